What follows belongs to an exercise in optimizing a design on an open flow for small area and a short achievable clock period; a production flow would make more cautious choices.
Function was checked by simulation only, so behaviour that the tests miss may differ from the original.
Runs are listed by start time; runs that overlapped did not see each other's results, and the first one shown may already differ from the original design.
Some runs may be left out. An edit can pass the tests and still lose a function that they never use.
No driver is modelled on the clock port, so clocking that relies on it looks cheaper here than on a real chip.

==> design.v <==
package mdu_pkg;
    localparam int MDU_OP_W = 3;
    localparam logic [MDU_OP_W-1:0] MDU_NONE  = 3'd0;
    localparam logic [MDU_OP_W-1:0] MDU_MULT  = 3'd1;
    localparam logic [MDU_OP_W-1:0] MDU_MULTU = 3'd2;
    localparam logic [MDU_OP_W-1:0] MDU_DIV   = 3'd3;
    localparam logic [MDU_OP_W-1:0] MDU_DIVU  = 3'd4;
    localparam logic [MDU_OP_W-1:0] MDU_MTHI  = 3'd5;
    localparam logic [MDU_OP_W-1:0] MDU_MTLO  = 3'd6;
    localparam int MDU_MULT_CYCLES_DEF = 5;
    localparam int MDU_DIV_CYCLES_DEF  = 10;
    function automatic logic mdu_is_multicycle(input logic [MDU_OP_W-1:0] op);
        mdu_is_multicycle = (op == MDU_MULT) || (op == MDU_MULTU) ||
               (op == MDU_DIV)  || (op == MDU_DIVU);
    endfunction
endpackage
module mdu_hilo #(
    parameter int MULT_CYCLES = mdu_pkg::MDU_MULT_CYCLES_DEF,
    parameter int DIV_CYCLES  = mdu_pkg::MDU_DIV_CYCLES_DEF
) (
    input  logic                clk,
    input  logic                reset,
    input  logic                start,
    input  logic [mdu_pkg::MDU_OP_W-1:0] op,
    input  logic [31:0]         rs_val,
    input  logic [31:0]         rt_val,
    input  logic                cancel,
    output logic                busy,
    output logic                stall_req,
    output logic [31:0]         hi,
    output logic [31:0]         lo
);
    localparam int MAX_CYCLES = (MULT_CYCLES > DIV_CYCLES) ? MULT_CYCLES : DIV_CYCLES;
    localparam int CNT_W      = $clog2(MAX_CYCLES + 1);
    logic [CNT_W-1:0] r_cnt;
    logic             r_is_div;
    logic             r_signed;
    logic [31:0]      r_a;
    logic [31:0]      r_b;
    logic [31:0]      r_hi;
    logic [31:0]      r_lo;
    logic        w_op_valid;
    logic        w_accept;
    logic [63:0] w_a64;
    logic [63:0] w_b64;
    logic [63:0] w_prod;
    logic        w_a_neg;
    logic        w_b_neg;
    logic [31:0] w_ua;
    logic [31:0] w_ub;
    logic [31:0] w_ub_safe;
    logic [31:0] w_qmag;
    logic [31:0] w_rmag;
    logic [31:0] w_quo;
    logic [31:0] w_rem;
    assign w_op_valid = (op >= mdu_pkg::MDU_MULT) && (op <= mdu_pkg::MDU_MTLO);
    assign w_accept   = start & ~cancel & ~busy & w_op_valid;
    assign busy      = (r_cnt != '0);
    assign stall_req = busy | (start & ~cancel & mdu_pkg::mdu_is_multicycle(op));
    assign hi        = r_hi;
    assign lo        = r_lo;
    assign w_a64  = r_signed ? {{32{r_a[31]}}, r_a} : {32'b0, r_a};
    assign w_b64  = r_signed ? {{32{r_b[31]}}, r_b} : {32'b0, r_b};
    assign w_prod = w_a64 * w_b64;
    assign w_a_neg   = r_signed & r_a[31];
    assign w_b_neg   = r_signed & r_b[31];
    assign w_ua      = w_a_neg ? (~r_a + 32'd1) : r_a;
    assign w_ub      = w_b_neg ? (~r_b + 32'd1) : r_b;
    assign w_ub_safe = (w_ub == 32'd0) ? 32'd1 : w_ub;
    assign w_qmag    = w_ua / w_ub_safe;
    assign w_rmag    = w_ua % w_ub_safe;
    assign w_quo     = (w_a_neg ^ w_b_neg) ? (~w_qmag + 32'd1) : w_qmag;
    assign w_rem     = w_a_neg ? (~w_rmag + 32'd1) : w_rmag;
    always_ff @(posedge clk) begin
        if (reset) begin
            r_cnt    <= '0;
            r_is_div <= 1'b0;
            r_signed <= 1'b0;
            r_a      <= '0;
            r_b      <= '0;
            r_hi     <= '0;
            r_lo     <= '0;
        end else if (w_accept) begin
            case (op)
                mdu_pkg::MDU_MULT, mdu_pkg::MDU_MULTU, mdu_pkg::MDU_DIV, mdu_pkg::MDU_DIVU: begin
                    r_is_div <= (op == mdu_pkg::MDU_DIV) || (op == mdu_pkg::MDU_DIVU);
                    r_signed <= (op == mdu_pkg::MDU_MULT) || (op == mdu_pkg::MDU_DIV);
                    r_a      <= rs_val;
                    r_b      <= rt_val;
                    r_cnt    <= ((op == mdu_pkg::MDU_DIV) || (op == mdu_pkg::MDU_DIVU)) ?
                                CNT_W'(DIV_CYCLES) : CNT_W'(MULT_CYCLES);
                end
                mdu_pkg::MDU_MTHI: r_hi <= rs_val;
                mdu_pkg::MDU_MTLO: r_lo <= rs_val;
                default: ;
            endcase
        end else if (busy) begin
            r_cnt <= r_cnt - 1'b1;
            if (r_cnt == CNT_W'(1)) begin
                if (!r_is_div) begin
                    r_hi <= w_prod[63:32];
                    r_lo <= w_prod[31:0];
                end else if (r_b != 32'd0) begin
                    r_hi <= w_rem;
                    r_lo <= w_quo;
                end
            end
        end
    end
endmodule
==> run.sh <==
#!/bin/bash
# synth_recipe.tcl (not shown) runs the flow's synth.tcl, then flattens the netlist and writes it again
# the make line also repeats each setting of config.mk as NAME=value (left out here)
make -C /OpenROAD-flow-scripts/flow DESIGN_CONFIG=/design/flow/config.mk WORK_HOME=/design/flow/orfs CLKGATE_MAP_FILE= SYNTH_SCRIPT=/design/flow/synth_recipe.tcl finish
==> config.mk <==
export PLATFORM = sky130hd
export DESIGN_NAME = mdu_hilo
export DESIGN_NICKNAME = mdu_hilo
export VERILOG_FILES = /design/flow/design.v
export SDC_FILE = /design/flow/constraint.sdc
export NUM_CORES = 4
export LEC_CHECK = 0
export CAP_MARGIN = 20
export CORE_MARGIN = 2
export CORE_UTILIZATION = 40
export SLEW_MARGIN = 20
==> constraint.sdc <==
create_clock -name core_clock -period 110.0 [get_ports {clk}]
set_input_delay 22.0000 -clock core_clock [delete_from_list [all_inputs] [get_ports {clk}]]
set_output_delay 22.0000 -clock core_clock [all_outputs]
set_load 0.01 [all_outputs]
==> results of run 1 <==
## synth_stat cells (23+ instances only)
library cell and instances:
ha_1 803, o22ai_1 25, a21boi_0 44, nor3_1 206, o21ai_0 413, fa_1 1442, a2111oi_0 33, o2111ai_1 27
o31ai_1 69, nor2b_1 67, nand4_1 94, dfxtp_1 134, and3_1 95, a41oi_1 26, nand3_1 181, a211oi_1 138
or4_1 28, or2_2 36, xor2_1 197, and2_1 359, inv_1 1526, nand2b_1 89, mux2_2 30, o211ai_1 82
nand2_1 1599, a31o_2 24, xnor2_1 365, o21bai_1 64, nor4_1 76, a21o_1 305, o21ai_1 29, a31oi_1 118
mux2i_1 51, buf_2 23, a311oi_1 31, or3_1 100, a211o_1 38, o311ai_0 29, clkbuf_1 387, o21a_1 103
nor2_1 720, buf_1 122, a221oi_1 28, a21oi_1 686
## layer usage
layer / share of wire / vias to the layer above / routed length, um / GRT usage
met4: 0.088 / 18 / 38100 / 0.266
met3: 0.092 / 1297 / 40000 / 0.0663
met2: 0.44 / 5246 / 190000 / 0.578
met5: 0.00028 / - / 120 / 0
li1: - / 38265 / - / -
met1: 0.38 / 44506 / 165000 / 0.467
## cells by family after synthesis
family / after synthesis / synth area share
adders and majority gates: 2245 / 0.430
buffers and inverters: 2082 / 0.0879
DFF: 134 / 0.0297
and+or+nand+nor: 3776 / 0.196
AOI/OAI and AO/OA: 2592 / 0.193
muxes: 82 / 0.00954
xor gates and xnor gates: 562 / 0.0544
## sequential cells by signal, indices dropped and copies added, names as in the netlist
| name | flops |
|---|---|
| r_a | 32 |
| r_b | 32 |
| r_hi | 32 |
| r_lo | 32 |
| r_cnt | 4 |
| r_is_div | 1 |
| r_signed | 1 |
## through the flow
step	hold WS, ps	worst slack, ps	util	cells
2_1_floorplan	476	26780	-	11473
3_3_place_gp	452	11640	0.425	14294
3_5_place_dp	455	11910	0.425	14296
4_1_cts	464	11460	0.428	14328
5_1_grt	470	3280	0.428	14336
6_report	462	8020	0.428	14346
## final cells by class
type / instances / area [um2] / share of cell area
clock buffer: 18 / 429 / 0.00445
clock inverter: 14 / 221 / 0.00230
inverter: 1532 / 5750 / 0.0597
sequential: 134 / 2750 / 0.0286
tap: 2992 / 3740 / 0.0389
multi-input combinational: 9257 / 80200 / 0.832
antenna: 15 / 37.5 / 0.000390
timing repair buffer: 384 / 3220 / 0.0334
## final timing paths
| kind | to | slack, ps | from | cells past startpoint |
|---|---|---|---|---|
| setup reg to reg | r_lo[31]$_SDFFE_PP0P_ | 8020 | r_b[2]$_SDFFE_PP0P_ | 357 |
| setup / recovery | r_lo[31]$_SDFFE_PP0P_ | 8020 | r_b[2]$_SDFFE_PP0P_ | 357 |
| hold reg to reg | r_hi[13]$_SDFFE_PP0P_ | 460 | r_hi[13]$_SDFFE_PP0P_ | 2 |
| hold / removal | r_hi[13]$_SDFFE_PP0P_ | 460 | r_hi[13]$_SDFFE_PP0P_ | 2 |
## worst min-delay path, stage by stage (launching register included)
cell	delay (ps)
dfxtp_1	310
nand2_1	50
a21oi_1	50
==> summary.txt, run 1 <==
Run status
  – Status: no timing/DRC/antenna violations

Route
  – Routed len/inst: 30.2 um
  – DR pass1 iterations: 6
  – Vias: 89332
  – Drt via density: 6.23
  – Routed wire length: 433000 um
  – Initial DRC count: 9488
  – # DRC: 0
  – Post-DRT Antenna Nets: 0

Logic synthesis
  – EDFF count, synth: 0
  – Post-Syn Instances: 11473
  – Register bit total from synthesis: 134
  – Synth top area cells: fa_1 32%, ha_1 11%, nand2_1 6.6%
  – Netlist cell types: 121
  – Synth Cell Area: 90500 um2
  – FFs w/ async S/R, synth: 0
  – Largest area contributor in the synthesized netlist: fa_1
  – Primary FF master, synth: dfxtp_1
  – Synth top area share: 0.319
  – YS warnings: 1
  – Register area share after synthesis: 0.0297
  – Mapped Nets: 13789
  – Syn Area/Cell: 7.88 um2

Worst setup path
  – Largest fanout on the critical path: 44
  – Buffers and inverters on the worst path: 38
  – Crit path largest cell delay: 1090 ps
  – Family with the most delay on the worst path: compound AO/OA/AOI/OAI gates
  – CP Class: reg -> reg
  – Crit-path most repeated cell: ha_1
  – Nature of the critical path endpoint: flip-flop
  – Crit start category: flip-flop
  – Critical Path RT: 110340 ps
  – Worst EP arrival: 102320 ps
  – Slowest-stage cell, CP: nor4_2

STA
  – Slew Limit Headroom: 0.132
  – Slew at the pin closest to its max-slew limit: 1290 ps
  – Max Clock Skew: 35.3 ps
  – Peak Freq: 9.81 MHz
  – Max Slew Vio Count: 0
  – Fin Setup TNS: 0 ps
  – RSZ-0062 raised after global routing: no
  – Final worst-path cycle share: 0.927
  – Finish-stage setup viols: 0
  – Final hold violations: 0
  – Fin crit period: 101980 ps

Floorplan
  – FP Rows: 174
  – Die area: 230000 um2
  – Initial Util: 0.402
  – Die Span Y: 480 um
  – CORE AREA: 225000 um2
  – Die W: 480 um
  – Ports: 137

Cells and area
  – Area Overhead vs Synth: 6.52%
  – Filler cells: 22685
  – Share of cells above drive strength 1: 0.0494
  – Commonest non-fill, non-tap cell in the layout: nand2_1
  – Commonest cells after routing, fill and taps aside: 1596 x nand2_1, 1524 x inv_1, 1441 x fa_1
  – Total Nets Final: 13642
  – Non-Filler Cell Area, Final: 96400 um2

GRT
  – Gr usage total: 0.372
  – Antenna violations before repair: 26
  – Vias in the first global route: 90454
  – Largest net degree at the start of global routing: 69
  – First-pass GRT wire length: 629000 um
  – GRT overflow: 0

Clock network
  – Worst skew pair latency: 510 ps
  – # clock sinks: 134
  – Post-CTS resize count: 0
  – Number of setup buffers added after CTS: 0
  – Clock transition at path regs: 70 ps
  – CTS hold repair buffers: 0
  – CTS buffer count: 17
  – Maximum clock path buffer count: 2
  – H-tree Lvls: 4
  – Clock root buffer: clkbuf_16
  – CTS tree: done

Placement
  – PortBufs: 136
  – Post-DP HPWL: 342000 um
  – Placed cell area: 95600 um2
  – GP Congestion: 1.10

Hold path
  – Hold WC Path Type: reg -> reg

Job
  – Max Cap Viol: 0
Power of run 1 is not shown: default switching activity piles up to over one toggle a cycle in this logic, so the estimate is an artifact.
==> run 2, diff against run 1 <==
==> design.v (replaced) <==
package mdu_pkg;
    localparam int MDU_OP_W = 3;
    localparam logic [MDU_OP_W-1:0] MDU_NONE  = 3'd0;
    localparam logic [MDU_OP_W-1:0] MDU_MULT  = 3'd1;
    localparam logic [MDU_OP_W-1:0] MDU_MULTU = 3'd2;
    localparam logic [MDU_OP_W-1:0] MDU_DIV   = 3'd3;
    localparam logic [MDU_OP_W-1:0] MDU_DIVU  = 3'd4;
    localparam logic [MDU_OP_W-1:0] MDU_MTHI  = 3'd5;
    localparam logic [MDU_OP_W-1:0] MDU_MTLO  = 3'd6;
    localparam int MDU_MULT_CYCLES_DEF = 5;
    localparam int MDU_DIV_CYCLES_DEF  = 10;
    function automatic logic mdu_is_multicycle(input logic [MDU_OP_W-1:0] op);
        mdu_is_multicycle = (op == MDU_MULT) || (op == MDU_MULTU) ||
               (op == MDU_DIV)  || (op == MDU_DIVU);
    endfunction
endpackage
module mdu_hilo #(
    parameter int MULT_CYCLES = mdu_pkg::MDU_MULT_CYCLES_DEF,
    parameter int DIV_CYCLES  = mdu_pkg::MDU_DIV_CYCLES_DEF
) (
    input  logic                clk,
    input  logic                reset,
    input  logic                start,
    input  logic [mdu_pkg::MDU_OP_W-1:0] op,
    input  logic [31:0]         rs_val,
    input  logic [31:0]         rt_val,
    input  logic                cancel,
    output logic                busy,
    output logic                stall_req,
    output logic [31:0]         hi,
    output logic [31:0]         lo
);
    localparam int W = 35;
    logic [3:0]   r_cnt;
    logic         r_is_div;
    logic         r_f31;      
    logic         r_bprev;    
    logic [W-1:0] r_h;        
    logic [31:0]  r_l;        
    logic [3:0]   r_lx;       
    logic [32:0]  r_m;        
    logic [31:0]  r_hi;
    logic [31:0]  r_lo;
    logic w_op_valid, w_accept, w_last, w_wb, w_mdiv, w_sgn_op;
    assign w_op_valid = (op >= mdu_pkg::MDU_MULT) && (op <= mdu_pkg::MDU_MTLO);
    assign w_accept   = start & ~cancel & ~busy & w_op_valid;
    assign busy      = (r_cnt != 4'd0);
    assign stall_req = busy | (start & ~cancel & mdu_pkg::mdu_is_multicycle(op));
    assign hi        = r_hi;
    assign lo        = r_lo;
    assign w_last = (r_cnt == 4'd1);
    assign w_mdiv = (op == mdu_pkg::MDU_DIV) || (op == mdu_pkg::MDU_DIVU);
    assign w_sgn_op = (op == mdu_pkg::MDU_MULT) || (op == mdu_pkg::MDU_DIV);
    logic         w_dneg;             
    logic         w_sig;              
    assign w_dneg = r_m[32];
    assign w_sig  = r_is_div & r_f31;
    logic         w_rsg_h;            
    assign w_rsg_h = r_h[32];
    logic [W-1:0] w_mx;               
    assign w_mx = {{(W-33){r_m[32]}}, r_m};
    logic [W-1:0] w_x   [4];
    logic [W-1:0] w_y   [4];
    logic [W-1:0] w_s   [4];
    logic         w_sf  [4];          
    logic         w_one [4];
    logic         w_two [4];
    logic         w_neg [4];
    logic         w_rsg [4];          
    logic         w_p   [4];          
    logic         w_z   [4];          
    logic         w_dw  [4];          
    logic [2:0]   w_bt  [4];          
    function automatic logic [W:0] rcc(input logic [W-1:0] a, input logic [W-1:0] b,
                                       input logic ci);
        rcc[0] = ci;
        for (int k = 0; k < W; k++)
            rcc[k+1] = (a[k] & b[k]) | (rcc[k] & (a[k] ^ b[k]));
    endfunction
    localparam int FK = 12;
    function automatic logic fc32(input logic [W-1:0] a, input logic [W-1:0] b,
                                  input logic ck);
        logic c0, c1;
        c0 = 1'b0;
        c1 = 1'b1;
        for (int k = FK; k < 32; k++) begin
            c0 = (a[k] & (b[k] | c0)) | (b[k] & c0);
            c1 = (a[k] & (b[k] | c1)) | (b[k] & c1);
        end
        fc32 = ck ? c1 : c0;
    endfunction
    function automatic logic [31:0] rinc(input logic [31:0] a, input logic ci);
        logic c;
        c = ci;
        for (int k = 0; k < 32; k++) begin
            rinc[k] = a[k] ^ c;
            c       = a[k] & c;
        end
    endfunction
    genvar r;
    generate
        for (r = 0; r < 4; r++) begin : g_row
            logic [W-1:0] prev;
            if (r == 0) begin : g_p0
                assign prev = r_h;
                assign w_bt[r] = {r_l[1], r_l[0], r_bprev};
            end else begin : g_pn
                assign prev = w_s[r-1];
                assign w_bt[r] = {r_l[2*r+1], r_l[2*r], r_l[2*r-1]};
            end
            assign w_z[r]   = r_lx[3-r];
            assign w_rsg[r] = (r == 0) ? r_h[32] : w_sf[r-1];
            assign w_p[r]   = ~(w_rsg[r] ^ w_sig);
            assign w_dw[r]  = r_is_div & ~(w_last & (r == 0));
            logic mb_one, mb_two, mb_neg, dv_one, dv_two, dv_neg;
            assign mb_one = w_last ? ((r == 0) & r_f31) : (w_bt[r][1] ^ w_bt[r][0]);
            assign mb_two = ~w_last & ((w_bt[r] == 3'b011) | (w_bt[r] == 3'b100));
            assign mb_neg = ~w_last & w_bt[r][2] & ~(w_bt[r][1] & w_bt[r][0]);
            if (r == 0) begin : g_d0
                assign dv_one = ~w_last | (w_rsg_h ^ w_sig);
                assign dv_two = 1'b0;
                assign dv_neg = w_last ? ((w_rsg_h ^ w_sig) & ~(w_rsg_h ^ w_dneg))
                                       : ~(w_rsg[r] ^ w_dneg);
            end else if (r == 1) begin : g_d1
                assign dv_one = ~w_last;
                assign dv_two = w_last;
                assign dv_neg = w_last ? w_dneg : ~(w_rsg[r] ^ w_dneg);
            end else begin : g_dn
                assign dv_one = 1'b1;
                assign dv_two = 1'b0;
                assign dv_neg = ~(w_rsg[r] ^ w_dneg);
            end
            assign w_one[r] = r_is_div ? dv_one : mb_one;
            assign w_two[r] = r_is_div ? dv_two : mb_two;
            assign w_neg[r] = r_is_div ? dv_neg : mb_neg;
            assign w_x[r] = w_dw[r] ? {prev[W-2:0], w_z[r]}
                                    : ((r == 0) ? prev : {{2{prev[W-1]}}, prev[W-1:2]});
            assign w_y[r] = ((w_one[r] ? w_mx : '0) | (w_two[r] ? {w_mx[W-2:0], 1'b0} : '0))
                            ^ {W{w_neg[r]}};
            logic [W:0] cy;
            assign cy     = rcc(w_x[r], w_y[r], w_neg[r]);
            assign w_s[r] = w_x[r] ^ w_y[r] ^ cy[W-1:0];
            assign w_sf[r] = w_x[r][32] ^ w_y[r][32] ^ fc32(w_x[r], w_y[r], cy[FK]);
        end
    endgenerate
    logic        w_corr, w_exact, w_qs, w_inc, w_mz;
    logic [31:0] w_qv, w_qx, w_lov, w_hiv;
    assign w_corr  = w_rsg_h ^ w_sig;
    assign w_exact = w_sig & (w_s[1][W-1:1] == '0);
    assign w_qs    = r_is_div & (w_sig ^ w_dneg);
    assign w_inc   = r_is_div & (w_qs ^ w_exact);
    assign w_qv    = r_is_div ? {r_l[30:0], ~w_corr} : r_l;
    assign w_qx    = w_qv ^ {32{w_qs}};
    assign w_mz    = (r_m == 33'd0);
    assign w_lov = rinc(w_qx, w_inc);
    assign w_hiv = w_exact ? 32'd0 : w_s[0][31:0];
    assign w_wb  = w_last & ~(r_is_div & w_mz);
    always_ff @(posedge clk) begin
        if (reset) begin
            r_cnt <= 4'd0;
        end else if (w_accept) begin
            if (mdu_pkg::mdu_is_multicycle(op))
                r_cnt <= w_mdiv ? 4'(DIV_CYCLES) : 4'(MULT_CYCLES);
        end else if (busy) begin
            r_cnt <= r_cnt - 4'd1;
        end
    end
    always_ff @(posedge clk) begin
        if (reset) begin
            r_hi <= '0;
            r_lo <= '0;
        end else if (w_accept) begin
            if (op == mdu_pkg::MDU_MTHI) r_hi <= rs_val;
            if (op == mdu_pkg::MDU_MTLO) r_lo <= rs_val;
        end else if (w_wb) begin
            r_hi <= w_hiv;
            r_lo <= w_lov;
        end
    end
    always_ff @(posedge clk) begin
        if (!busy) begin
            r_is_div <= w_mdiv;
            r_f31    <= rs_val[31] & ((op == mdu_pkg::MDU_DIV) || (op == mdu_pkg::MDU_MULTU));
            r_bprev  <= 1'b0;
            r_h      <= {W{(op == mdu_pkg::MDU_DIV) & rs_val[31]}};
            r_l      <= rs_val;
            r_lx     <= {4{(op == mdu_pkg::MDU_DIV) & rs_val[31]}};
            r_m      <= {w_sgn_op & rt_val[31], rt_val};
        end else begin
            r_bprev  <= r_l[7];
            r_lx     <= r_l[31:28];
            if (r_is_div) begin
                r_h <= w_s[3];
                r_l <= {r_l[27:0], w_p[0], w_p[1], w_p[2], w_p[3]};
            end else begin
                r_h <= {{2{w_s[3][W-1]}}, w_s[3][W-1:2]};
                r_l <= {w_s[3][1:0], w_s[2][1:0], w_s[1][1:0], w_s[0][1:0], r_l[31:8]};
            end
        end
    end
endmodule
--- a/config.mk
+++ b/config.mk
@@ -5,6 +5,7 @@
 export SDC_FILE = /design/flow/constraint.sdc
 export NUM_CORES = 4
 export LEC_CHECK = 0
+export ABC_AREA = 1
 export CAP_MARGIN = 20
 export CORE_MARGIN = 2
 export CORE_UTILIZATION = 40
==> run 2 against run 1 <==
Clock skew decreased by 17 ps; worst hold slack better by 52 ps; synthesized area is 81% lower; first-iteration DRC count down 82%; sequential share of layout area up 17 points; register-to-register slack improved by 61000 ps; wire length fell by 87%; count of clock-buffer cells in the layout increased by 1; final area is 80% lower; non-clock buffer count is 229 lower; critical endpoint is now stall_req.
==> summary.txt, run 2 <==
Run status
  – Status: no timing/DRC/antenna violations

Cells and area
  – Max FFs per register: 35
  – Total Nets Final: 2589
  – Non-Filler Cell Area, Final: 19000 um2
  – Filler cells: 4330
  – Largest Register: r_h
  – Share of cells above drive strength 1: 0.0502
  – Biggest regs: r_h (35), r_m (33)
  – N_diodes: 0
  – Area Overhead vs Synth: 12.0%
  – Commonest cells after routing, fill and taps aside: 529 x nand2_1, 252 x inv_1, 251 x o21ai_0
  – Commonest non-fill, non-tap cell in the layout: nand2_1

Floorplan
  – CORE AREA: 41900 um2
  – Die area: 44000 um2
  – FP Rows: 75
  – Initial Util: 0.405
  – Ports: 137
  – Die Span Y: 210 um
  – Die W: 210 um

Clock network
  – Clock root buffer: clkbuf_16
  – CTS tree: done
  – CTS buffer count: 17
  – CTS hold repair buffers: 0
  – Clock transition at path regs: 70 ps
  – H-tree Lvls: 4
  – Post-CTS resize count: 0
  – Number of setup buffers added after CTS: 0
  – Worst skew pair latency: 480 ps
  – # clock sinks: 175
  – Maximum clock path buffer count: 2

Worst setup path
  – Crit-path most repeated cell: inv_1
  – Family with the most delay on the worst path: buffers and inverters
  – Nature of the critical path endpoint: output pin
  – Slowest-stage cell, CP: clkdlybuf4s50_1
  – Buffers and inverters on the worst path: 7
  – CP Class: in -> out
  – Crit start category: input pin
  – RR Startpoint: r_cnt[1]$_SDFFE_PP0P_
  – CP Depth: 11
  – Critical Path RT: 88000 ps
  – Worst R2R Path Depth: 149
  – Largest fanout on the critical path: 65
  – Crit path largest cell delay: 540 ps
  – Crit path from: op[2]
  – Reg2reg end: r_h[33]$_DFF_P_
  – Cells along the critical path: clkdlybuf4s50_1 -> inv_1 -> o21ai_0 -> nand2_1 -> nand2_2 -> buf_4 -> inv_1 -> buf_4 -> a21oi_1 -> inv_1 -> clkdlybuf4s50_1
  – Worst EP arrival: 24750 ps
  – End point of the critical path: stall_req
  – Setup slack, reg-to-reg: 69370 ps

GRT
  – Gr usage total: 0.262
  – Largest net degree at the start of global routing: 220
  – Vias in the first global route: 15670
  – First-pass GRT wire length: 89100 um
  – Antenna violations before repair: 1
  – GRT overflow: 0

Logic synthesis
  – Synth top area cells: dfxtp_1 17%, fa_1 16%, nand2_1 12%
  – FFs w/ async S/R, synth: 0
  – Synth top area share: 0.166
  – Post-Syn Instances: 2300
  – Syn Area/Cell: 7.36 um2
  – Primary FF master, synth: dfxtp_1
  – Largest area contributor in the synthesized netlist: dfxtp_1
  – Most frequent cells after synthesis: 533 x nand2_1, 254 x inv_1, 251 x o21ai_0, 140 x dfxtp_1, 138 x o22ai_1
  – Count leader, synth: nand2_1
  – Register bit total from synthesis: 175
  – YS warnings: 13
  – Register area share after synthesis: 0.228
  – Netlist cell types: 52
  – EDFF count, synth: 35
  – Synth Cell Area: 16900 um2
  – Mapped Nets: 2553

Placement
  – Post-DP HPWL: 42500 um
  – GP Congestion: 0.907
  – Placed cell area: 18400 um2
  – PortBufs: 136

STA
  – Slew at the pin closest to its max-slew limit: 1030 ps
  – Peak Freq: 21.4 MHz
  – Final hold violations: 0
  – RSZ-0062 raised after global routing: no
  – Max Clock Skew: 18.0 ps
  – Max Slew Vio Count: 0
  – Slew Limit Headroom: 0.308
  – Finish-stage setup viols: 0
  – Fin Setup TNS: 0 ps
  – Final worst-path cycle share: 0.425
  – Fin crit period: 46750 ps

Route
  – Post-DRT Antenna Nets: 0
  – DR pass1 iterations: 5
  – Drt via density: 5.56
  – Initial DRC count: 1669
  – Routed len/inst: 19.8 um
  – # DRC: 0
  – Routed wire length: 57200 um
  – Vias: 16047

Hold path
  – Hold WC Path Type: reg -> reg
  – Hold path cells: 2

Job
  – Max Cap Viol: 0
==> run 2: cell count changes in the layout (fill, tap and decap cells not counted), sizes merged, moves of 305 or more <==
cell   delta
nor2    -607
nand2  -1058
fa     -1310
a21oi   -655
and2    -359
a21o    -305
ha      -753
xnor2   -343
inv    -1256
==> run 2: per-layer routing <==
metal	share of wire	global-route usage	vias up
li1	-	-	7670
met1	0.44	0.358	7615
met2	0.45	0.419	653
met3	0.077	0.0394	107
met4	0.032	0.0983	2
met5	0.00059	0	-
==> run 2: how the worst min path moves through the flow <==
stage / start / endpoint / slack [ps]
after floorplan: r_l[31]$_DFF_P_ / r_lx[3]$_DFF_P_ / 450
after global placement: r_l[30]$_DFF_P_ / r_lx[2]$_DFF_P_ / 490
after detailed placement: r_l[30]$_DFF_P_ / r_lx[2]$_DFF_P_ / 500
after CTS: r_l[7]$_DFF_P_ / r_bprev$_SDFF_PP0_ / 510
after global routing: r_l[31]$_DFF_P_ / r_lx[3]$_DFF_P_ / 540
final: r_l[31]$_DFF_P_ / r_lx[3]$_DFF_P_ / 510
==> run 2: worst min-delay path, cell delays in order, from the launching register on <==
cell and delay, ps:
dfxtp_1 300, inv_1 80, o21ai_0 90
==> run 2: cell type report <==
type / count / area [um2] / share of cell area
Multi-Input combinational cell: 1693 / 11200 / 0.592
Tap cell: 539 / 674 / 0.0356
Clock buffer: 19 / 453 / 0.0239
Inverter: 294 / 1110 / 0.0584
Timing Repair Buffer: 155 / 1520 / 0.0800
Sequential cell: 175 / 3850 / 0.203
Clock inverter: 13 / 134 / 0.00706
==> run 2: per-stage QoR <==
stage                     cells  hold WS (ps)   util  setup WS (ps)
after floorplan            2300           452      -          64990
after global placement     2856           493  0.439          63310
after detailed placement   2856           500  0.439          63280
after CTS                  2888           515  0.453          63280
after global routing       2888           543  0.453          63050
final                      2888           515  0.453          63250
==> run 2: logic make-up after synthesis <==
group | after synthesis | share of synthesized area
xor+xnor | 139 | 0.0737
buf+inv | 432 | 0.112
fa+ha+maj | 182 | 0.193
compound gates | 556 | 0.189
mux | 10 | 0.00599
simple gates | 806 | 0.199
flops | 175 | 0.228
Power of run 2 is left out for the same reason.
==> run 3, diff against run 2 <==
--- a/design.v
+++ b/design.v
@@ -30,12 +30,13 @@
     output logic [31:0]         hi,
     output logic [31:0]         lo
 );
-    localparam int W = 35;
+    localparam int W = 34;    
+    localparam int HW = 33;   
     logic [3:0]   r_cnt;
     logic         r_is_div;
     logic         r_f31;      
     logic         r_bprev;    
-    logic [W-1:0] r_h;        
+    logic [HW-1:0] r_h;       
     logic [31:0]  r_l;        
     logic [3:0]   r_lx;       
     logic [32:0]  r_m;        
@@ -75,7 +76,7 @@
                                        input logic ci);
         rcc[0] = ci;
         for (int k = 0; k < W; k++)
-            rcc[k+1] = (a[k] & b[k]) | (rcc[k] & (a[k] ^ b[k]));
+            rcc[k+1] = (rcc[k] & a[k]) | (rcc[k] & b[k]) | (a[k] & b[k]);
     endfunction
     localparam int FK = 12;
     function automatic logic fc32(input logic [W-1:0] a, input logic [W-1:0] b,
@@ -102,7 +103,7 @@
         for (r = 0; r < 4; r++) begin : g_row
             logic [W-1:0] prev;
             if (r == 0) begin : g_p0
-                assign prev = r_h;
+                assign prev = {r_h[HW-1], r_h};
                 assign w_bt[r] = {r_l[1], r_l[0], r_bprev};
             end else begin : g_pn
                 assign prev = w_s[r-1];
@@ -182,7 +183,7 @@
             r_is_div <= w_mdiv;
             r_f31    <= rs_val[31] & ((op == mdu_pkg::MDU_DIV) || (op == mdu_pkg::MDU_MULTU));
             r_bprev  <= 1'b0;
-            r_h      <= {W{(op == mdu_pkg::MDU_DIV) & rs_val[31]}};
+            r_h      <= {HW{(op == mdu_pkg::MDU_DIV) & rs_val[31]}};
             r_l      <= rs_val;
             r_lx     <= {4{(op == mdu_pkg::MDU_DIV) & rs_val[31]}};
             r_m      <= {w_sgn_op & rt_val[31], rt_val};
@@ -190,10 +191,10 @@
             r_bprev  <= r_l[7];
             r_lx     <= r_l[31:28];
             if (r_is_div) begin
-                r_h <= w_s[3];
+                r_h <= w_s[3][HW-1:0];
                 r_l <= {r_l[27:0], w_p[0], w_p[1], w_p[2], w_p[3]};
             end else begin
-                r_h <= {{2{w_s[3][W-1]}}, w_s[3][W-1:2]};
+                r_h <= {w_s[3][W-1], w_s[3][W-1:2]};
                 r_l <= {w_s[3][1:0], w_s[2][1:0], w_s[1][1:0], w_s[0][1:0], r_l[31:8]};
             end
         end
==> flow/run.sh (new file) <==
#!/bin/bash
# Standard layout, except that the port buffers are the smallest buffer
# (sky130_fd_sc_hd__buf_1) instead of the one buffer_ports picks by default.
set -o pipefail
export BUFFER_PORTS_ARGS="-buffer_cell sky130_fd_sc_hd__buf_1"
bash standard.sh > standard.log 2>&1
==> standard.sh (new file) <==
#!/bin/bash
# synth_recipe.tcl (not shown) runs the flow's synth.tcl, then flattens the netlist and writes it again
# the make line also repeats each setting of config.mk as NAME=value (left out here)
make -C /OpenROAD-flow-scripts/flow DESIGN_CONFIG=/design/flow/config.mk WORK_HOME=/design/flow/orfs CLKGATE_MAP_FILE= SYNTH_SCRIPT=/design/flow/synth_recipe.tcl "${@:-finish}"
--- a/config.mk
+++ b/config.mk
@@ -8,5 +8,6 @@
 export ABC_AREA = 1
 export CAP_MARGIN = 20
 export CORE_MARGIN = 2
-export CORE_UTILIZATION = 40
+export CORE_UTILIZATION = 60
+export CTS_BUF_LIST = sky130_fd_sc_hd__clkbuf_8
 export SLEW_MARGIN = 20
removed: run.sh
==> run 3 against run 2 <==
Sequential cell count shrank 2; setup slack gained 1600 ps; cell count shrank 6.8%; global-route usage grew 10 points; worst hold slack lost 13 ps; final area shrank 6.1%; synthesized area shrank 0.95%; utilization grew 19 points; wire length shrank 7.1%; first-iteration DRC count grew 9.5%; clock skew grew 5.8 ps.
==> summary.txt, run 3 <==
Floorplan
  – CORE AREA: 27600 um2
  – Die Span Y: 171 um
  – Die W: 171 um
  – Ports: 137
  – FP Rows: 61
  – Die area: 29300 um2
  – Initial Util: 0.607

Route
  – DR pass1 iterations: 6
  – Met3 WL: 4420 um
  – Met1 WL: 23400 um
  – Routed len/inst: 19.8 um
  – Initial DRC count: 1827
  – Post-DRT Antenna Nets: 0
  – Top Layer Used: met5
  – Met2 Wirelength: 24000 um
  – Vias: 16148
  – # DRC: 0
  – Drt via density: 6.00
  – Routed wire length: 53200 um

Placement
  – PortBufs: 136
  – GP Congestion: 0.952
  – Post-DP HPWL: 39200 um

STA
  – Max Clock Skew: 23.8 ps
  – Fin Setup TNS: 0 ps
  – Slew at the pin closest to its max-slew limit: 930 ps
  – Finish-stage setup viols: 0
  – RSZ-0062 raised after global routing: no
  – Max Slew Vio Count: 0
  – Peak Freq: 22.1 MHz
  – Final hold violations: 0
  – Slew Limit Headroom: 0.378
  – Fin crit period: 45180 ps
  – Final worst-path cycle share: 0.411

Cells and area
  – Filler cells: 2650
  – Commonest cells after routing, fill and taps aside: 487 x nand2_1, 234 x inv_1, 213 x o21ai_0
  – Area Overhead vs Synth: 6.16%
  – Total Nets Final: 2547
  – Biggest regs: r_h (33), r_m (33)
  – Multi-input gate area: 11300 um2
  – Commonest non-fill, non-tap cell in the layout: nand2_1
  – N_diodes: 0
  – FF/Latch Area: 3810 um2
  – Share of cells above drive strength 1: 0.0709

Clock network
  – CTS buffer count: 17
  – H-tree Lvls: 4
  – CTS tree: done
  – Maximum clock path buffer count: 2
  – Clock transition at path regs: 110 ps
  – Worst skew pair latency: 500 ps
  – Number of setup buffers added after CTS: 0
  – # clock sinks: 173
  – CTS hold repair buffers: 0
  – Clock root buffer: clkbuf_8
  – Post-CTS resize count: 0

Run status
  – Status: no timing/DRC/antenna violations

Logic synthesis
  – Synth top area share: 0.165
  – Register bit total from synthesis: 173
  – EDFF count, synth: 35
  – Most frequent cells after synthesis: 490 x nand2_1, 235 x inv_1, 213 x o21ai_0, 141 x o22ai_1, 138 x dfxtp_1
  – FFs w/ async S/R, synth: 0
  – Primary FF master, synth: dfxtp_1
  – Mapped Nets: 2506
  – Count leader, synth: nand2_1
  – Synth top area cells: dfxtp_1 16%, fa_1 15%, nand2_1 11%
  – Netlist cell types: 50
  – Synth Cell Area: 16800 um2
  – Largest area contributor in the synthesized netlist: dfxtp_1
  – Register area share after synthesis: 0.227
  – Syn Area/Cell: 7.42 um2
  – YS warnings: 13
  – Post-Syn Instances: 2261

Worst setup path
  – Crit start category: input pin
  – Setup slack, reg-to-reg: 70780 ps
  – Reg2reg end: r_h[31]$_DFF_P_
  – Worst R2R Path Depth: 121
  – RR Startpoint: r_is_div$_DFFE_PP_
  – CP Class: in -> out
  – Critical Path RT: 88000 ps
  – Nature of the critical path endpoint: output pin
  – Worst EP arrival: 23180 ps
  – Largest fanout on the critical path: 7

GRT
  – GRT overflow: 0
  – First-pass GRT wire length: 81600 um
  – Largest net degree at the start of global routing: 161
  – Gr usage total: 0.363
  – Antenna violations before repair: 1
  – Vias in the first global route: 14713

Hold path
  – Worst Hold Endpoint: r_l[17]$_DFF_P_
  – Hold path cells: 2
  – Hold WC Path Type: reg -> reg
  – Hold_sp: r_l[25]$_DFF_P_

Job
  – Max Cap Viol: 0
## run 3: worst max path at each step
stage | start | end | slack (ps)
6_report | op[2] | stall_req | 64820
4_1_cts | op[2] | stall_req | 64840
3_3_place_gp | op[0] | stall_req | 64880
3_5_place_dp | op[2] | stall_req | 64850
2_1_floorplan | op[0] | stall_req | 65350
5_1_grt | op[2] | stall_req | 64650
## run 3: kinds of logic (layout without fill, tap and decap cells)
logic type / after synthesis / in the layout / share of synthesized area
AO/OA/AOI/OAI: 531 / 531 / 0.185
XOR/XNOR: 141 / 141 / 0.0875
adder cells (fa/ha/maj): 175 / 175 / 0.186
buffers and inverters: 430 / 483 / 0.102
flip-flops: 173 / 173 / 0.227
multiplexers: 25 / 25 / 0.0158
AND/OR/NAND/NOR: 786 / 786 / 0.197
## run 3: metrics by stage
step / cells / setup WS [ps] / hold slack [ps] / util / cell area, um2
4_1_cts: 2692 / 64840 / 504 / 0.644 / 17800
2_1_floorplan: 2261 / 65350 / 452 / - / 16800
3_5_place_dp: 2661 / 64850 / 483 / 0.629 / 17400
5_1_grt: 2692 / 64650 / 541 / 0.644 / 17800
6_report: 2692 / 64820 / 502 / 0.644 / 17800
3_3_place_gp: 2661 / 64880 / 485 / 0.629 / 17400
## run 3: critical path, cell delays in order
cell,delay [ps]
buf_1,220
inv_1,100
o21ai_0,120
nand2_1,100
nand2_2,80
inv_1,50
a21oi_1,230
inv_1,130
buf_1,140
## run 3: per-layer routing
| layer | up-vias | track usage |
|---|---|---|
| met5 | - | 0 |
| met4 | 2 | 0.112 |
| met3 | 86 | 0.0488 |
| met2 | 752 | 0.575 |
| met1 | 7706 | 0.519 |
| li1 | 7602 | - |
## run 3: final cells by class
class,count,share of cell area
tap,378,0.0266
clock inverter,13,0.00998
clock buffer,18,0.0139
timing repair buffer,157,0.0382
inverter,295,0.0623
multi-input combinational,1658,0.635
sequential,173,0.214
Power of run 3 is left out for the same reason.
==> run 4, diff against run 3 <==
--- a/design.v
+++ b/design.v
@@ -110,7 +110,7 @@
                 assign w_bt[r] = {r_l[2*r+1], r_l[2*r], r_l[2*r-1]};
             end
             assign w_z[r]   = r_lx[3-r];
-            assign w_rsg[r] = (r == 0) ? r_h[32] : w_sf[r-1];
+            assign w_rsg[r] = (r == 0) ? r_h[32] : (r == 2) ? prev[32] : w_sf[r-1];
             assign w_p[r]   = ~(w_rsg[r] ^ w_sig);
             assign w_dw[r]  = r_is_div & ~(w_last & (r == 0));
             logic mb_one, mb_two, mb_neg, dv_one, dv_two, dv_neg;
==> run 4 against run 3 <==
Register-to-register slack lost 5300 ps; first-iteration DRC count shrank 5.7%; via count shrank 4.5%; synthesized cell count shrank 5.5%; global-route usage grew 0.35 points; worst hold slack gained 6.6 ps; count of clock-buffer cells in the layout is the same; synthesized area shrank 3.1%; sequential cell count is the same; clock skew shrank 1.2 ps; critical path type unchanged.
==> summary.txt, run 4 <==
Worst setup path
  – CP Class: in -> out
  – Crit start category: input pin
  – Largest fanout on the critical path: 7
  – Worst EP arrival: 23300 ps
  – Nature of the critical path endpoint: output pin
  – Critical Path RT: 88000 ps

GRT
  – Largest net degree at the start of global routing: 164
  – GRT overflow: 0
  – Antenna violations before repair: 1
  – Vias in the first global route: 14313
  – Gr usage total: 0.367
  – First-pass GRT wire length: 80500 um

Clock network
  – H-tree Lvls: 4
  – CTS hold repair buffers: 0
  – Clock root buffer: clkbuf_8
  – Maximum clock path buffer count: 2
  – # clock sinks: 173
  – Worst skew pair latency: 510 ps
  – Clock transition at path regs: 100 ps
  – CTS tree: done
  – Post-CTS resize count: 0
  – Number of setup buffers added after CTS: 0
  – CTS buffer count: 17

Cells and area
  – Area Overhead vs Synth: 6.11%
  – N_diodes: 0
  – Commonest non-fill, non-tap cell in the layout: nand2_1
  – Biggest regs: r_h (33), r_m (33)
  – Total Nets Final: 2423
  – Share of cells above drive strength 1: 0.0611
  – Commonest cells after routing, fill and taps aside: 387 x nand2_1, 236 x inv_1, 215 x o21ai_0

STA
  – Slew at the pin closest to its max-slew limit: 1070 ps
  – Final hold violations: 0
  – Finish-stage setup viols: 0
  – Fin Setup TNS: 0 ps
  – RSZ-0062 raised after global routing: no
  – Peak Freq: 22.1 MHz
  – Max Clock Skew: 22.6 ps
  – Max Slew Vio Count: 0
  – Final worst-path cycle share: 0.412
  – Slew Limit Headroom: 0.279
  – Fin crit period: 45300 ps

Logic synthesis
  – EDFF count, synth: 35
  – Mapped Nets: 2380
  – Post-Syn Instances: 2136
  – Synth Cell Area: 16300 um2
  – FFs w/ async S/R, synth: 0
  – Netlist cell types: 46
  – Register bit total from synthesis: 173
  – Register area share after synthesis: 0.235
  – Largest area contributor in the synthesized netlist: dfxtp_1
  – Most frequent cells after synthesis: 391 x nand2_1, 236 x inv_1, 215 x o21ai_0, 142 x nor2_1
  – Synth top area cells: dfxtp_1 17%, fa_1 16%, nand2_1 9.0%
  – Count leader, synth: nand2_1
  – Synth top area share: 0.170
  – Primary FF master, synth: dfxtp_1
  – YS warnings: 13
  – Syn Area/Cell: 7.61 um2

Run status
  – Status: no timing/DRC/antenna violations

Floorplan
  – Die area: 28400 um2
  – Initial Util: 0.607
  – FP Rows: 60
  – Ports: 137
  – CORE AREA: 26800 um2
  – Die W: 169 um
  – Die Span Y: 169 um

Route
  – DR pass1 iterations: 5
  – Vias: 15425
  – Routed wire length: 52000 um
  – Routed len/inst: 20.5 um
  – Post-DRT Antenna Nets: 0
  – Drt via density: 6.09
  – Initial DRC count: 1722
  – # DRC: 0

Placement
  – PortBufs: 136
  – GP Congestion: 0.930
  – Post-DP HPWL: 39000 um

Hold path
  – Hold WC Path Type: reg -> reg

Job
  – Max Cap Viol: 0
[run 4: cell count changes after synthesis, sizes merged, moves of 4 or more]
cell / delta
nand3: -12
a221oi: -4
buf: +5
mux2i: +9
nor2: +16
or2: -9
inv: -19
nand2: -100
clkbuf: -8
o22ai: -5
[run 4: layer usage]
layer / global-route usage / wire, um / vias up
met5: 0 / 10 / -
met4: 0.111 / 1530 / 2
met3: 0.0496 / 4750 / 82
met2: 0.577 / 23000 / 792
met1: 0.530 / 22700 / 7320
li1: - / - / 7229
[run 4: worst max-delay path, stage by stage]
cell	delay (ps)
buf_1	240
nand2_1	150
nand2_1	80
nand2_1	60
nand2_2	80
clkinv_1	70
a21oi_1	400
inv_1	80
buf_1	140
[run 4: metrics by stage]
| step | worst slack [ps] | hold slack [ps] | area, um2 | utilization | instances |
|---|---|---|---|---|---|
| 6_report | 64700 | 509 | 17300 | 0.644 | 2533 |
| 5_1_grt | 63740 | 512 | 17300 | 0.644 | 2533 |
| 4_1_cts | 64730 | 506 | 17200 | 0.644 | 2533 |
| 3_5_place_dp | 64720 | 497 | 16800 | 0.628 | 2501 |
| 3_3_place_gp | 64790 | 486 | 16800 | 0.628 | 2501 |
| 2_1_floorplan | 64900 | 427 | 16300 | - | 2136 |
[run 4: worst paths after layout]
kind,start,endpoint,slack [ps],cells past startpoint
worst min-delay path,r_l[20]$_DFF_P_,r_l[24]$_DFF_P_,510,2
worst max-delay path,op[0],stall_req,64700,9
worst max register to register,r_is_div$_DFFE_PP_,r_h[32]$_DFF_P_,65510,136
worst min register to register,r_l[20]$_DFF_P_,r_l[24]$_DFF_P_,510,2
[run 4: area by class of cell]
type,instances,area [um2]
inverter,273,1030
fill,2565,9550
multi-input combinational,1558,10900
sequential,173,3810
clock buffer,18,248
tap,341,427
clock inverter,14,179
timing repair buffer,156,673
[run 4: cell families (layout without fill, tap and decap cells)]
| group | after synthesis | in the layout | share of synthesized area |
|---|---|---|---|
| simple gates | 685 | 685 | 0.177 |
| mux | 34 | 34 | 0.0219 |
| compound gates | 525 | 525 | 0.187 |
| buf+inv | 405 | 461 | 0.0987 |
| fa+ha+maj | 173 | 173 | 0.192 |
| flops | 173 | 173 | 0.235 |
| xor+xnor | 141 | 141 | 0.0898 |
Power of run 4 is left out for the same reason.
==> run 5, diff against run 4 <==
==> flow/run.sh (replaced) <==
#!/bin/bash
set -euo pipefail
export BUFFER_PORTS_ARGS="-buffer_cell sky130_fd_sc_hd__buf_1"
R=orfs/results/${FLOW_PLATFORM:-sky130hd}/mdu_hilo/base
bash standard.sh place > standard_place.log 2>&1
cp $R/3_place.odb $R/3_place_pre_downsize.odb
DS_LIB=$FLOW_HOME/platforms/sky130hd/lib/sky130_fd_sc_hd__tt_025C_1v80.lib \
DS_PLATFORM_DIR=$FLOW_HOME/platforms/sky130hd \
DS_IN=$R/3_place_pre_downsize.odb DS_OUT=$R/3_place.odb DS_SDC=$R/3_place.sdc \
DS_SLACK_LOSS=0.0 DS_REG_MARGIN=0.5 \
  openroad -no_init -exit flow/downsize.tcl > downsize.log 2>&1
bash standard.sh > standard_finish.log 2>&1
==> flow/downsize.tcl (new file) <==
# Area recovery after placement: swap up-sized combinational cells back to
# their _1 (or smallest) variant wherever that does not lower the worst setup
# slack of any path group below a limit and adds no slew, cap or fanout
# violation.
set lib   $::env(DS_LIB)
set plat  $::env(DS_PLATFORM_DIR)
set in_db $::env(DS_IN)
set out_db $::env(DS_OUT)
read_liberty $lib
read_db $in_db
read_sdc $::env(DS_SDC)
source $plat/setRC.tcl
estimate_parasitics -placement

proc worst {} { return [sta::worst_slack_cmd max] }
# worst slack of the paths that end at registers
proc worst_reg {} {
  set p [find_timing_paths -to [all_registers -data_pins] -sort_by_slack -group_path_count 1]
  return [get_property [lindex $p 0] slack]
}
proc viol {} {
  return [expr {[sta::max_slew_violation_count] + [sta::max_capacitance_violation_count] + [sta::max_fanout_violation_count]}]
}
set w0 [worst]
set r0 [worst_reg]
set v0 [viol]
puts "start: worst slack $w0, register paths $r0, violations $v0, area [rsz::design_area]"
# keep the worst slack at least this far above what it was
set floor [expr {$w0 - $::env(DS_SLACK_LOSS)}]
# and keep the register paths this far above the worst slack (or where
# they were, if that is lower)
set rfloor [expr {min($r0, $w0 * 1e9 + $::env(DS_REG_MARGIN))}]
set block [sta::top_instance]
set n 0
set tried 0
foreach inst [get_cells *] {
  set master [get_property $inst ref_name]
  if {![regexp {^(sky130_fd_sc_hd__[a-z0-9]+)_([0-9]+)$} $master -> base size]} continue
  if {$size <= 1} continue
  if {[regexp {df|clk|buf|fa$|ha$|tap|fill|decap|conb|dly} $base]} continue
  set cands {}
  foreach s {1 0 2} {
    if {$s >= $size} continue
    set c [get_lib_cells -quiet */${base}_$s]
    if {[llength $c]} { lappend cands $c }
  }
  foreach c $cands {
    incr tried
    set old [get_property $inst ref_name]
    if {[catch {replace_cell $inst $c}]} continue
    estimate_parasitics -placement
    if {[worst] < $floor || [worst_reg] < $rfloor || [viol] > $v0} {
      replace_cell $inst [get_lib_cells */$old]
      estimate_parasitics -placement
    } else {
      incr n
      break
    }
  }
}
puts "swapped $n of $tried tries: worst slack [worst], register paths [worst_reg], violations [viol], area [rsz::design_area]"
write_db $out_db
==> run 5 against run 4 <==
Global-route usage about the same; largest cell class unchanged; non-clock buffer count unchanged; first-iteration DRC count unchanged; sequential cell count unchanged; synthesized area unchanged; sequential share of layout area up 0.40 points.
==> summary.txt, run 5 <==
STA
  – Finish-stage setup viols: 0
  – Fin crit period: 45290 ps
  – Slew Limit Headroom: 0.290
  – RSZ-0062 raised after global routing: no
  – Final hold violations: 0
  – Max Clock Skew: 22.3 ps
  – Fin Setup TNS: 0 ps
  – Peak Freq: 22.1 MHz
  – Slew at the pin closest to its max-slew limit: 1060 ps
  – Final worst-path cycle share: 0.412
  – Max Slew Vio Count: 0

GRT
  – Gr usage total: 0.367
  – GRT overflow: 0
  – Met1 Use GR: 0.531
  – Vias in the first global route: 14282
  – Antenna violations before repair: 1
  – First-pass GRT wire length: 80500 um
  – Gr busiest metal: met2
  – Largest net degree at the start of global routing: 164
  – GR Util met2: 0.579
  – Met3 global-route usage: 0.0465

Clock network
  – Post-CTS resize count: 0
  – Worst skew pair latency: 510 ps
  – Maximum clock path buffer count: 2
  – Clock transition at path regs: 100 ps
  – CTS hold repair buffers: 0
  – Number of setup buffers added after CTS: 0
  – CTS tree: done
  – CTS buffer count: 17
  – # clock sinks: 173
  – Clock root buffer: clkbuf_8
  – H-tree Lvls: 4

Hold path
  – Hold WC Path Type: reg -> reg

Cells and area
  – Post-route core utilization: 0.632
  – Share of cells above drive strength 1: 0.0287
  – Commonest cells after routing, fill and taps aside: 392 x nand2_1, 241 x inv_1, 215 x o21ai_0
  – Total Nets Final: 2423
  – Commonest non-fill, non-tap cell in the layout: nand2_1
  – N_diodes: 0
  – Area Overhead vs Synth: 4.21%
  – Filler cells: 2617
  – Biggest regs: r_h (33), r_m (33)

Logic synthesis
  – EDFF count, synth: 35
  – Register bit total from synthesis: 173
  – Synth Cell Area: 16300 um2
  – Primary FF master, synth: dfxtp_1
  – Syn Area/Cell: 7.61 um2
  – Count leader, synth: nand2_1
  – Mapped Nets: 2380
  – Register area share after synthesis: 0.235
  – FFs w/ async S/R, synth: 0
  – Largest area contributor in the synthesized netlist: dfxtp_1
  – Post-Syn Instances: 2136
  – Most frequent cells after synthesis: 391 x nand2_1, 236 x inv_1, 215 x o21ai_0, 142 x nor2_1
  – Synth top area cells: dfxtp_1 17%, fa_1 16%, nand2_1 9.0%
  – YS warnings: 13
  – Synth top area share: 0.170
  – Netlist cell types: 46

Job
  – Max Cap Viol: 0

Floorplan
  – Die area: 28400 um2
  – Die W: 169 um
  – FP Rows: 60
  – CORE AREA: 26800 um2
  – Ports: 137
  – Initial Util: 0.607
  – Die Span Y: 169 um

Worst setup path
  – Largest fanout on the critical path: 7
  – Slowest-stage cell, CP: a21oi_1
  – Cells along the critical path: buf_1 -> inv_1 -> o21ai_0 -> nand2_1 -> nand2_2 -> clkinv_1 -> a21oi_1 -> inv_1 -> buf_1
  – Critical Path RT: 88000 ps
  – Crit start category: input pin
  – Nature of the critical path endpoint: output pin
  – Crit path largest cell delay: 400 ps
  – Worst EP arrival: 23290 ps
  – CP Class: in -> out

Placement
  – GP Congestion: 0.930
  – PortBufs: 136
  – Post-DP HPWL: 39000 um

Route
  – Vias: 15478
  – Drt via density: 6.11
  – # DRC: 0
  – Routed wire length: 52100 um
  – Initial DRC count: 1722
  – Routed len/inst: 20.6 um
  – DR pass1 iterations: 6
  – Post-DRT Antenna Nets: 0

Run status
  – Status: no timing/DRC/antenna violations
run 5: cell families after synthesis:
kind of cell,Yosys count,synth area share
buffers and inverters,405,0.0987
AOI/OAI and AO/OA,525,0.187
adders and majority gates,173,0.192
and+or+nand+nor,685,0.177
DFF,173,0.235
muxes,34,0.0219
xor gates and xnor gates,141,0.0898
run 5: final timing paths:
check                                      startpoint         endpoint  slack [ps]  cells after the start
worst max-delay path                            op[2]        stall_req       64710                      9
worst min-delay path                  r_l[20]$_DFF_P_  r_l[24]$_DFF_P_         510                      2
worst max register to register  r_cnt[0]$_SDFFE_PP0P_  r_h[32]$_DFF_P_       65430                    138
worst min register to register        r_l[20]$_DFF_P_  r_l[24]$_DFF_P_         510                      2
run 5: layout make-up:
cell class | instances | area, um2 | area share
Multi-Input combinational cell | 1558 | 10600 | 0.624
Sequential cell | 173 | 3810 | 0.225
Inverter | 273 | 1030 | 0.0606
Timing Repair Buffer | 156 | 673 | 0.0397
Tap cell | 341 | 427 | 0.0252
Clock buffer | 18 | 248 | 0.0146
Clock inverter | 14 | 179 | 0.0106
run 5: metrics by stage:
step           area (um2)  instances  setup slack [ps]  hold slack, ps
2_1_floorplan       16300       2136             64900             427
3_3_place_gp        16800       2501             64790             486
3_5_place_dp        16800       2501             64720             497
4_1_cts             16900       2533             64730             506
5_1_grt             16900       2533             63700             510
6_report            16900       2533             64710             505
run 5: worst max-delay path: cells and delay by family:
kind                   cells  cell delay, ps
buffers and inverters      5             610
and+or+nand+nor            2             170
AOI/OAI and AO/OA          2             520
run 5: metal layers:
layer  share of wire  routed length [um]
met5         0.00019                  10
met4           0.027                1410
met3           0.095                4950
met2            0.44               23200
met1            0.43               22600
Power of run 5 is left out for the same reason.
==> run 6, diff against run 5 <==
--- a/design.v
+++ b/design.v
@@ -33,6 +33,8 @@
     localparam int W = 34;    
     localparam int HW = 33;   
     logic [3:0]   r_cnt;
+    logic         r_busy;     
+    logic         w_run;      
     logic         r_is_div;
     logic         r_f31;      
     logic         r_bprev;    
@@ -44,8 +46,9 @@
     logic [31:0]  r_lo;
     logic w_op_valid, w_accept, w_last, w_wb, w_mdiv, w_sgn_op;
     assign w_op_valid = (op >= mdu_pkg::MDU_MULT) && (op <= mdu_pkg::MDU_MTLO);
-    assign w_accept   = start & ~cancel & ~busy & w_op_valid;
-    assign busy      = (r_cnt != 4'd0);
+    assign w_accept   = start & ~cancel & ~w_run & w_op_valid;
+    assign w_run     = (r_cnt != 4'd0);
+    assign busy      = r_busy;
     assign stall_req = busy | (start & ~cancel & mdu_pkg::mdu_is_multicycle(op));
     assign hi        = r_hi;
     assign lo        = r_lo;
@@ -162,9 +165,17 @@
         end else if (w_accept) begin
             if (mdu_pkg::mdu_is_multicycle(op))
                 r_cnt <= w_mdiv ? 4'(DIV_CYCLES) : 4'(MULT_CYCLES);
-        end else if (busy) begin
+        end else if (w_run) begin
             r_cnt <= r_cnt - 4'd1;
         end
+    end
+    always_ff @(posedge clk) begin
+        if (reset)
+            r_busy <= 1'b0;
+        else if (w_accept)
+            r_busy <= mdu_pkg::mdu_is_multicycle(op);
+        else if (w_last)
+            r_busy <= 1'b0;
     end
     always_ff @(posedge clk) begin
         if (reset) begin
@@ -179,7 +190,7 @@
         end
     end
     always_ff @(posedge clk) begin
-        if (!busy) begin
+        if (!w_run) begin
             r_is_div <= w_mdiv;
             r_f31    <= rs_val[31] & ((op == mdu_pkg::MDU_DIV) || (op == mdu_pkg::MDU_MULTU));
             r_bprev  <= 1'b0;
--- a/config.mk
+++ b/config.mk
@@ -9,5 +9,4 @@
 export CAP_MARGIN = 20
 export CORE_MARGIN = 2
 export CORE_UTILIZATION = 60
-export CTS_BUF_LIST = sky130_fd_sc_hd__clkbuf_8
 export SLEW_MARGIN = 20
==> run 6 against run 5 <==
Global-route usage fell by 0.94 points; final area rose by 1.9%; via count rose by 0.38%; count of clock-buffer cells in the layout did not move; worst hold slack got worse by 19 ps; sequential cell count rose by 1; critical path depth fell by 2.
==> summary.txt, run 6 <==
Run status
  – Status: no timing/DRC/antenna violations

STA
  – Peak Freq: 22.3 MHz
  – Fin Setup TNS: 0 ps
  – Finish-stage setup viols: 0
  – RSZ-0062 raised after global routing: no
  – Fin crit period: 44890 ps
  – Slew at the pin closest to its max-slew limit: 1040 ps
  – Final hold violations: 0
  – Slew Limit Headroom: 0.305
  – Min Hold Slack: 486 ps
  – Final worst-path cycle share: 0.408
  – Max Slew Vio Count: 0
  – Final Worst Setup Slack: 65110 ps
  – Max Clock Skew: 31.0 ps

Route
  – Vias: 15537
  – Post-DRT Antenna Nets: 0
  – Routed len/inst: 20.1 um
  – # DRC: 0
  – Drt via density: 6.06
  – Initial DRC count: 1710
  – DR pass1 iterations: 8
  – Routed wire length: 51600 um

Logic synthesis
  – Primary FF master, synth: dfxtp_1
  – FFs w/ async S/R, synth: 0
  – Netlist cell types: 52
  – Register bit total from synthesis: 174
  – Most frequent cells after synthesis: 415 x nand2_1, 239 x inv_1, 217 x o21ai_0, 141 x nor2_1, 139 x dfxtp_1
  – EDFF count, synth: 35
  – Synth top area cells: dfxtp_1 17%, fa_1 15%, nand2_1 9.4%
  – Synth Cell Area: 16500 um2
  – Synth top area share: 0.169
  – Largest area contributor in the synthesized netlist: dfxtp_1
  – YS warnings: 13
  – Mapped Nets: 2413
  – Post-Syn Instances: 2169
  – Syn Area/Cell: 7.61 um2
  – Register area share after synthesis: 0.232
  – Count leader, synth: nand2_1

Placement
  – GP Congestion: 0.948
  – Place WS: 65110 ps
  – PortBufs: 136
  – Post-DP HPWL: 37900 um

Cells and area
  – Total Nets Final: 2452
  – Commonest cells after routing, fill and taps aside: 419 x nand2_1, 245 x inv_1, 217 x o21ai_0
  – Biggest regs: r_h (33), r_m (33)
  – Share of cells above drive strength 1: 0.0279
  – Area Overhead vs Synth: 4.56%
  – Commonest non-fill, non-tap cell in the layout: nand2_1
  – Post-route core utilization: 0.640

GRT
  – Vias in the first global route: 14571
  – Gr usage total: 0.357
  – GRT overflow: 0
  – First-pass GRT wire length: 79400 um
  – Antenna violations before repair: 1
  – Largest net degree at the start of global routing: 166

Clock network
  – Maximum clock path buffer count: 2
  – Worst skew pair latency: 460 ps
  – Post-CTS resize count: 0
  – # clock sinks: 174
  – CTS hold repair buffers: 0
  – CTS tree: done
  – H-tree Lvls: 4
  – Number of setup buffers added after CTS: 0
  – CTS buffer count: 17
  – Clock root buffer: clkbuf_16
  – Clock transition at path regs: 80 ps

Worst setup path
  – Crit path from: op[2]
  – Critical Path RT: 88000 ps
  – Crit start category: input pin
  – Worst EP arrival: 22890 ps
  – Nature of the critical path endpoint: output pin
  – Largest fanout on the critical path: 5
  – RR Startpoint: r_is_div$_DFFE_PP_
  – CP Class: in -> out

Floorplan
  – Initial Util: 0.613
  – Ports: 137
  – CORE AREA: 27000 um2
  – Die area: 28900 um2
  – Die Span Y: 170 um
  – FP Rows: 60
  – Die W: 170 um

Hold path
  – Hold_sp: r_l[31]$_DFF_P_
  – Hold WC Path Type: reg -> reg

Job
  – Max Cap Viol: 0
-- run 6: critical path, stage by stage --
cell,delay [ps]
buf_1,160
inv_1,90
nor2_1,170
nand2_1,70
nand2_1,120
a21o_1,130
buf_1,150
-- run 6: layer usage --
metal  global-route usage  up-vias  routed length [um]  part of all wire
li1                     -     7283                   -                 -
met1                0.489     7422               22000              0.43
met2                0.584      725               23900              0.46
met3               0.0537      107                4200             0.081
met4                0.115        0                1500             0.029
met5                    0        -                   0                 0
-- run 6: metrics by stage --
stage / cells / area [um2]
after floorplan: 2169 / 16500
after global placement: 2529 / 17000
after detailed placement: 2529 / 17000
after CTS: 2561 / 17200
after global routing: 2562 / 17300
final: 2563 / 17300
-- run 6: worst paths after layout --
path,to,slack (ps),cells past startpoint
setup / recovery,stall_req,65110,7
setup reg to reg,r_h[32]$_DFF_P_,65350,132
hold reg to reg,r_lx[3]$_DFF_P_,490,2
hold / removal,r_lx[3]$_DFF_P_,490,2
-- run 6: cell families (layout without fill, tap and decap cells) --
logic type                 Yosys count  after routing  share of synthesized area
other                                0              1                          0
adders and majority gates          173            173                      0.189
DFF                                174            174                      0.232
muxes                               32             32                     0.0201
and+or+nand+nor                    720            720                      0.186
AOI/OAI and AO/OA                  517            517                      0.182
xor gates and xnor gates           141            141                     0.0894
buffers and inverters              412            464                      0.101
-- run 6: cell type report --
cell class | count | area (um2)
inverters | 277 | 1040
flip-flops and latches | 174 | 3830
clock buffers | 18 | 450
well taps | 341 | 427
fillers | 2547 | 9690
diodes | 1 | 2.50
clock inverters | 14 | 178
repair buffers | 155 | 678
multi-input cells | 1583 | 10700
Power of run 6 is left out for the same reason.
==> run 7, diff against run 6 <==
--- a/design.v
+++ b/design.v
@@ -81,13 +81,12 @@
         for (int k = 0; k < W; k++)
             rcc[k+1] = (rcc[k] & a[k]) | (rcc[k] & b[k]) | (a[k] & b[k]);
     endfunction
-    localparam int FK = 12;
     function automatic logic fc32(input logic [W-1:0] a, input logic [W-1:0] b,
-                                  input logic ck);
+                                  input logic ck, input int fk);
         logic c0, c1;
         c0 = 1'b0;
         c1 = 1'b1;
-        for (int k = FK; k < 32; k++) begin
+        for (int k = fk; k < 32; k++) begin
             c0 = (a[k] & (b[k] | c0)) | (b[k] & c0);
             c1 = (a[k] & (b[k] | c1)) | (b[k] & c1);
         end
@@ -144,7 +143,8 @@
             logic [W:0] cy;
             assign cy     = rcc(w_x[r], w_y[r], w_neg[r]);
             assign w_s[r] = w_x[r] ^ w_y[r] ^ cy[W-1:0];
-            assign w_sf[r] = w_x[r][32] ^ w_y[r][32] ^ fc32(w_x[r], w_y[r], cy[FK]);
+            localparam int FK = (r == 0) ? 16 : 12;
+            assign w_sf[r] = w_x[r][32] ^ w_y[r][32] ^ fc32(w_x[r], w_y[r], cy[FK], FK);
         end
     endgenerate
     logic        w_corr, w_exact, w_qs, w_inc, w_mz;
--- a/flow/downsize.tcl
+++ b/flow/downsize.tcl
@@ -37,9 +37,9 @@
   set master [get_property $inst ref_name]
   if {![regexp {^(sky130_fd_sc_hd__[a-z0-9]+)_([0-9]+)$} $master -> base size]} continue
   if {$size <= 1} continue
-  if {[regexp {df|clk|buf|fa$|ha$|tap|fill|decap|conb|dly} $base]} continue
+  if {[regexp {df|clk|fa$|ha$|tap|fill|decap|conb|dly} $base]} continue
   set cands {}
-  foreach s {1 0 2} {
+  foreach s {1 0 2 4 8} {
     if {$s >= $size} continue
     set c [get_lib_cells -quiet */${base}_$s]
     if {[llength $c]} { lappend cands $c }
==> run 7 against run 6 <==
Setup slack worse by 2300 ps; die area hardly changed; worst hold slack better by 15 ps.
==> summary.txt, run 7 <==
Logic synthesis
  – Synth Cell Area: 16500 um2
  – Largest area contributor in the synthesized netlist: dfxtp_1
  – Count leader, synth: nand2_1
  – Primary FF master, synth: dfxtp_1
  – Post-Syn Instances: 2272
  – Synth top area share: 0.168
  – Netlist cell types: 51
  – EDFF count, synth: 35
  – Register area share after synthesis: 0.232
  – Most frequent cells after synthesis: 436 x nand2_1, 258 x inv_1, 225 x o21ai_0, 155 x nor2_1, 139 x dfxtp_1
  – Mapped Nets: 2516
  – FFs w/ async S/R, synth: 0
  – Synth top area cells: dfxtp_1 17%, fa_1 15%, nand2_1 9.9%
  – Syn Area/Cell: 7.27 um2
  – YS warnings: 13
  – Register bit total from synthesis: 174

GRT
  – First-pass GRT wire length: 83900 um
  – Vias in the first global route: 15614
  – GRT overflow: 0
  – Gr usage total: 0.375
  – Antenna violations before repair: 1
  – Largest net degree at the start of global routing: 97

Hold path
  – Hold_sp: r_l[8]$_DFF_P_
  – Hold path cells: 2
  – Hold WC Path Type: reg -> reg
  – Worst Hold Endpoint: r_l[12]$_DFF_P_

Worst setup path
  – RR Startpoint: r_is_div$_DFFE_PP_
  – Largest fanout on the critical path: 96
  – Worst R2R Path Depth: 141
  – Crit path largest cell delay: 770 ps
  – Nature of the critical path endpoint: flip-flop
  – Crit start category: flip-flop
  – Crit-path most repeated cell: fa_1
  – Setup slack, reg-to-reg: 62840 ps
  – Worst EP arrival: 47480 ps
  – CP Class: reg -> reg
  – Critical Path RT: 110330 ps
  – Reg2reg end: r_h[32]$_DFF_P_
  – Slowest-stage cell, CP: buf_4
  – Crit path from: r_is_div$_DFFE_PP_

STA
  – Peak Freq: 21.2 MHz
  – Slew Limit Headroom: 0.291
  – Final worst-path cycle share: 0.429
  – Final hold violations: 0
  – Slew at the pin closest to its max-slew limit: 1060 ps
  – Fin Setup TNS: 0 ps
  – RSZ-0062 raised after global routing: no
  – Fin crit period: 47160 ps
  – Max Clock Skew: 23.7 ps
  – Finish-stage setup viols: 0
  – Max Slew Vio Count: 0

Route
  – DR pass1 iterations: 6
  – Initial DRC count: 1996
  – Drt via density: 6.17
  – # DRC: 0
  – Vias: 16428
  – Routed len/inst: 20.1 um
  – Post-DRT Antenna Nets: 0
  – Routed wire length: 53400 um

Clock network
  – H-tree Lvls: 4
  – # clock sinks: 174
  – Clock transition at path regs: 80 ps
  – Worst skew pair latency: 460 ps
  – Maximum clock path buffer count: 2
  – Number of setup buffers added after CTS: 0
  – Post-CTS resize count: 0
  – CTS buffer count: 17
  – CTS hold repair buffers: 0
  – Clock root buffer: clkbuf_16
  – CTS tree: done

Cells and area
  – Share of cells above drive strength 1: 0.0298
  – Commonest non-fill, non-tap cell in the layout: nand2_1
  – Total Nets Final: 2550
  – Area Overhead vs Synth: 5.82%
  – Commonest cells after routing, fill and taps aside: 441 x nand2_1, 266 x inv_1, 225 x o21ai_0
  – Biggest regs: r_h (33), r_m (33)

Floorplan
  – CORE AREA: 27000 um2
  – Ports: 137
  – Die W: 170 um
  – Die Span Y: 170 um
  – Initial Util: 0.611
  – Die area: 28900 um2
  – FP Rows: 60

Run status
  – Status: no timing/DRC/antenna violations

Placement
  – Post-DP HPWL: 39800 um
  – PortBufs: 136
  – GP Congestion: 1.05

Job
  – Max Cap Viol: 0
-- run 7: changes by cell type after synthesis, sizes merged, moves of 9 or more --
cell / change
mux2i: -12
nand3: +32
nand3b: +32
buf: -15
inv: +22
nor2: +15
a21oi: +9
clkbuf: +23
xnor2: -30
nand2: +25
-- run 7: routing by layer --
metal | share of wire | wire [um] | up-vias | track usage
li1 | - | - | 7639 | -
met1 | 0.40 | 21300 | 7747 | 0.486
met2 | 0.46 | 24600 | 899 | 0.613
met3 | 0.097 | 5200 | 143 | 0.0721
met4 | 0.043 | 2290 | 0 | 0.167
met5 | 0 | 0 | - | 0
-- run 7: final cells by class --
class	count	area, um2
Fill cell	2583	9550
Clock inverter	14	168
Sequential cell	174	3830
Inverter	299	1130
Multi-Input combinational cell	1656	10800
Tap cell	341	427
Clock buffer	18	429
Timing Repair Buffer	158	643
Antenna cell	1	2.50
-- run 7: critical path, delay by kind of cell (launching register included) --
kind / cells / cell delay, ps
buf+inv: 13 / 4110
simple gates: 30 / 3650
flops: 1 / 330
compound gates: 4 / 530
xor+xnor: 4 / 720
fa+ha+maj: 90 / 37500
-- run 7: worst max path at each step --
stage	depth (start not counted)	end	slack [ps]
2_1_floorplan	3	stall_req	65540
3_3_place_gp	141	r_h[32]$_DFF_P_	64080
3_5_place_dp	141	r_h[32]$_DFF_P_	63320
4_1_cts	141	r_h[32]$_DFF_P_	63310
5_1_grt	141	r_h[32]$_DFF_P_	60980
6_report	141	r_h[32]$_DFF_P_	62840
-- run 7: logic make-up after synthesis --
logic type | synth area share
fa+ha+maj | 0.189
xor+xnor | 0.0583
flops | 0.232
buf+inv | 0.105
compound gates | 0.188
simple gates | 0.220
mux | 0.00735
-- run 7: stage by stage --
step / instances / hold WS (ps) / setup WS (ps) / area, um2 / util
finish: 2661 / 501 / 62840 / 17500 / 0.647
global route: 2660 / 541 / 60980 / 17500 / 0.647
CTS: 2660 / 503 / 63310 / 17500 / 0.646
detailed placement: 2628 / 490 / 63320 / 17000 / 0.630
global placement: 2628 / 483 / 64080 / 17000 / 0.630
floorplan: 2272 / 452 / 65540 / 16500 / -
Power of run 7 is left out for the same reason.
==> run 8, diff against run 7 <==
--- a/design.v
+++ b/design.v
@@ -42,6 +42,10 @@
     logic [31:0]  r_l;        
     logic [3:0]   r_lx;       
     logic [32:0]  r_m;        
+    logic         r_c0_dw;    
+    logic         r_c0_one;   
+    logic         r_c0_two;
+    logic         r_c0_neg;
     logic [31:0]  r_hi;
     logic [31:0]  r_lo;
     logic w_op_valid, w_accept, w_last, w_wb, w_mdiv, w_sgn_op;
@@ -81,12 +85,13 @@
         for (int k = 0; k < W; k++)
             rcc[k+1] = (rcc[k] & a[k]) | (rcc[k] & b[k]) | (a[k] & b[k]);
     endfunction
+    localparam int FK = 12;
     function automatic logic fc32(input logic [W-1:0] a, input logic [W-1:0] b,
-                                  input logic ck, input int fk);
+                                  input logic ck);
         logic c0, c1;
         c0 = 1'b0;
         c1 = 1'b1;
-        for (int k = fk; k < 32; k++) begin
+        for (int k = FK; k < 32; k++) begin
             c0 = (a[k] & (b[k] | c0)) | (b[k] & c0);
             c1 = (a[k] & (b[k] | c1)) | (b[k] & c1);
         end
@@ -114,7 +119,7 @@
             assign w_z[r]   = r_lx[3-r];
             assign w_rsg[r] = (r == 0) ? r_h[32] : (r == 2) ? prev[32] : w_sf[r-1];
             assign w_p[r]   = ~(w_rsg[r] ^ w_sig);
-            assign w_dw[r]  = r_is_div & ~(w_last & (r == 0));
+            assign w_dw[r]  = (r == 0) ? r_c0_dw : r_is_div;
             logic mb_one, mb_two, mb_neg, dv_one, dv_two, dv_neg;
             assign mb_one = w_last ? ((r == 0) & r_f31) : (w_bt[r][1] ^ w_bt[r][0]);
             assign mb_two = ~w_last & ((w_bt[r] == 3'b011) | (w_bt[r] == 3'b100));
@@ -133,9 +138,15 @@
                 assign dv_two = 1'b0;
                 assign dv_neg = ~(w_rsg[r] ^ w_dneg);
             end
-            assign w_one[r] = r_is_div ? dv_one : mb_one;
-            assign w_two[r] = r_is_div ? dv_two : mb_two;
-            assign w_neg[r] = r_is_div ? dv_neg : mb_neg;
+            if (r == 0) begin : g_c0
+                assign w_one[r] = r_c0_one;
+                assign w_two[r] = r_c0_two;
+                assign w_neg[r] = r_c0_neg;
+            end else begin : g_cn
+                assign w_one[r] = r_is_div ? dv_one : mb_one;
+                assign w_two[r] = r_is_div ? dv_two : mb_two;
+                assign w_neg[r] = r_is_div ? dv_neg : mb_neg;
+            end
             assign w_x[r] = w_dw[r] ? {prev[W-2:0], w_z[r]}
                                     : ((r == 0) ? prev : {{2{prev[W-1]}}, prev[W-1:2]});
             assign w_y[r] = ((w_one[r] ? w_mx : '0) | (w_two[r] ? {w_mx[W-2:0], 1'b0} : '0))
@@ -143,8 +154,7 @@
             logic [W:0] cy;
             assign cy     = rcc(w_x[r], w_y[r], w_neg[r]);
             assign w_s[r] = w_x[r] ^ w_y[r] ^ cy[W-1:0];
-            localparam int FK = (r == 0) ? 16 : 12;
-            assign w_sf[r] = w_x[r][32] ^ w_y[r][32] ^ fc32(w_x[r], w_y[r], cy[FK], FK);
+            assign w_sf[r] = w_x[r][32] ^ w_y[r][32] ^ fc32(w_x[r], w_y[r], cy[FK]);
         end
     endgenerate
     logic        w_corr, w_exact, w_qs, w_inc, w_mz;
@@ -187,6 +197,31 @@
         end else if (w_wb) begin
             r_hi <= w_hiv;
             r_lo <= w_lov;
+        end
+    end
+    logic       w_lastn, w_hsn, w_corrn;
+    logic [2:0] w_btn;
+    assign w_lastn = (r_cnt == 4'd2);
+    assign w_hsn   = w_s[3][32];
+    assign w_corrn = w_hsn ^ w_sig;
+    assign w_btn   = r_l[9:7];
+    always_ff @(posedge clk) begin
+        if (!w_run) begin
+            r_c0_dw  <= w_mdiv;
+            r_c0_one <= w_mdiv | rs_val[0];
+            r_c0_two <= ~w_mdiv & rs_val[1] & ~rs_val[0];
+            r_c0_neg <= w_mdiv ? ~(((op == mdu_pkg::MDU_DIV) & rs_val[31]) ^ (w_sgn_op & rt_val[31]))
+                               : rs_val[1];
+        end else if (r_is_div) begin
+            r_c0_dw  <= ~w_lastn;
+            r_c0_one <= ~w_lastn | w_corrn;
+            r_c0_two <= 1'b0;
+            r_c0_neg <= w_lastn ? (w_corrn & ~(w_hsn ^ w_dneg)) : ~(w_hsn ^ w_dneg);
+        end else begin
+            r_c0_dw  <= 1'b0;
+            r_c0_one <= w_lastn ? r_f31 : (w_btn[1] ^ w_btn[0]);
+            r_c0_two <= ~w_lastn & ((w_btn == 3'b011) | (w_btn == 3'b100));
+            r_c0_neg <= ~w_lastn & w_btn[2] & ~(w_btn[1] & w_btn[0]);
         end
     end
     always_ff @(posedge clk) begin
--- a/flow/run.sh
+++ b/flow/run.sh
@@ -7,6 +7,6 @@
 DS_LIB=$FLOW_HOME/platforms/sky130hd/lib/sky130_fd_sc_hd__tt_025C_1v80.lib \
 DS_PLATFORM_DIR=$FLOW_HOME/platforms/sky130hd \
 DS_IN=$R/3_place_pre_downsize.odb DS_OUT=$R/3_place.odb DS_SDC=$R/3_place.sdc \
-DS_SLACK_LOSS=0.0 DS_REG_MARGIN=0.5 \
+DS_SLACK_LOSS=0.0 DS_REG_MARGIN=1.0 \
   openroad -no_init -exit flow/downsize.tcl > downsize.log 2>&1
 bash standard.sh > standard_finish.log 2>&1
==> run 8 against run 7 <==
Sequential cell count grew 3; cell count shrank 4.7%; first-iteration DRC count grew 2.8%; register-to-register slack gained 3400 ps.
==> summary.txt, run 8 <==
Hold path
  – Hold path cells: 2
  – Hold WC Path Type: reg -> reg

Cells and area
  – FF/Latch Area: 3890 um2
  – Total Nets Final: 2427
  – N_diodes: 0
  – Commonest non-fill, non-tap cell in the layout: nand2_1
  – Area Overhead vs Synth: 4.89%
  – Commonest cells after routing, fill and taps aside: 438 x nand2_1, 277 x inv_1, 215 x o21ai_0
  – Filler cells: 2546
  – Biggest regs: r_h (33), r_m (33)
  – Multi-input gate area: 10500 um2
  – Share of cells above drive strength 1: 0.0273

Logic synthesis
  – FFs w/ async S/R, synth: 0
  – Most frequent cells after synthesis: 434 x nand2_1, 261 x inv_1, 215 x o21ai_0, 142 x dfxtp_1, 131 x o22ai_1
  – EDFF count, synth: 35
  – Primary FF master, synth: dfxtp_1
  – Count leader, synth: nand2_1
  – Synth Cell Area: 16400 um2
  – Synth top area cells: dfxtp_1 17%, fa_1 15%, nand2_1 9.9%
  – Syn Area/Cell: 7.70 um2
  – Register bit total from synthesis: 177
  – Netlist cell types: 52
  – Synth top area share: 0.173
  – YS warnings: 13
  – Largest area contributor in the synthesized netlist: dfxtp_1
  – Mapped Nets: 2378
  – Post-Syn Instances: 2133
  – Register area share after synthesis: 0.237

Worst setup path
  – Nature of the critical path endpoint: output pin
  – Largest fanout on the critical path: 7
  – End point of the critical path: stall_req
  – Critical Path RT: 88000 ps
  – Setup slack, reg-to-reg: 66260 ps
  – Worst R2R Path Depth: 129
  – Worst EP arrival: 22810 ps
  – Family with the most delay on the worst path: buffers and inverters
  – CP Depth: 6
  – Crit path from: op[2]
  – Reg2reg end: r_c0_neg$_DFF_P_
  – CP Class: in -> out
  – Crit start category: input pin
  – Buffers and inverters on the worst path: 3
  – Cells along the critical path: buf_1 -> inv_1 -> o21ai_0 -> nand2_1 -> a21o_1 -> buf_1
  – RR Startpoint: r_c0_dw$_DFF_P_
  – Crit-path most repeated cell: buf_1
  – Crit path largest cell delay: 210 ps
  – Slowest-stage cell, CP: buf_1

GRT
  – GRT overflow: 0
  – Vias in the first global route: 14568
  – Gr usage total: 0.375
  – First-pass GRT wire length: 82700 um
  – Largest net degree at the start of global routing: 73
  – Antenna violations before repair: 0

Clock network
  – Clock root buffer: clkbuf_16
  – Worst skew pair latency: 450 ps
  – # clock sinks: 177
  – Maximum clock path buffer count: 2
  – CTS hold repair buffers: 0
  – Clock transition at path regs: 90 ps
  – Number of setup buffers added after CTS: 0
  – Post-CTS resize count: 0
  – H-tree Lvls: 4
  – CTS tree: done
  – CTS buffer count: 17

Route
  – Drt via density: 6.16
  – DR pass1 iterations: 8
  – # DRC: 0
  – Routed wire length: 53700 um
  – Post-DRT Antenna Nets: 0
  – Routed len/inst: 21.2 um
  – Vias: 15622
  – Initial DRC count: 2052

Floorplan
  – Die area: 28700 um2
  – Die W: 169 um
  – Initial Util: 0.609
  – Ports: 137
  – CORE AREA: 27000 um2
  – FP Rows: 60
  – Die Span Y: 169 um

STA
  – Peak Freq: 22.3 MHz
  – Slew Limit Headroom: 0.218
  – Max Slew Vio Count: 0
  – Max Clock Skew: 23.3 ps
  – RSZ-0062 raised after global routing: no
  – Final hold violations: 0
  – Finish-stage setup viols: 0
  – Slew at the pin closest to its max-slew limit: 1170 ps
  – Final worst-path cycle share: 0.407
  – Fin Setup TNS: 0 ps
  – Fin crit period: 44810 ps

Placement
  – PortBufs: 136
  – GP Congestion: 0.965
  – Post-DP HPWL: 41100 um

Run status
  – Status: no timing/DRC/antenna violations

Job
  – Max Cap Viol: 0
[run 8: changes by cell type after synthesis, moves of 18 or more]
cell / before / now
nor2_1: 155 / 75
nand3_1: 125 / 73
o221ai_1: 0 / 37
nand3b_1: 37 / 3
xnor2_1: 10 / 41
o31ai_1: 29 / 0
xnor2_2: 0 / 29
xor2_1: 100 / 77
mux2i_1: 11 / 29
[run 8: layout make-up]
| cell class | count | area share |
|---|---|---|
| multi-input cells | 1524 | 0.611 |
| repair buffers | 156 | 0.0357 |
| well taps | 341 | 0.0248 |
| clock buffers | 18 | 0.0261 |
| clock inverters | 14 | 0.0100 |
| flip-flops and latches | 177 | 0.226 |
| inverters | 306 | 0.0667 |
[run 8: tightest hold or removal path: cells and delay by family, from the launching register on]
kind,cells,cell delay (ps)
compound gates,1,80
buf+inv,1,70
flops,1,310
[run 8: per-layer routing]
| metal | track usage | wire [um] |
|---|---|---|
| met4 | 0.129 | 1840 |
| met2 | 0.572 | 23000 |
| met1 | 0.551 | 23200 |
| met3 | 0.0504 | 5620 |
| met5 | 0 | 0 |
[run 8: metrics by stage]
| stage | util | hold WS [ps] | setup slack, ps | area (um2) | std cells |
|---|---|---|---|---|---|
| finish | 0.639 | 507 | 65190 | 17200 | 2536 |
| global route | 0.639 | 527 | 64640 | 17200 | 2536 |
| CTS | 0.638 | 505 | 65190 | 17200 | 2536 |
| detailed placement | 0.630 | 497 | 65200 | 17000 | 2504 |
| global placement | 0.630 | 493 | 65240 | 17000 | 2504 |
| floorplan | - | 452 | 65550 | 16400 | 2133 |
[run 8: logic make-up after synthesis]
family          count (synthesis)  share of synthesized area
simple gates                  652                      0.167
mux                            29                     0.0177
buf+inv                       432                      0.105
fa+ha+maj                     174                      0.191
compound gates                520                      0.190
xor+xnor                      149                     0.0936
flops                         177                      0.237
[run 8: worst min path at each step]
stage	startpoint	end	slack, ps
2_1_floorplan	r_l[31]$_DFF_P_	r_lx[3]$_DFF_P_	450
3_3_place_gp	r_l[31]$_DFF_P_	r_lx[3]$_DFF_P_	490
3_5_place_dp	r_l[31]$_DFF_P_	r_lx[3]$_DFF_P_	500
4_1_cts	r_l[31]$_DFF_P_	r_lx[3]$_DFF_P_	500
5_1_grt	r_l[31]$_DFF_P_	r_lx[3]$_DFF_P_	530
6_report	r_l[31]$_DFF_P_	r_lx[3]$_DFF_P_	510
Power of run 8 is left out for the same reason.
==> run 9, diff against run 8 <==
==> flow/run.sh (replaced) <==
#!/bin/bash
# Standard layout with these changes:
#  * the port buffers are the smallest buffer (sky130_fd_sc_hd__buf_1)
#    instead of the one buffer_ports picks by default;
set -euo pipefail
export BUFFER_PORTS_ARGS="-buffer_cell sky130_fd_sc_hd__buf_1"
R=orfs/results/${FLOW_PLATFORM:-sky130hd}/mdu_hilo/base
LIB=$FLOW_HOME/platforms/sky130hd/lib/sky130_fd_sc_hd__tt_025C_1v80.lib
PLAT=$FLOW_HOME/platforms/sky130hd
bash standard.sh place > standard_place.log 2>&1
cp $R/3_place.odb $R/3_place_pre_downsize.odb
DS_LIB=$LIB DS_PLATFORM_DIR=$PLAT \
DS_IN=$R/3_place_pre_downsize.odb DS_OUT=$R/3_place.odb DS_SDC=$R/3_place.sdc \
DS_SLACK_LOSS=0.0 DS_REG_MARGIN=1.0 \
  openroad -no_init -exit flow/downsize.tcl > downsize.log 2>&1
CTS_BUF_LIST=sky130_fd_sc_hd__clkbuf_8 bash standard.sh cts > standard_cts8.log 2>&1
CS_LIB=$LIB CS_PLATFORM_DIR=$PLAT CS_IN=$R/4_cts.odb CS_SDC=$R/4_cts.sdc \
  openroad -no_init -exit flow/clkslew.tcl > clkslew8.log 2>&1
SLEW=$(awk '/^CLKSLEW/ {print $2}' clkslew8.log)
if ! awk -v s="$SLEW" 'BEGIN { exit !(s != "" && s + 0 < 0.115) }'; then
  echo "clkbuf_8 tree slew $SLEW ns: rebuilding with clkbuf_16" > cts_choice.log
  rm -f $R/4_1_cts.odb $R/4_cts.odb $R/4_cts.sdc
  CTS_BUF_LIST=sky130_fd_sc_hd__clkbuf_16 bash standard.sh cts > standard_cts16.log 2>&1
else
  echo "clkbuf_8 tree slew $SLEW ns: kept" > cts_choice.log
fi
bash standard.sh > standard_finish.log 2>&1
==> flow/clkslew.tcl (new file) <==
# Largest flip-flop clock-pin slew (ns) of a CTS result, with placement
# parasitics; printed as "CLKSLEW <value>".
read_liberty $::env(CS_LIB)
read_db $::env(CS_IN)
read_sdc $::env(CS_SDC)
source $::env(CS_PLATFORM_DIR)/setRC.tcl
set_propagated_clock [all_clocks]
estimate_parasitics -placement
set mx 0
foreach p [get_pins -of_objects [all_registers] -filter "direction==input"] {
  if {[get_property $p name] ne "CLK"} continue
  foreach t {slew_max_rise slew_max_fall} {
    set s [get_property $p $t]
    if {$s > $mx} { set mx $s }
  }
}
puts "CLKSLEW $mx"
==> run 9 against run 8 <==
Utilization unchanged; first-iteration DRC count unchanged; global-route usage unchanged; fmax unchanged; synthesized area unchanged; count of clock-buffer cells in the layout unchanged; wire length unchanged.
==> summary.txt, run 9 <==
Run status
  – Status: no timing/DRC/antenna violations

GRT
  – GRT overflow: 0
  – Gr usage total: 0.375
  – Largest net degree at the start of global routing: 73
  – First-pass GRT wire length: 82700 um
  – Antenna violations before repair: 0
  – Vias in the first global route: 14568

STA
  – Max Slew Vio Count: 0
  – RSZ-0062 raised after global routing: no
  – Fin Setup TNS: 0 ps
  – Max Clock Skew: 23.3 ps
  – Final hold violations: 0
  – Peak Freq: 22.3 MHz
  – Slew at the pin closest to its max-slew limit: 1170 ps
  – Finish-stage setup viols: 0
  – Final worst-path cycle share: 0.407
  – Slew Limit Headroom: 0.218
  – Final Worst Setup Slack: 65190 ps
  – Fin crit period: 44810 ps

Cells and area
  – Post-route core utilization: 0.639
  – N_diodes: 0
  – Total Nets Final: 2427
  – Area Overhead vs Synth: 4.89%
  – Non-Filler Cell Area, Final: 17200 um2
  – Commonest cells after routing, fill and taps aside: 438 x nand2_1, 277 x inv_1, 215 x o21ai_0
  – Share of cells above drive strength 1: 0.0273
  – Biggest regs: r_h (33), r_m (33)
  – Commonest non-fill, non-tap cell in the layout: nand2_1

Route
  – Routed wire length: 53700 um
  – # DRC: 0
  – DR pass1 iterations: 8
  – Post-DRT Antenna Nets: 0
  – Routed len/inst: 21.2 um
  – Vias: 15622
  – Drt via density: 6.16
  – Initial DRC count: 2052

Worst setup path
  – Largest fanout on the critical path: 7
  – Slowest-stage cell, CP: buf_1
  – Worst EP arrival: 22810 ps
  – Buffers and inverters on the worst path: 3
  – Family with the most delay on the worst path: buffers and inverters
  – Cells along the critical path: buf_1 -> inv_1 -> o21ai_0 -> nand2_1 -> a21o_1 -> buf_1
  – Reg2reg end: r_c0_neg$_DFF_P_
  – CP Class: in -> out
  – Crit start category: input pin
  – Crit-path most repeated cell: buf_1
  – Critical Path RT: 88000 ps
  – RR Startpoint: r_c0_dw$_DFF_P_
  – Setup slack, reg-to-reg: 66260 ps
  – Worst R2R Path Depth: 129
  – Nature of the critical path endpoint: output pin
  – Crit path largest cell delay: 210 ps

Logic synthesis
  – Primary FF master, synth: dfxtp_1
  – Largest area contributor in the synthesized netlist: dfxtp_1
  – Post-Syn Instances: 2133
  – Register bit total from synthesis: 177
  – Mapped Nets: 2378
  – Synth top area cells: dfxtp_1 17%, fa_1 15%, nand2_1 9.9%
  – Syn Area/Cell: 7.70 um2
  – FFs w/ async S/R, synth: 0
  – Register area share after synthesis: 0.237
  – Synth top area share: 0.173
  – YS warnings: 13
  – Synth Cell Area: 16400 um2
  – Netlist cell types: 52
  – EDFF count, synth: 35
  – Count leader, synth: nand2_1
  – Most frequent cells after synthesis: 434 x nand2_1, 261 x inv_1, 215 x o21ai_0, 142 x dfxtp_1, 131 x o22ai_1

Placement
  – Place WS: 65200 ps
  – GP Congestion: 0.965
  – Post-DP HPWL: 41100 um
  – PortBufs: 136
  – Placed cell area: 17000 um2

Job
  – Max Cap Viol: 0

Floorplan
  – Ports: 137
  – Die W: 169 um
  – CORE AREA: 27000 um2
  – Die Span Y: 169 um
  – FP Rows: 60
  – Die area: 28700 um2
  – Initial Util: 0.609

Clock network
  – Post-CTS resize count: 0
  – Number of setup buffers added after CTS: 0
  – Worst skew pair latency: 450 ps
  – Clock transition at path regs: 90 ps
  – CTS buffer count: 17
  – CTS tree: done
  – CTS hold repair buffers: 0
  – Clock root buffer: clkbuf_16
  – # clock sinks: 177
  – H-tree Lvls: 4
  – Maximum clock path buffer count: 2

Hold path
  – Hold path cells: 2
  – Hold WC Path Type: reg -> reg
  – Worst Hold Endpoint: r_lx[3]$_DFF_P_
  – Hold_sp: r_l[31]$_DFF_P_
==> run 9: cell counts after synthesis <==
Identical to the previous run, type by type.
==> run 9: per-layer routing <==
| metal | vias up | wire length, um | track usage |
|---|---|---|---|
| met3 | 108 | 5620 | 0.0504 |
| met2 | 905 | 23000 | 0.572 |
| li1 | 7204 | - | - |
| met5 | - | 0 | 0 |
| met4 | 0 | 1840 | 0.129 |
| met1 | 7405 | 23200 | 0.551 |
==> run 9: how the worst max path moves through the flow <==
| stage | start | endpoint | cells past startpoint |
|---|---|---|---|
| 2_1_floorplan | op[1] | stall_req | 3 |
| 3_3_place_gp | op[2] | stall_req | 6 |
| 3_5_place_dp | op[2] | stall_req | 6 |
| 4_1_cts | op[2] | stall_req | 6 |
| 5_1_grt | r_c0_dw$_DFF_P_ | r_c0_neg$_DFF_P_ | 129 |
| 6_report | op[2] | stall_req | 6 |
==> run 9: cells by family after synthesis <==
logic type | share of synthesized area
adders and majority gates | 0.191
xor gates and xnor gates | 0.0936
DFF | 0.237
muxes | 0.0177
and+or+nand+nor | 0.167
buffers and inverters | 0.105
AOI/OAI and AO/OA | 0.190
==> run 9: cell type report <==
type / count / area [um2]
clock buffers: 18 / 450
inverters: 306 / 1150
fillers: 2546 / 9720
well taps: 341 / 427
flip-flops and latches: 177 / 3890
multi-input cells: 1524 / 10500
repair buffers: 156 / 616
clock inverters: 14 / 173
==> run 9: stage by stage <==
stage,hold WS [ps],cells
floorplan,452,2133
global placement,493,2504
detailed placement,497,2504
CTS,505,2536
global route,527,2536
finish,507,2536
==> run 9: worst reg2reg max path: cells and delay by family (launching register included) <==
kind	cells	cell delay, ps
and+or+nand+nor	23	2920
buffers and inverters	10	2080
AOI/OAI and AO/OA	6	1270
adders and majority gates	86	36130
DFF	1	310
xor gates and xnor gates	4	890
Power of run 9 is left out for the same reason.
==> run 10, diff against run 9 <==
--- a/config.mk
+++ b/config.mk
@@ -8,5 +8,6 @@
 export ABC_AREA = 1
 export CAP_MARGIN = 20
 export CORE_MARGIN = 2
-export CORE_UTILIZATION = 60
+export CORE_UTILIZATION = 70
+export PLACE_DENSITY = 0.78
 export SLEW_MARGIN = 20
==> run 10 against run 9 <==
Still clean on timing, DRC and antenna; synthesized cell count stayed put; worst hold slack better by 14 ps; synthesized area stayed put; register-to-register slack worse by 300 ps; sequential cell count stayed put; fmax hardly changed; cell count is 0.75% lower; setup slack worse by 14 ps; final area is 0.22% higher; non-clock buffer count is 3 higher; critical path depth stayed put; sequential share of layout area hardly changed; highest routed layer unchanged.
==> summary.txt, run 10 <==
Route
  – # DRC: 0
  – DR pass1 iterations: 6
  – Post-DRT Antenna Nets: 0
  – Routed len/inst: 21.1 um
  – Routed wire length: 53100 um
  – Vias: 15983
  – Initial DRC count: 2596
  – Drt via density: 6.35

STA
  – Final hold violations: 0
  – Max Slew Vio Count: 0
  – Slew Limit Headroom: 0.238
  – Max Clock Skew: 14.6 ps
  – Fin Setup TNS: 0 ps
  – RSZ-0062 raised after global routing: no
  – Slew at the pin closest to its max-slew limit: 1140 ps
  – Peak Freq: 22.3 MHz
  – Finish-stage setup viols: 0
  – Fin crit period: 44830 ps
  – Final worst-path cycle share: 0.408

Placement
  – Post-DP HPWL: 39300 um
  – Placed cell area: 16900 um2
  – PortBufs: 136
  – GP Congestion: 0.991

Clock network
  – Worst skew pair latency: 460 ps
  – Clock transition at path regs: 80 ps
  – Post-CTS resize count: 0
  – CTS buffer count: 17
  – # clock sinks: 177
  – H-tree Lvls: 4
  – CTS tree: done
  – CTS hold repair buffers: 0
  – Number of setup buffers added after CTS: 0
  – Clock root buffer: clkbuf_16
  – Maximum clock path buffer count: 2

Logic synthesis
  – Primary FF master, synth: dfxtp_1
  – Most frequent cells after synthesis: 434 x nand2_1, 261 x inv_1, 215 x o21ai_0, 142 x dfxtp_1, 131 x o22ai_1
  – YS warnings: 13
  – Register area share after synthesis: 0.237
  – Netlist cell types: 52
  – Synth Cell Area: 16400 um2
  – Syn Area/Cell: 7.70 um2
  – Post-Syn Instances: 2133
  – Mapped Nets: 2378
  – Synth top area share: 0.173
  – EDFF count, synth: 35
  – FFs w/ async S/R, synth: 0
  – Count leader, synth: nand2_1
  – Synth top area cells: dfxtp_1 17%, fa_1 15%, nand2_1 9.9%
  – Largest area contributor in the synthesized netlist: dfxtp_1
  – Register bit total from synthesis: 177

Cells and area
  – Multi-input gate area: 10500 um2
  – Filler cells: 1945
  – Biggest regs: r_h (33), r_m (33)
  – N_diodes: 0
  – FF/Latch Area: 3890 um2
  – Commonest cells after routing, fill and taps aside: 438 x nand2_1, 277 x inv_1, 215 x o21ai_0
  – Area Overhead vs Synth: 5.12%
  – Commonest non-fill, non-tap cell in the layout: nand2_1
  – Non-Filler Cell Area, Final: 17300 um2
  – Share of cells above drive strength 1: 0.0278
  – Total Nets Final: 2430

GRT
  – Vias in the first global route: 14666
  – Largest net degree at the start of global routing: 88
  – Antenna violations before repair: 0
  – Gr busiest metal: met2
  – Met3 global-route usage: 0.0895
  – GR Util met2: 0.644
  – Met1 Use GR: 0.611
  – Gr usage total: 0.431
  – First-pass GRT wire length: 81100 um
  – GRT overflow: 0

Floorplan
  – CORE AREA: 23300 um2
  – Die Span Y: 157 um
  – Die area: 24700 um2
  – Ports: 137
  – Die W: 157 um
  – Initial Util: 0.706
  – FP Rows: 56

Job
  – Max Cap Viol: 0

Worst setup path
  – Crit path largest cell delay: 230 ps
  – Critical Path RT: 88000 ps
  – Worst R2R Path Depth: 129
  – Cells along the critical path: buf_1 -> inv_1 -> o21ai_0 -> nand2_1 -> a21o_1 -> buf_1
  – Nature of the critical path endpoint: output pin
  – Worst EP arrival: 22830 ps
  – Crit-path most repeated cell: buf_1
  – Slowest-stage cell, CP: buf_1
  – Largest fanout on the critical path: 7
  – CP Class: in -> out
  – Crit start category: input pin

Hold path
  – Hold WC Path Type: reg -> reg
  – Hold path cells: 2

Run status
  – Status: no timing/DRC/antenna violations
-- run 10: metal layers --
| metal | vias up | wire length, um |
|---|---|---|
| met5 | - | 0 |
| met3 | 171 | 7180 |
| met1 | 7400 | 20900 |
| met2 | 1192 | 22600 |
| met4 | 0 | 2380 |
| li1 | 7220 | - |
-- run 10: cells by family (layout without fill, tap and decap cells) --
group | after synthesis | after routing | share of synthesized area
multiplexers | 29 | 29 | 0.0177
buffers and inverters | 432 | 497 | 0.105
flip-flops | 177 | 177 | 0.237
XOR/XNOR | 149 | 149 | 0.0936
AO/OA/AOI/OAI | 520 | 520 | 0.190
adder cells (fa/ha/maj) | 174 | 174 | 0.191
AND/OR/NAND/NOR | 652 | 652 | 0.167
-- run 10: worst paths after layout --
check,startpoint,to,slack (ps)
worst min-delay path,r_busy$_SDFFE_PP0P_,r_busy$_SDFFE_PP0P_,520
worst max-delay path,op[2],stall_req,65170
worst max register to register,r_c0_dw$_DFF_P_,r_c0_neg$_DFF_P_,65960
worst min register to register,r_busy$_SDFFE_PP0P_,r_busy$_SDFFE_PP0P_,520
-- run 10: final cells by class --
type                            count  area share
Clock inverter                     15      0.0108
Inverter                          306      0.0665
Tap cell                          319      0.0231
Multi-Input combinational cell   1524       0.609
Clock buffer                       17      0.0246
Timing Repair Buffer              159      0.0407
Sequential cell                   177       0.226
-- run 10: critical path, delay by kind of cell --
kind,cells,cell delay [ps]
buffers and inverters,3,460
AO/OA/AOI/OAI,2,270
AND/OR/NAND/NOR,1,100
-- run 10: through the flow --
step | std cells | hold WS (ps) | utilization | setup WS, ps
2_1_floorplan | 2133 | 452 | - | 65550
3_3_place_gp | 2482 | 495 | 0.728 | 65240
3_5_place_dp | 2482 | 504 | 0.728 | 65190
4_1_cts | 2514 | 522 | 0.738 | 65190
5_1_grt | 2517 | 557 | 0.742 | 64440
6_report | 2517 | 520 | 0.742 | 65170
Power of run 10 is left out for the same reason.
==> run 11, diff against run 10 <==
--- a/design.v
+++ b/design.v
@@ -118,7 +118,7 @@
             end
             assign w_z[r]   = r_lx[3-r];
             assign w_rsg[r] = (r == 0) ? r_h[32] : (r == 2) ? prev[32] : w_sf[r-1];
-            assign w_p[r]   = ~(w_rsg[r] ^ w_sig);
+            assign w_p[r]   = ~(w_rsg[r] ^ w_dneg);
             assign w_dw[r]  = (r == 0) ? r_c0_dw : r_is_div;
             logic mb_one, mb_two, mb_neg, dv_one, dv_two, dv_neg;
             assign mb_one = w_last ? ((r == 0) & r_f31) : (w_bt[r][1] ^ w_bt[r][0]);
@@ -161,10 +161,11 @@
     logic [31:0] w_qv, w_qx, w_lov, w_hiv;
     assign w_corr  = w_rsg_h ^ w_sig;
     assign w_exact = w_sig & (w_s[1][W-1:1] == '0);
-    assign w_qs    = r_is_div & (w_sig ^ w_dneg);
-    assign w_inc   = r_is_div & (w_qs ^ w_exact);
-    assign w_qv    = r_is_div ? {r_l[30:0], ~w_corr} : r_l;
-    assign w_qx    = w_qv ^ {32{w_qs}};
+    assign w_qs    = w_sig ^ w_dneg;
+    assign w_inc   = r_is_div & (w_qs ? (w_corr & ~w_exact) : (w_exact & ~w_corr));
+    assign w_qv    = r_is_div ? {r_l[30:0], w_qs ? (w_corr | ~w_exact) : (w_exact | ~w_corr)}
+                              : r_l;
+    assign w_qx    = w_qv;
     assign w_mz    = (r_m == 33'd0);
     assign w_lov = rinc(w_qx, w_inc);
     assign w_hiv = w_exact ? 32'd0 : w_s[0][31:0];
--- a/config.mk
+++ b/config.mk
@@ -8,6 +8,5 @@
 export ABC_AREA = 1
 export CAP_MARGIN = 20
 export CORE_MARGIN = 2
-export CORE_UTILIZATION = 70
-export PLACE_DENSITY = 0.78
+export CORE_UTILIZATION = 60
 export SLEW_MARGIN = 20
==> run 11 against run 10 <==
Fmax rose by 0.12%; non-clock buffer count fell by 2; cell count fell by 2.9%; register-to-register slack improved by 140 ps; first-iteration DRC count fell by 36%; global-route usage fell by 6.6 points; synthesized area fell by 3.1%; clock skew rose by 5.0 ps; wire length fell by 3.5%; setup slack improved by 53 ps; count of clock-buffer cells in the layout did not move; critical path type unchanged.
==> summary.txt, run 11 <==
Route
  – # DRC: 0
  – DR pass1 iterations: 6
  – Routed len/inst: 21.0 um
  – Initial DRC count: 1671
  – Routed wire length: 51200 um
  – Vias: 14968
  – Drt via density: 6.13
  – Post-DRT Antenna Nets: 0

Logic synthesis
  – Register bit total from synthesis: 177
  – EDFF count, synth: 35
  – Synth Cell Area: 15900 um2
  – YS warnings: 13
  – Syn Area/Cell: 7.80 um2
  – Largest area contributor in the synthesized netlist: dfxtp_1
  – Most frequent cells after synthesis: 474 x nand2_1, 199 x inv_1, 189 x o21ai_0, 142 x dfxtp_1, 131 x o22ai_1
  – Post-Syn Instances: 2041
  – Synth top area cells: dfxtp_1 18%, fa_1 16%, nand2_1 11%
  – Synth top area share: 0.179
  – Count leader, synth: nand2_1
  – Primary FF master, synth: dfxtp_1
  – Mapped Nets: 2286
  – Register area share after synthesis: 0.245
  – Netlist cell types: 49
  – FFs w/ async S/R, synth: 0

Worst setup path
  – Crit-path most repeated cell: buf_1
  – Setup slack, reg-to-reg: 66100 ps
  – Worst EP arrival: 22770 ps
  – Cells along the critical path: buf_1 -> inv_1 -> o21ai_0 -> nand2_1 -> a21o_1 -> buf_1
  – Crit start category: input pin
  – Largest fanout on the critical path: 6
  – Critical Path RT: 88000 ps
  – Nature of the critical path endpoint: output pin
  – CP Class: in -> out
  – Slowest-stage cell, CP: buf_1
  – Crit path largest cell delay: 180 ps

Floorplan
  – FP Rows: 59
  – Die W: 167 um
  – Die Span Y: 167 um
  – Ports: 137
  – Initial Util: 0.611
  – CORE AREA: 26100 um2
  – Die area: 27800 um2

Clock network
  – Post-CTS resize count: 0
  – CTS hold repair buffers: 0
  – # clock sinks: 177
  – Number of setup buffers added after CTS: 0
  – Maximum clock path buffer count: 2
  – CTS buffer count: 17
  – Clock transition at path regs: 70 ps
  – H-tree Lvls: 4
  – CTS tree: done
  – Clock root buffer: clkbuf_16
  – Worst skew pair latency: 450 ps

GRT
  – First-pass GRT wire length: 79500 um
  – Largest net degree at the start of global routing: 86
  – Vias in the first global route: 14264
  – Antenna violations before repair: 0
  – GRT overflow: 0
  – Gr usage total: 0.365

Hold path
  – Hold WC Path Type: reg -> reg

Placement
  – GP Congestion: 0.930
  – PortBufs: 136
  – Post-DP HPWL: 37900 um

Cells and area
  – N_diodes: 0
  – Biggest regs: r_h (33), r_m (33)
  – Area Overhead vs Synth: 5.19%
  – Total Nets Final: 2340
  – Commonest non-fill, non-tap cell in the layout: nand2_1
  – Commonest cells after routing, fill and taps aside: 477 x nand2_1, 228 x inv_1, 189 x o21ai_0
  – Share of cells above drive strength 1: 0.0285
  – Filler cells: 2453

STA
  – Slew at the pin closest to its max-slew limit: 1090 ps
  – Max Slew Vio Count: 0
  – Fin crit period: 44770 ps
  – Max Clock Skew: 19.6 ps
  – Fin Setup TNS: 0 ps
  – Final hold violations: 0
  – Finish-stage setup viols: 0
  – Slew Limit Headroom: 0.268
  – RSZ-0062 raised after global routing: no
  – Peak Freq: 22.3 MHz
  – Final worst-path cycle share: 0.407

Run status
  – Status: no timing/DRC/antenna violations

Job
  – Max Cap Viol: 0
## run 11: critical path: cells and delay by family
kind / cells / cell delay (ps)
compound gates: 2 / 270
buf+inv: 3 / 400
simple gates: 1 / 100
## run 11: final timing paths
kind | cells after the start | end | start
setup / recovery | 6 | stall_req | op[2]
hold / removal | 2 | r_lx[3]$_DFF_P_ | r_l[31]$_DFF_P_
setup reg to reg | 126 | r_c0_one$_DFF_P_ | r_c0_one$_DFF_P_
hold reg to reg | 2 | r_lx[3]$_DFF_P_ | r_l[31]$_DFF_P_
## run 11: cell type report
type,instances,area [um2],share of cell area
clock buffer,17,425,0.0254
clock inverter,15,169,0.0101
inverter,256,963,0.0575
multi-input combinational,1486,10200,0.611
sequential,177,3890,0.233
tap,335,419,0.0250
timing repair buffer,157,638,0.0381
## run 11: logic make-up after synthesis
kind of cell | Yosys count | synth area share
simple gates | 662 | 0.173
mux | 21 | 0.0133
fa+ha+maj | 174 | 0.197
flops | 177 | 0.245
buf+inv | 378 | 0.0961
xor+xnor | 144 | 0.0929
compound gates | 485 | 0.183
## run 11: stage by stage
| step | worst slack (ps) | utilization | instances | cell area (um2) | hold slack (ps) |
|---|---|---|---|---|---|
| after CTS | 65230 | 0.641 | 2442 | 16700 | 479 |
| after global placement | 65260 | 0.631 | 2410 | 16500 | 458 |
| after detailed placement | 65230 | 0.631 | 2410 | 16500 | 464 |
| after global routing | 64750 | 0.642 | 2443 | 16700 | 520 |
| final | 65230 | 0.642 | 2443 | 16700 | 484 |
| after floorplan | 65550 | - | 2041 | 15900 | 427 |
## run 11: per-layer routing
metal | global-route usage | wire length [um] | vias up
li1 | - | - | 6961
met3 | 0.0566 | 4490 | 130
met2 | 0.580 | 23200 | 792
met4 | 0.160 | 2380 | 0
met1 | 0.496 | 21100 | 7085
met5 | 0 | 0 | -
Power of run 11 is left out for the same reason.
==> run 12, diff against run 11 <==
==> flow/run.sh (replaced) <==
#!/bin/bash
# Standard layout with these changes:
#  * the port buffers are the smallest buffer (sky130_fd_sc_hd__buf_1)
#    instead of the one buffer_ports picks by default;
#  * clock tree synthesis with the standard arguments plus
#    -dont_use_dummy_load (no extra load cells on the clock tree).
set -euo pipefail
export BUFFER_PORTS_ARGS="-buffer_cell sky130_fd_sc_hd__buf_1"
export CTS_ARGS="-sink_clustering_enable -repair_clock_nets -dont_use_dummy_load"
R=orfs/results/${FLOW_PLATFORM:-sky130hd}/mdu_hilo/base
LIB=$FLOW_HOME/platforms/sky130hd/lib/sky130_fd_sc_hd__tt_025C_1v80.lib
PLAT=$FLOW_HOME/platforms/sky130hd
bash standard.sh place > standard_place.log 2>&1
cp $R/3_place.odb $R/3_place_pre_downsize.odb
DS_LIB=$LIB DS_PLATFORM_DIR=$PLAT \
DS_IN=$R/3_place_pre_downsize.odb DS_OUT=$R/3_place.odb DS_SDC=$R/3_place.sdc \
DS_SLACK_LOSS=0.0 DS_REG_MARGIN=1.0 \
  openroad -no_init -exit flow/downsize.tcl > downsize.log 2>&1
bash standard.sh > standard_finish.log 2>&1
removed: flow/clkslew.tcl
==> run 12 against run 11 <==
Fmax hardly changed; global-route usage is 0.058 points lower; first-iteration DRC count down 6.2%; count of clock-buffer cells in the layout unchanged; sequential cell count unchanged; register-to-register slack worse by 50 ps; worst hold slack worse by 7.4 ps; wire length down 0.37%; critical endpoint unchanged; cell count fell by 0.65%; critical path depth unchanged; critical path type unchanged.
==> summary.txt, run 12 <==
Run status
  – Status: no timing/DRC/antenna violations

Worst setup path
  – Nature of the critical path endpoint: output pin
  – Crit-path most repeated cell: buf_1
  – Critical Path RT: 88000 ps
  – Crit path largest cell delay: 180 ps
  – Cells along the critical path: buf_1 -> inv_1 -> o21ai_0 -> nand2_1 -> a21o_1 -> buf_1
  – CP Class: in -> out
  – Slowest-stage cell, CP: buf_1
  – Worst EP arrival: 22780 ps
  – Largest fanout on the critical path: 6
  – Crit start category: input pin

STA
  – Final Worst Setup Slack: 65220 ps
  – Slew Limit Headroom: 0.278
  – Max Slew Vio Count: 0
  – RSZ-0062 raised after global routing: no
  – Peak Freq: 22.3 MHz
  – Fin crit period: 44780 ps
  – Final hold violations: 0
  – Slew at the pin closest to its max-slew limit: 1080 ps
  – Max Clock Skew: 32.9 ps
  – Final worst-path cycle share: 0.407
  – Fin Setup TNS: 0 ps
  – Finish-stage setup viols: 0

Clock network
  – Maximum clock path buffer count: 2
  – Post-CTS resize count: 0
  – CTS hold repair buffers: 0
  – H-tree Lvls: 4
  – Number of setup buffers added after CTS: 0
  – Worst skew pair latency: 440 ps
  – # clock sinks: 177
  – Clock root buffer: clkbuf_16
  – CTS tree: done
  – Clock transition at path regs: 50 ps
  – CTS buffer count: 17

Cells and area
  – N_diodes: 0
  – Share of cells above drive strength 1: 0.0215
  – Commonest cells after routing, fill and taps aside: 477 x nand2_1, 227 x inv_1, 189 x o21ai_0
  – Biggest regs: r_h (33), r_m (33)
  – Area Overhead vs Synth: 4.00%
  – Commonest non-fill, non-tap cell in the layout: nand2_1
  – Total Nets Final: 2339
  – Filler cells: 2469

Floorplan
  – Die area: 27800 um2
  – CORE AREA: 26100 um2
  – Die W: 167 um
  – Initial Util: 0.611
  – Ports: 137
  – Die Span Y: 167 um
  – FP Rows: 59

Logic synthesis
  – YS warnings: 13
  – FFs w/ async S/R, synth: 0
  – Register area share after synthesis: 0.245
  – Syn Area/Cell: 7.80 um2
  – Primary FF master, synth: dfxtp_1
  – EDFF count, synth: 35
  – Count leader, synth: nand2_1
  – Netlist cell types: 49
  – Post-Syn Instances: 2041
  – Mapped Nets: 2286
  – Synth top area share: 0.179
  – Most frequent cells after synthesis: 474 x nand2_1, 199 x inv_1, 189 x o21ai_0, 142 x dfxtp_1, 131 x o22ai_1
  – Synth top area cells: dfxtp_1 18%, fa_1 16%, nand2_1 11%
  – Synth Cell Area: 15900 um2
  – Register bit total from synthesis: 177
  – Largest area contributor in the synthesized netlist: dfxtp_1

GRT
  – Largest net degree at the start of global routing: 86
  – First-pass GRT wire length: 79400 um
  – Gr usage total: 0.365
  – Vias in the first global route: 14262
  – GRT overflow: 0
  – Antenna violations before repair: 0

Placement
  – Place WS: 65230 ps
  – PortBufs: 136
  – GP Congestion: 0.930
  – Post-DP HPWL: 37900 um

Route
  – # DRC: 0
  – Post-DRT Antenna Nets: 0
  – Vias: 15038
  – Routed len/inst: 21.0 um
  – Initial DRC count: 1567
  – Drt via density: 6.20
  – Routed wire length: 51000 um
  – DR pass1 iterations: 8

Job
  – Max Cap Viol: 0

Hold path
  – Hold WC Path Type: reg -> reg
[run 12: final timing paths]
| check | slack, ps | start | end | cells past startpoint |
|---|---|---|---|---|
| worst max register to register | 66050 | r_c0_one$_DFF_P_ | r_c0_one$_DFF_P_ | 126 |
| worst min register to register | 480 | r_l[31]$_DFF_P_ | r_lx[3]$_DFF_P_ | 2 |
| worst max-delay path | 65220 | op[2] | stall_req | 6 |
| worst min-delay path | 480 | r_l[31]$_DFF_P_ | r_lx[3]$_DFF_P_ | 2 |
[run 12: logic make-up after synthesis]
| family | Yosys count | share of synthesized area |
|---|---|---|
| xor+xnor | 144 | 0.0929 |
| buf+inv | 378 | 0.0961 |
| flops | 177 | 0.245 |
| fa+ha+maj | 174 | 0.197 |
| simple gates | 662 | 0.173 |
| mux | 21 | 0.0133 |
| compound gates | 485 | 0.183 |
[run 12: final cells by class]
type                    instances  area (um2)  share of cell area
flip-flops and latches        177        3890               0.235
well taps                     335         419              0.0253
multi-input cells            1486       10200               0.618
repair buffers                156         618              0.0373
inverters                     256         963              0.0582
clock buffers                  17         425              0.0257
[run 12: routing by layer]
layer	routed length, um	global-route usage
met1	21000	0.494
met2	23100	0.580
met3	4580	0.0566
met4	2350	0.162
met5	0	0
[run 12: critical path, delay by kind of cell]
kind                   cells  cell delay (ps)
buffers and inverters      3              400
AND/OR/NAND/NOR            1              100
AO/OA/AOI/OAI              2              280
[run 12: stage by stage]
stage | area [um2] | instances | utilization | hold slack (ps)
finish | 16600 | 2427 | 0.635 | 476
global placement | 16500 | 2410 | 0.631 | 458
CTS | 16500 | 2427 | 0.635 | 471
floorplan | 15900 | 2041 | - | 427
global route | 16600 | 2427 | 0.635 | 503
detailed placement | 16500 | 2410 | 0.631 | 464
Power of run 12 is left out for the same reason.
==> run 13, diff against run 12 <==
--- a/flow/run.sh
+++ b/flow/run.sh
@@ -14,6 +14,6 @@
 cp $R/3_place.odb $R/3_place_pre_downsize.odb
 DS_LIB=$LIB DS_PLATFORM_DIR=$PLAT \
 DS_IN=$R/3_place_pre_downsize.odb DS_OUT=$R/3_place.odb DS_SDC=$R/3_place.sdc \
-DS_SLACK_LOSS=0.0 DS_REG_MARGIN=1.0 \
+DS_SLACK_LOSS=0.0 DS_REG_MARGIN=0.8 \
   openroad -no_init -exit flow/downsize.tcl > downsize.log 2>&1
 bash standard.sh > standard_finish.log 2>&1
--- a/config.mk
+++ b/config.mk
@@ -6,7 +6,7 @@
 export NUM_CORES = 4
 export LEC_CHECK = 0
 export ABC_AREA = 1
-export CAP_MARGIN = 20
+export CAP_MARGIN = 10
 export CORE_MARGIN = 2
 export CORE_UTILIZATION = 60
-export SLEW_MARGIN = 20
+export SLEW_MARGIN = 10
==> run 13 against run 12 <==
Largest cell class unchanged; worst hold slack hardly changed; register-to-register slack worse by 260 ps; cell count stayed put; clock skew is 2.1 ps higher; synthesized area stayed put; critical endpoint unchanged.
==> summary.txt, run 13 <==
Cells and area
  – Total Nets Final: 2339
  – Biggest regs: r_h (33), r_m (33)
  – Multi-input gate area: 10200 um2
  – Share of cells above drive strength 1: 0.0210
  – Area Overhead vs Synth: 3.97%
  – Filler cells: 2472
  – Commonest cells after routing, fill and taps aside: 477 x nand2_1, 228 x inv_1, 189 x o21ai_0
  – FF/Latch Area: 3890 um2
  – N_diodes: 0
  – Commonest non-fill, non-tap cell in the layout: nand2_1

Clock network
  – # clock sinks: 177
  – Post-CTS resize count: 0
  – Clock root buffer: clkbuf_16
  – Worst skew pair latency: 440 ps
  – CTS tree: done
  – CTS buffer count: 17
  – Number of setup buffers added after CTS: 0
  – CTS hold repair buffers: 0
  – Clock transition at path regs: 50 ps
  – H-tree Lvls: 4
  – Maximum clock path buffer count: 2

Worst setup path
  – CP Class: in -> out
  – Crit start category: input pin
  – Worst EP arrival: 22780 ps
  – Nature of the critical path endpoint: output pin
  – Critical Path RT: 88000 ps
  – Largest fanout on the critical path: 6

Logic synthesis
  – Mapped Nets: 2286
  – Primary FF master, synth: dfxtp_1
  – Synth Cell Area: 15900 um2
  – Most frequent cells after synthesis: 474 x nand2_1, 199 x inv_1, 189 x o21ai_0, 142 x dfxtp_1, 131 x o22ai_1
  – Register bit total from synthesis: 177
  – Synth top area cells: dfxtp_1 18%, fa_1 16%, nand2_1 11%
  – Synth top area share: 0.179
  – EDFF count, synth: 35
  – Syn Area/Cell: 7.80 um2
  – Register area share after synthesis: 0.245
  – Netlist cell types: 49
  – Count leader, synth: nand2_1
  – FFs w/ async S/R, synth: 0
  – Largest area contributor in the synthesized netlist: dfxtp_1
  – Post-Syn Instances: 2041
  – YS warnings: 13

STA
  – Final worst-path cycle share: 0.407
  – Max Slew Vio Count: 0
  – Slew Limit Headroom: 0.214
  – RSZ-0062 raised after global routing: no
  – Final hold violations: 0
  – Finish-stage setup viols: 0
  – Fin crit period: 44780 ps
  – Peak Freq: 22.3 MHz
  – Max Clock Skew: 35.0 ps
  – Slew at the pin closest to its max-slew limit: 1170 ps
  – Fin Setup TNS: 0 ps

Floorplan
  – CORE AREA: 26100 um2
  – Die W: 167 um
  – Die Span Y: 167 um
  – FP Rows: 59
  – Ports: 137
  – Die area: 27800 um2
  – Initial Util: 0.611

Route
  – Routed wire length: 51100 um
  – Initial DRC count: 1595
  – # DRC: 0
  – Routed len/inst: 21.0 um
  – Post-DRT Antenna Nets: 0
  – Drt via density: 6.18
  – Vias: 15010
  – DR pass1 iterations: 6

Placement
  – PortBufs: 136
  – Post-DP HPWL: 37900 um
  – GP Congestion: 0.930

GRT
  – Gr usage total: 0.365
  – Antenna violations before repair: 0
  – Largest net degree at the start of global routing: 86
  – First-pass GRT wire length: 79400 um
  – GRT overflow: 0
  – Vias in the first global route: 14262

Hold path
  – Hold WC Path Type: reg -> reg

Run status
  – Status: no timing/DRC/antenna violations

Job
  – Max Cap Viol: 0
[run 13: path summary, 6_finish.rpt]
check / start / endpoint / slack [ps] / cells after the start
worst min register to register: r_l[31]$_DFF_P_ / r_lx[3]$_DFF_P_ / 480 / 2
worst max register to register: r_c0_one$_DFF_P_ / r_c0_one$_DFF_P_ / 65790 / 126
worst max-delay path: op[2] / stall_req / 65220 / 6
worst min-delay path: r_l[31]$_DFF_P_ / r_lx[3]$_DFF_P_ / 480 / 2
[run 13: through the flow]
step	hold WS (ps)	util	instances	setup slack [ps]	instance area [um2]
finish	477	0.635	2427	65220	16500
global route	503	0.635	2427	64470	16500
CTS	471	0.635	2427	65230	16500
detailed placement	464	0.631	2410	65230	16500
global placement	458	0.631	2410	65260	16500
floorplan	427	-	2041	65550	15900
[run 13: cells by family (layout without fill, tap and decap cells)]
group	after synthesis	after routing	synth area share
compound gates	485	485	0.183
xor+xnor	144	144	0.0929
fa+ha+maj	174	174	0.197
buf+inv	378	429	0.0961
flops	177	177	0.245
mux	21	21	0.0133
simple gates	662	662	0.173
[run 13: cell type report]
class / instances / share of cell area
inverters: 256 / 0.0582
flip-flops and latches: 177 / 0.235
multi-input cells: 1486 / 0.618
repair buffers: 156 / 0.0374
clock buffers: 17 / 0.0257
well taps: 335 / 0.0253
[run 13: per-layer routing]
layer  vias to the layer above  GRT usage  part of all wire
li1                       6945          -                 -
met1                      7156      0.494              0.41
met2                       774      0.580              0.45
met3                       135     0.0566             0.088
met4                         0      0.162             0.047
met5                         -          0                 0
[run 13: critical path: stages]
cell and delay (ps):
buf_1 180, inv_1 100, o21ai_0 120, nand2_1 100, a21o_1 160, buf_1 120
Power of run 13 is left out for the same reason.

-- re-timing with driven ports --
No port has a modelled driver above. Below, the same layouts with a new extraction and two added sets of constraints.
Step 1 assumes that a clkbuf_16 drives the clock port and a buf_2 every other input.
Step 2 also shifts input and output timing later by t, the mid clock arrival at the registers, as if the neighbouring blocks saw the same clock.
Three values: no drivers, after step 1, after step 2; two values: the first two.
run | t, ns | setup WS [ns] | worst setup path after step 2 | cell pins on the clock port's net
run 1 | 0.579 | 8.021 / 8.021 / 8.021 | register to register | 1
run 2 | 0.530 | 63.252 / 63.229 / 63.229 | input to output | 1
run 3 | 0.541 | 64.822 / 64.798 / 64.798 | input to output | 1
run 4 | 0.542 | 64.704 / 64.682 / 64.682 | input to output | 1
run 5 | 0.544 | 64.714 / 64.691 / 64.691 | input to output | 1
run 6 | 0.496 | 65.114 / 65.086 / 65.086 | input to output | 1
run 7 | 0.499 | 62.845 / 62.845 / 62.845 | register to register | 1
run 8 | 0.491 | 65.189 / 65.166 / 65.166 | input to output | 1
run 9 | 0.491 | 65.189 / 65.166 / 65.166 | input to output | 1
run 10 | 0.506 | 65.175 / 65.154 / 65.154 | input to output | 1
run 11 | 0.495 | 65.228 / 65.207 / 65.207 | input to output | 1
run 12 | 0.482 | 65.223 / 65.202 / 65.202 | input to output | 1
run 13 | 0.481 | 65.222 / 65.202 / 65.202 | input to output | 1
After both steps setup and hold are still met in every run listed. For run 6, which loses most, drivers alone change the setup slack by -0.028 ns; drivers and shift together by -0.028 ns.
